This is an optimization exercise on Yosys and OpenROAD, whose aim is small area, not a production implementation. RTL that was checked went through simulation tests only; none was proved equivalent to the original. Order is by start time. A run may have started before the one above it ended, and the first run may already hold edits. Some runs may be left out. An edit can pass the tests and still lose a function that they never use. No functional check of the RTL was part of run 2. Power figures rest on the tool's default switching activity, not on a simulated workload.

## flow/run.sh

```bash
#!/bin/bash
# synth_recipe.tcl (not shown) runs the flow's synth.tcl, then flattens the netlist and writes it again
# the make line also repeats each setting of config.mk as NAME=value (left out here)
make -C /OpenROAD-flow-scripts/flow DESIGN_CONFIG=/design/flow/config.mk WORK_HOME=/design/flow/orfs CLKGATE_MAP_FILE= SYNTH_SCRIPT=/design/flow/synth_recipe.tcl finish
```

## flow/config.mk

```make
export PLATFORM = sky130hd
export DESIGN_NAME = instr_fetch_mem
export DESIGN_NICKNAME = instr_fetch_mem
export VERILOG_FILES = /design/flow/design.v
export SDC_FILE = /design/flow/constraint.sdc
export NUM_CORES = 4
export LEC_CHECK = 0
export CAP_MARGIN = 20
export CORE_MARGIN = 2
export CORE_UTILIZATION = 50
export PLACE_DENSITY = 0.6
export SLEW_MARGIN = 20
```

## flow/constraint.sdc

```tcl
create_clock -name core_clock -period 8.0 [get_ports {clk}]
set_input_delay 1.6000 -clock core_clock [delete_from_list [all_inputs] [get_ports {clk}]]
set_output_delay 1.6000 -clock core_clock [all_outputs]
set_load 0.01 [all_outputs]
```

## flow/design.v

```verilog
package mips_pkg;
  typedef enum logic [1:0] {
    IDLE = 2'd0,
    LOAD = 2'd1,
    RUN  = 2'd2
  } state_t;
  localparam logic [31:0] NOP_INSTR  = 32'h0000_0000;
  localparam int          WORD_SHIFT = 2;
endpackage
module instr_ram #(
  parameter int DATA_WIDTH = 32,
  parameter int MEM_DEPTH  = 64,
  parameter int IDX_W      = $clog2(MEM_DEPTH)
) (
  input  logic                  clk,
  input  logic                  we,
  input  logic [IDX_W-1:0]      waddr,
  input  logic [DATA_WIDTH-1:0] wdata,
  input  logic                  re,
  input  logic [IDX_W-1:0]      raddr,
  output logic [DATA_WIDTH-1:0] rdata
);
  logic [DATA_WIDTH-1:0] mem [MEM_DEPTH];
  always_ff @(posedge clk) begin
    if (we) mem[waddr] <= wdata;
  end
  always_ff @(posedge clk) begin
    if (re) rdata <= mem[raddr];
  end
endmodule
module instr_fetch_mem #(
  parameter int DATA_WIDTH = 32,
  parameter int ADDR_WIDTH = 32,
  parameter int MEM_DEPTH  = 64
) (
  input  logic                  clk,
  input  logic                  rst,
  input  logic                  prog_en,
  input  logic                  run_en,
  input  logic                  load_we,
  input  logic [ADDR_WIDTH-1:0] load_addr,
  input  logic [DATA_WIDTH-1:0] load_data,
  output logic [15:0]           load_count,
  output logic                  load_err,
  input  logic                  fetch_req,
  input  logic [ADDR_WIDTH-1:0] fetch_addr,
  input  logic                  fetch_stall,
  output logic                  fetch_ready,
  output logic                  instr_valid,
  output logic [DATA_WIDTH-1:0] instr,
  output logic [ADDR_WIDTH-1:0] instr_addr,
  output logic                  fault_misal,
  output logic                  fault_range,
  output logic [1:0]            mode
);
  localparam int IDX_W = $clog2(MEM_DEPTH);
  localparam logic [ADDR_WIDTH-1:0] DEPTH_A =
    ADDR_WIDTH'(MEM_DEPTH);
  localparam logic [DATA_WIDTH-1:0] NOP_W =
    DATA_WIDTH'(mips_pkg::NOP_INSTR);
  mips_pkg::state_t state, state_nx;
  logic [ADDR_WIDTH-1:0] l_idx, f_idx;
  logic                  l_ok, l_wr, l_drop;
  logic                  f_misal, f_range;
  logic                  accept, enter_load;
  logic                  rd_en, nop_sel;
  logic [DATA_WIDTH-1:0] rdata;
  assign l_idx   = load_addr >> mips_pkg::WORD_SHIFT;
  assign f_idx   = fetch_addr >> mips_pkg::WORD_SHIFT;
  assign l_ok    = (load_addr[1:0] == 2'b00)
                 & (l_idx < DEPTH_A);
  assign l_wr    = (state == mips_pkg::LOAD) & load_we & l_ok;
  assign l_drop  = (state == mips_pkg::LOAD) & load_we & !l_ok;
  assign f_misal = (fetch_addr[1:0] != 2'b00);
  assign f_range = (f_idx >= DEPTH_A);
  assign fetch_ready = (state == mips_pkg::RUN) & !fetch_stall;
  assign accept      = fetch_req & fetch_ready;
  assign rd_en       = accept & !f_misal & !f_range;
  assign enter_load  = (state != mips_pkg::LOAD)
                     & (state_nx == mips_pkg::LOAD);
  assign instr       = nop_sel ? NOP_W : rdata;
  assign mode        = state;
  instr_ram #(
    .DATA_WIDTH(DATA_WIDTH),
    .MEM_DEPTH (MEM_DEPTH),
    .IDX_W     (IDX_W)
  ) u_ram (
    .clk  (clk),
    .we   (l_wr),
    .waddr(l_idx[IDX_W-1:0]),
    .wdata(load_data),
    .re   (rd_en),
    .raddr(f_idx[IDX_W-1:0]),
    .rdata(rdata)
  );
  always_ff @(posedge clk) begin
    if (rst) state <= mips_pkg::IDLE;
    else     state <= state_nx;
  end
  always_comb begin
    state_nx = state;
    unique case (state)
      mips_pkg::IDLE: begin
        if (prog_en)     state_nx = mips_pkg::LOAD;
        else if (run_en) state_nx = mips_pkg::RUN;
      end
      mips_pkg::LOAD: if (!prog_en) state_nx = mips_pkg::IDLE;
      mips_pkg::RUN:  if (prog_en)  state_nx = mips_pkg::LOAD;
      default: state_nx = mips_pkg::IDLE;
    endcase
  end
  always_ff @(posedge clk) begin
    if (rst || enter_load) begin
      load_count <= '0;
      load_err   <= 1'b0;
    end else begin
      if (l_wr && load_count != 16'hFFFF)
        load_count <= load_count + 16'd1;
      if (l_drop)
        load_err <= 1'b1;
    end
  end
  always_ff @(posedge clk) begin
    if (rst) begin
      instr_valid <= 1'b0;
      instr_addr  <= '0;
      fault_misal <= 1'b0;
      fault_range <= 1'b0;
      nop_sel     <= 1'b1;
    end else if (enter_load || state != mips_pkg::RUN) begin
      instr_valid <= 1'b0;
    end else if (!fetch_stall) begin
      instr_valid <= fetch_req;
      if (fetch_req) begin
        instr_addr  <= fetch_addr;
        fault_misal <= f_misal;
        fault_range <= f_range;
        nop_sel     <= f_misal | f_range;
      end
    end
  end
endmodule
```

==> impl_metrics.prom, run 1 <==
# TYPE chip_impl_metric gauge
chip_impl_metric{name="max_cap_viol",unit=""} 0
chip_impl_metric{name="pin_count",unit=""} 190
chip_impl_metric{name="routed-via-count",unit=""} 38900
chip_impl_metric{name="cts_max_level",unit=""} 4
chip_impl_metric{name="reg2reg_slack",unit="ns"} 4.59
chip_impl_info{name="category_of_the_most_critical_setup_path",value="input pin to flip-flop"} 1
chip_impl_metric{name="setup_viol",unit=""} 0
chip_impl_metric{name="worst_pin_slew",unit="ns"} 1.17
chip_impl_info{name="hold_end",value="instr_addr[24]"} 1
chip_impl_metric{name="p_per_area",unit="nW/um^2"} 247
chip_impl_metric{name="fp.coreArea",unit="sq um"} 162000
chip_impl_metric{name="fraction_of_the_yosys_area_taken_by_sequential_cells",unit="%"} 77.8
chip_impl_info{name="r2r_start",value="state[0]"} 1
chip_impl_metric{name="wl",unit="um"} 205000
chip_impl_metric{name="timing.final.hold_violations",unit=""} 0
chip_impl_metric{name="mappedNetlistArea",unit="sq um"} 81700
chip_impl_metric{name="synth_async_sr_flop_share",unit="%"} 0
chip_impl_metric{name="number_of_antenna_violations_at_the_first_check_in_global_routing",unit=""} 6
chip_impl_metric{name="layout_cell_area_excl_fill",unit="sq um"} 94000
chip_impl_metric{name="clk-insertion-delay-late",unit="ns"} 0.86
chip_impl_metric{name="cellLeakagePower",unit="nW"} 29.1
chip_impl_info{name="hold_path_class",value="flip-flop to flip-flop"} 1
chip_impl_metric{name="floorplan.die.height",unit="um"} 408
chip_impl_metric{name="clock_skew",unit="ns"} 0.0330
chip_impl_info{name="yosys_top_cell_by_area",value="sky130_fd_sc_hd__edfxtp_1"} 1
chip_impl_metric{name="timing.fmax",unit="MHz"} 225
chip_impl_metric{name="synth_edf_count",unit=""} 2080
chip_impl_metric{name="vias_per_cell",unit=""} 6.16
chip_impl_metric{name="placed_cells_incl_taps",unit=""} 5918
chip_impl_metric{name="slew-limit-headroom",unit="%"} 21.8
chip_impl_metric{name="max-clock-path-buffers",unit=""} 3
chip_impl_metric{name="postCtsSetupBuffers",unit=""} 0
chip_impl_metric{name="grt_util_all_layers",unit="%"} 24.7
chip_impl_info{name="synth_area_leaders",value="sky130_fd_sc_hd__edfxtp_1 76%, sky130_fd_sc_hd__mux4_2 15%, sky130_fd_sc_hd__dfxtp_1 1.3%, sky130_fd_sc_hd__mux2i_1 1.2%, sky130_fd_sc_hd__nor2b_1 0.48%"} 1
chip_impl_metric{name="synth_largest_type_area_fraction",unit="%"} 76.5
chip_impl_metric{name="yosysUniqueCellTypes",unit=""} 49
chip_impl_metric{name="post_route_cells_drive_above_1_share",unit="%"} 27.4
chip_impl_info{name="tritoncts",value="built"} 1
chip_impl_metric{name="worst_hold_path_cells",unit=""} 2
chip_impl_metric{name="gp_congestion",unit=""} 0.801
chip_impl_metric{name="synth_seq_cells",unit=""} 2135
chip_impl_metric{name="effective_utilization_at_floorplan",unit="%"} 50.3
chip_impl_metric{name="numClockSinks",unit=""} 2135
chip_impl_metric{name="die_w",unit="um"} 408
chip_impl_metric{name="stdcell_count",unit=""} 6319
chip_impl_metric{name="cts.clk_slew.worst_paths",unit="ns"} 0.06
chip_impl_metric{name="fill_cell_total_of_the_finished_layout",unit=""} 11800
chip_impl_metric{name="dieArea",unit="sq um"} 167000
chip_impl_metric{name="ant_nets",unit=""} 0
chip_impl_metric{name="drt_pass1_iterations",unit=""} 5
chip_impl_metric{name="drtIter0Drc",unit=""} 4481
chip_impl_info{name="critical_path.endpoint_type",value="flip-flop"} 1
chip_impl_metric{name="peak_supply_drop",unit="mV"} 0.252
chip_impl_metric{name="grt-ovfl-total",unit=""} 0
chip_impl_info{name="cts-root-buf",value="sky130_fd_sc_hd__clkbuf_16"} 1
chip_impl_metric{name="core.rowCount",unit=""} 148
chip_impl_metric{name="first_pass_grt_wire_length",unit="um"} 292000
chip_impl_metric{name="fin_setup_tns",unit="ns"} 0
chip_impl_info{name="worst_hold_startpoint",value="instr_addr[24]"} 1
chip_impl_metric{name="area_growth_syn_to_layout",unit="%"} 15.1
chip_impl_metric{name="nets",unit=""} 4064
chip_impl_metric{name="worstRegToRegCells",unit=""} 7
chip_impl_metric{name="drv_slew",unit=""} 0
chip_impl_metric{name="final_min_period_over_clock_period",unit="%"} 55.7
chip_impl_metric{name="worstPathRequired",unit="ns"} 8.56
chip_impl_metric{name="synth_nets",unit=""} 3724
chip_impl_metric{name="period_minus_slack",unit="ns"} 4.45
chip_impl_info{name="postSynth.topFlopCell",value="sky130_fd_sc_hd__edfxtp_1"} 1
chip_impl_metric{name="critPathMaxFanout",unit=""} 30
chip_impl_metric{name="synth.avg_cell_area",unit="sq um"} 22.6
chip_impl_info{name="status",value="no timing/DRC/antenna violations"} 1
chip_impl_metric{name="cts_repair_resize_count",unit=""} 0
chip_impl_metric{name="cp.arrival",unit="ns"} 5.01
chip_impl_metric{name="holdBufCountCts",unit=""} 0
chip_impl_metric{name="place_area",unit="sq um"} 87000
chip_impl_metric{name="postSynthCellCount",unit=""} 3620
chip_impl_metric{name="port-buffer-count",unit=""} 189
chip_impl_metric{name="p_total",unit="mW"} 23.2
chip_impl_info{name="crit-reg2reg-capture",value="u_ram.mem[16][9]"} 1
chip_impl_metric{name="grt_pass1_vias",unit=""} 38500
chip_impl_info{name="worst_setup_path_start_kind",value="input pin"} 1
chip_impl_metric{name="route.detailed.wl_per_inst",unit="um"} 32.4
chip_impl_info{name="rsz0062_at_grt",value="false"} 1
chip_impl_metric{name="drt_drc_violations_left",unit=""} 0
chip_impl_metric{name="dpl.hpwl",unit="um"} 121000
chip_impl_metric{name="grt_start_max_net_pins",unit=""} 101
chip_impl_metric{name="ys.warnings.count",unit=""} 2
chip_impl_metric{name="cts_made_buffers",unit=""} 211
-- placed cells by master, fill, tap and decap left out, types with 31 or more instances in the layout --
master	instances
sky130_fd_sc_hd__a211oi_1	32
sky130_fd_sc_hd__a21oi_1	68
sky130_fd_sc_hd__a22oi_1	31
sky130_fd_sc_hd__buf_12	35
sky130_fd_sc_hd__buf_4	111
sky130_fd_sc_hd__clkbuf_1	33
sky130_fd_sc_hd__clkbuf_16	213
sky130_fd_sc_hd__clkdlybuf4s50_1	151
sky130_fd_sc_hd__clkinv_1	48
sky130_fd_sc_hd__clkinv_2	55
sky130_fd_sc_hd__dfxtp_1	54
sky130_fd_sc_hd__edfxtp_1	2080
sky130_fd_sc_hd__mux2i_1	98
sky130_fd_sc_hd__mux4_2	548
sky130_fd_sc_hd__nand2_1	98
sky130_fd_sc_hd__nor2_1	34
sky130_fd_sc_hd__nor2_4	64
sky130_fd_sc_hd__nor2b_1	60
-- Yosys cell counts, types with 9 or more instances --
| cell | count |
|---|---|
| sky130_fd_sc_hd__a211oi_1 | 32 |
| sky130_fd_sc_hd__a22oi_1 | 31 |
| sky130_fd_sc_hd__mux2_2 | 20 |
| sky130_fd_sc_hd__clkbuf_1 | 78 |
| sky130_fd_sc_hd__buf_2 | 63 |
| sky130_fd_sc_hd__buf_1 | 14 |
| sky130_fd_sc_hd__buf_6 | 12 |
| sky130_fd_sc_hd__dfxtp_1 | 55 |
| sky130_fd_sc_hd__o22ai_1 | 15 |
| sky130_fd_sc_hd__nor3_1 | 12 |
| sky130_fd_sc_hd__nand2_1 | 98 |
| sky130_fd_sc_hd__xor2_1 | 10 |
| sky130_fd_sc_hd__nor2_1 | 98 |
| sky130_fd_sc_hd__o21ai_0 | 28 |
| sky130_fd_sc_hd__nand3_1 | 21 |
| sky130_fd_sc_hd__o221ai_1 | 12 |
| sky130_fd_sc_hd__nand4_1 | 9 |
| sky130_fd_sc_hd__o211ai_1 | 11 |
| sky130_fd_sc_hd__a22o_1 | 13 |
| sky130_fd_sc_hd__edfxtp_1 | 2080 |
| sky130_fd_sc_hd__mux4_2 | 548 |
| sky130_fd_sc_hd__a21oi_1 | 68 |
| sky130_fd_sc_hd__nor2b_1 | 63 |
| sky130_fd_sc_hd__nor4_1 | 16 |
| sky130_fd_sc_hd__mux2i_1 | 98 |
| sky130_fd_sc_hd__buf_4 | 30 |
-- state kept, by name, summed over array words and instances, names as in the netlist --
signal	count
load_err	1
u_ram.rdata	32
state	2
instr_valid	1
fault_misal	1
load_count	16
u_ram.mem	2048
instr_addr	32
nop_sel	1
fault_range	1
-- power by group --
group          internal, mW  total [mW]  switching, mW
Sequential             12.3        12.3        0.00232
Combinational         0.403        1.08          0.681
Clock                  5.63        9.88           4.24
Total                  18.3        23.2           4.92
-- logic make-up (layout without fill, tap and decap cells) --
family	count (synthesis)	after routing	share of synthesized area, %
buffers and inverters	202	724	1.31
adder cells (fa/ha/maj)	1	1	0.0153
flip-flops	2135	2135	77.8
AND/OR/NAND/NOR	358	358	2.13
multiplexers	666	666	16.6
other	0	2	0
XOR/XNOR	11	11	0.118
AO/OA/AOI/OAI	247	247	2.01
-- worst max-delay path, stage by stage --
cell	delay (ns)
sky130_fd_sc_hd__clkdlybuf4s50_1	0.41
sky130_fd_sc_hd__nor4_1	0.31
sky130_fd_sc_hd__nand4_1	0.21
sky130_fd_sc_hd__nor3_2	0.20
sky130_fd_sc_hd__buf_4	0.23
sky130_fd_sc_hd__nand2b_1	0.09
sky130_fd_sc_hd__nand2b_1	0.61
sky130_fd_sc_hd__nor2_4	1.03
sky130_fd_sc_hd__buf_4	0.27
-- how the worst max path moves through the flow --
stage                     cells after the start  slack, ns                to     startpoint
final                                         9       3.55  u_ram.mem[16][9]  load_addr[27]
after floorplan                               7       3.12  u_ram.mem[26][0]  load_addr[27]
after global placement                        9       2.58  u_ram.mem[16][9]  load_addr[27]
after global routing                          9       3.25   u_ram.mem[0][1]  load_addr[21]
after detailed placement                      9       2.62  u_ram.mem[0][10]  load_addr[27]
after CTS                                     2       3.51          instr[6]        nop_sel
-- metal layers --
metal  wire length, um  GRT usage (%)  part of all wire (%)
met1             87000           36.1                    42
met2            100000           39.5                    49
met3             13500           4.01                   6.6
met4              3870           5.78                   1.9
met5                 0              0                     0
-- per-stage QoR --
stage,worst slack [ns],util (%),hold WS [ns]
after floorplan,3.12,-,0.481
after global placement,2.58,53.4,0.442
after detailed placement,2.62,53.6,0.446
after CTS,3.51,57.8,0.455
after global routing,3.25,57.9,0.474
final,3.55,57.9,0.451
-- area by class of cell --
| class | count | area, sq um | area share [%] |
|---|---|---|---|
| tap | 2175 | 2720 | 2.90 |
| inverter | 2 | 7.51 | 0.00799 |
| timing repair buffer | 327 | 3250 | 3.46 |
| sequential | 2135 | 63600 | 67.6 |
| multi-input combinational | 1283 | 17500 | 18.7 |
| clock buffer | 246 | 5450 | 5.80 |
| antenna | 2 | 5.00 | 0.00532 |
| clock inverter | 149 | 1460 | 1.55 |
==> run 2, diff against run 1 <==
==> flow/design.v (replaced) <==
package mips_pkg;
  typedef enum logic [1:0] {
    IDLE = 2'd0,
    LOAD = 2'd1,
    RUN  = 2'd2
  } state_t;
  localparam logic [31:0] NOP_INSTR  = 32'h0000_0000;
  localparam int          WORD_SHIFT = 2;
endpackage
module ifm_hold #(
  parameter int W = 32
) (
  input  logic [W-1:0] q,
  input  logic [W-1:0] d,
  input  logic         we,
  input  logic         nwe,
  output logic [W-1:0] y
);
  assign y = (q | {W{we}}) & (d | {W{nwe}});
endmodule
module ifm_rd3 #(
  parameter int W = 32
) (
  input  logic [W-1:0] a0,
  input  logic [W-1:0] a1,
  input  logic [W-1:0] a2,
  input  logic         s0,
  input  logic         s1,
  input  logic         s2,
  output logic [W-1:0] yn
);
  assign yn = ~((a0 & {W{s0}}) | (a1 & {W{s1}}) | (a2 & {W{s2}}));
endmodule
module ifm_rd1 #(
  parameter int W = 32
) (
  input  logic [W-1:0] a0,
  input  logic         s0,
  output logic [W-1:0] yn
);
  assign yn = ~(a0 & {W{s0}});
endmodule
module instr_fetch_mem #(
  parameter int DATA_WIDTH = 32,
  parameter int ADDR_WIDTH = 32,
  parameter int MEM_DEPTH  = 64
) (
  input  logic                  clk,
  input  logic                  rst,
  input  logic                  prog_en,
  input  logic                  run_en,
  input  logic                  load_we,
  input  logic [ADDR_WIDTH-1:0] load_addr,
  input  logic [DATA_WIDTH-1:0] load_data,
  output logic [15:0]           load_count,
  output logic                  load_err,
  input  logic                  fetch_req,
  input  logic [ADDR_WIDTH-1:0] fetch_addr,
  input  logic                  fetch_stall,
  output logic                  fetch_ready,
  output logic                  instr_valid,
  output logic [DATA_WIDTH-1:0] instr,
  output logic [ADDR_WIDTH-1:0] instr_addr,
  output logic                  fault_misal,
  output logic                  fault_range,
  output logic [1:0]            mode
);
  localparam int IDX_W = $clog2(MEM_DEPTH);
  localparam int TOP_B = IDX_W + mips_pkg::WORD_SHIFT;
  localparam int N3    = MEM_DEPTH / 3;
  localparam int NT    = N3 + MEM_DEPTH % 3;
  logic [1:0] state;
  logic       in_load, in_run;
  logic       l_ok, l_wr, l_drop, enter_load, rd_ok;
  logic [IDX_W-1:0] widx, ridx;
  assign in_load = state[0];
  assign in_run  = state[1];
  assign mode    = state;
  assign l_ok   = (load_addr[1:0] == 2'b00)
                & (load_addr[ADDR_WIDTH-1:TOP_B] == '0);
  assign l_wr   = in_load & load_we & l_ok;
  assign l_drop = in_load & load_we & !l_ok;
  assign enter_load = prog_en & !in_load;
  assign fetch_ready = in_run & !fetch_stall;
  assign fault_misal = (instr_addr[1:0] != 2'b00);
  assign fault_range = (instr_addr[ADDR_WIDTH-1:TOP_B] != '0);
  assign rd_ok       = !fault_misal & !fault_range;
  assign widx = load_addr[TOP_B-1:mips_pkg::WORD_SHIFT];
  assign ridx = instr_addr[TOP_B-1:mips_pkg::WORD_SHIFT];
  logic [DATA_WIDTH-1:0] mem    [MEM_DEPTH];
  logic [DATA_WIDTH-1:0] mem_nx [MEM_DEPTH];
  logic [MEM_DEPTH-1:0]  wsel, nwsel, rsel;
  logic [DATA_WIDTH-1:0] term_n [NT];
  always_comb begin
    for (int i = 0; i < MEM_DEPTH; i++) begin
      wsel[i]  = l_wr & (widx == IDX_W'(i));
      nwsel[i] = !wsel[i];
      rsel[i]  = rd_ok & (ridx == IDX_W'(i));
    end
  end
  for (genvar i = 0; i < MEM_DEPTH; i++) begin : g_word
    ifm_hold #(.W(DATA_WIDTH)) u_hold (
      .q  (mem[i]),
      .d  (load_data),
      .we (wsel[i]),
      .nwe(nwsel[i]),
      .y  (mem_nx[i])
    );
    always_ff @(posedge clk) mem[i] <= mem_nx[i];
  end
  for (genvar j = 0; j < N3; j++) begin : g_rd
    ifm_rd3 #(.W(DATA_WIDTH)) u_rd (
      .a0(mem[3*j]), .a1(mem[3*j+1]), .a2(mem[3*j+2]),
      .s0(rsel[3*j]), .s1(rsel[3*j+1]), .s2(rsel[3*j+2]),
      .yn(term_n[j])
    );
  end
  for (genvar j = 3 * N3; j < MEM_DEPTH; j++) begin : g_rd1
    ifm_rd1 #(.W(DATA_WIDTH)) u_rd (
      .a0(mem[j]), .s0(rsel[j]), .yn(term_n[N3 + j - 3 * N3])
    );
  end
  always_comb begin
    instr = '0;
    for (int j = 0; j < NT; j++) instr = instr | ~term_n[j];
  end
  always_ff @(posedge clk) begin
    if (rst) state <= 2'b00;
    else begin
      state[0] <= prog_en;
      state[1] <= !prog_en & !in_load & (in_run | run_en);
    end
  end
  always_ff @(posedge clk) begin
    if (rst || enter_load) begin
      load_count <= '0;
      load_err   <= 1'b0;
    end else begin
      if (l_wr && load_count != 16'hFFFF)
        load_count <= load_count + 16'd1;
      if (l_drop)
        load_err <= 1'b1;
    end
  end
  always_ff @(posedge clk) begin
    if (rst || !in_run || prog_en) instr_valid <= 1'b0;
    else if (!fetch_stall)         instr_valid <= fetch_req;
  end
  always_ff @(posedge clk) begin
    if (!fetch_stall) instr_addr <= fetch_addr;
  end
endmodule
--- a/flow/config.mk
+++ b/flow/config.mk
@@ -12 +12,2 @@
 export SLEW_MARGIN = 20
+export SYNTH_HIERARCHICAL = 1
==> run 2 against run 1 <==
Net effect:
- register-to-register slack lost 0.56 ns
- first-iteration DRC count grew 140%
- sequential power shrank 15%
- global-route usage grew 11 points
- utilization shrank 1.7 points
- synthesized cell count grew 68%
- worst hold slack gained 0.011 ns
==> impl_metrics.prom, run 2 <==
# TYPE chip_impl_metric gauge
chip_impl_metric{name="place_area",unit="sq um"} 80000
chip_impl_info{name="hold_path_class",value="flip-flop to flip-flop"} 1
chip_impl_metric{name="drv_slew",unit=""} 0
chip_impl_metric{name="met3_wirelength",unit="um"} 32800
chip_impl_metric{name="num_antenna_cells",unit=""} 0
chip_impl_metric{name="post_route_cells_drive_above_1_share",unit="%"} 43.5
chip_impl_metric{name="critPathMaxFanout",unit=""} 32
chip_impl_metric{name="port-buffer-count",unit=""} 189
chip_impl_metric{name="cts_made_buffers",unit=""} 212
chip_impl_metric{name="slew-limit-headroom",unit="%"} 10.9
chip_impl_metric{name="floorplan.die.height",unit="um"} 399
chip_impl_metric{name="peak_supply_drop",unit="mV"} 0.226
chip_impl_metric{name="cellLeakagePower",unit="nW"} 31.3
chip_impl_metric{name="ys.warnings.count",unit=""} 11
chip_impl_metric{name="grt_pass1_vias",unit=""} 56700
chip_impl_info{name="biggest_regs",value="mem (2048), instr_addr (32), load_count (16)"} 1
chip_impl_info{name="synthMostInstantiatedCell",value="sky130_fd_sc_hd__dfxtp_1"} 1
chip_impl_metric{name="postCtsSetupBuffers",unit=""} 0
chip_impl_info{name="final_cell_mix",value="2068 x sky130_fd_sc_hd__dfxtp_1, 1920 x sky130_fd_sc_hd__o22a_2, 672 x sky130_fd_sc_hd__a222oi_1, 262 x sky130_fd_sc_hd__buf_4, 214 x sky130_fd_sc_hd__clkbuf_16"} 1
chip_impl_metric{name="vias_per_cell",unit=""} 7.38
chip_impl_metric{name="largest_stage_delay_on_the_critical_path",unit="ns"} 1.12
chip_impl_info{name="crit_chain",value="nor4_1 -> nand4_1 -> nor3_1 -> nand2_1 -> nor2_2 -> buf_4 -> a222oi_1 -> nand4_1 -> nor4_2 -> nand4_1 -> clkdlybuf4s50_1"} 1
chip_impl_metric{name="stdcell_count",unit=""} 8375
chip_impl_metric{name="layout_cell_area_excl_fill",unit="sq um"} 87500
chip_impl_info{name="worst_setup_path_start_kind",value="flip-flop"} 1
chip_impl_info{name="critical_path.endpoint_type",value="output port"} 1
chip_impl_metric{name="cts_max_level",unit=""} 4
chip_impl_metric{name="gp_congestion",unit=""} 0.923
chip_impl_metric{name="grt_start_max_net_pins",unit=""} 65
chip_impl_metric{name="synth_seq_cells",unit=""} 2100
chip_impl_metric{name="placed_cells_incl_taps",unit=""} 7981
chip_impl_metric{name="number_of_antenna_violations_at_the_first_check_in_global_routing",unit=""} 10
chip_impl_metric{name="p_total",unit="mW"} 21.3
chip_impl_metric{name="routed-via-count",unit=""} 61800
chip_impl_metric{name="dr_wl_met2",unit="um"} 130000
chip_impl_metric{name="synth_nets",unit=""} 6178
chip_impl_metric{name="net-switching-power",unit="mW"} 4.64
chip_impl_metric{name="worstPathRequired",unit="ns"} 6.40
chip_impl_metric{name="clk-insertion-delay-late",unit="ns"} 0.84
chip_impl_metric{name="fp.coreArea",unit="sq um"} 156000
chip_impl_metric{name="layout.core_utilization",unit="%"} 56.2
chip_impl_metric{name="grt_util_all_layers",unit="%"} 35.9
chip_impl_metric{name="grt-ovfl-total",unit=""} 0
chip_impl_metric{name="timing.final.hold_violations",unit=""} 0
chip_impl_info{name="category_of_the_most_critical_setup_path",value="flip-flop to output port"} 1
chip_impl_info{name="top_signal_layer_used",value="met5"} 1
chip_impl_metric{name="effective_utilization_at_floorplan",unit="%"} 50.2
chip_impl_metric{name="ant_nets",unit=""} 0
chip_impl_metric{name="nets",unit=""} 6246
chip_impl_metric{name="cellInternalPower",unit="mW"} 16.7
chip_impl_metric{name="clock_skew",unit="ns"} 0.0347
chip_impl_metric{name="wl",unit="um"} 298000
chip_impl_metric{name="final_min_period_over_clock_period",unit="%"} 97.8
chip_impl_metric{name="power.share.switching",unit="%"} 21.7
chip_impl_metric{name="synth.avg_cell_area",unit="sq um"} 12.9
chip_impl_metric{name="die_w",unit="um"} 399
chip_impl_metric{name="cp.arrival",unit="ns"} 6.22
chip_impl_metric{name="area_growth_syn_to_layout",unit="%"} 11.9
chip_impl_metric{name="fin_setup_tns",unit="ns"} 0
chip_impl_metric{name="max_cap_viol",unit=""} 0
chip_impl_metric{name="synth_largest_type_area_fraction",unit="%"} 53.0
chip_impl_info{name="critPathTopFamily",value="simple AND/OR/NAND/NOR gates"} 1
chip_impl_metric{name="largest_reg_flops",unit=""} 2048
chip_impl_metric{name="clkPwrFrac",unit="%"} 48.5
chip_impl_metric{name="core.rowCount",unit=""} 145
chip_impl_metric{name="route.detailed.wl_per_inst",unit="um"} 35.6
chip_impl_metric{name="mappedNetlistArea",unit="sq um"} 78200
chip_impl_metric{name="drt_pass1_iterations",unit=""} 12
chip_impl_metric{name="postSynthCellCount",unit=""} 6074
chip_impl_metric{name="comb_power_share",unit="%"} 2.2
chip_impl_metric{name="first_pass_grt_wire_length",unit="um"} 421000
chip_impl_metric{name="worst_pin_slew",unit="ns"} 1.33
chip_impl_metric{name="power_share_of_the_sequential_group",unit="%"} 49.3
chip_impl_metric{name="drt_drc_violations_left",unit=""} 0
chip_impl_metric{name="dieArea",unit="sq um"} 159000
chip_impl_metric{name="critPathBufInv",unit=""} 2
chip_impl_metric{name="holdBufCountCts",unit=""} 0
chip_impl_info{name="cts-root-buf",value="sky130_fd_sc_hd__clkbuf_16"} 1
chip_impl_metric{name="max-clock-path-buffers",unit=""} 3
chip_impl_info{name="postSynth.topFlopCell",value="sky130_fd_sc_hd__dfxtp_1"} 1
chip_impl_info{name="largest-register",value="mem"} 1
chip_impl_info{name="most_common_cell_after_layout_fill_and_taps_aside",value="sky130_fd_sc_hd__dfxtp_1"} 1
chip_impl_info{name="status",value="no timing/DRC/antenna violations"} 1
chip_impl_metric{name="synth_edf_count",unit=""} 32
chip_impl_metric{name="dpl.hpwl",unit="um"} 181000
chip_impl_metric{name="synth_async_sr_flop_share",unit="%"} 0
chip_impl_info{name="synthTopCellsByCount",value="2068 x sky130_fd_sc_hd__dfxtp_1, 1920 x sky130_fd_sc_hd__o22a_2, 672 x sky130_fd_sc_hd__a222oi_1"} 1
chip_impl_metric{name="fill_cell_total_of_the_finished_layout",unit=""} 13100
chip_impl_metric{name="cts.clk_slew.worst_paths",unit="ns"} 0.06
chip_impl_metric{name="timing.fmax",unit="MHz"} 128
chip_impl_metric{name="numClockSinks",unit=""} 2100
chip_impl_info{name="tritoncts",value="built"} 1
chip_impl_metric{name="cts_repair_resize_count",unit=""} 0
chip_impl_metric{name="wirelength_met1",unit="um"} 121000
chip_impl_metric{name="fraction_of_the_yosys_area_taken_by_sequential_cells",unit="%"} 54.2
chip_impl_metric{name="p_per_area",unit="nW/um^2"} 244
chip_impl_info{name="synth_area_leaders",value="sky130_fd_sc_hd__dfxtp_1 53%, sky130_fd_sc_hd__o22a_2 25%, sky130_fd_sc_hd__a222oi_1 8.6%, sky130_fd_sc_hd__buf_6 4.6%, sky130_fd_sc_hd__o22a_1 1.4%"} 1
chip_impl_metric{name="pin_count",unit=""} 190
chip_impl_info{name="cpMaxStageDelayCell",value="sky130_fd_sc_hd__a222oi_1"} 1
chip_impl_metric{name="yosysUniqueCellTypes",unit=""} 52
chip_impl_metric{name="drtIter0Drc",unit=""} 10600
chip_impl_metric{name="period_minus_slack",unit="ns"} 7.82
chip_impl_info{name="yosys_top_cell_by_area",value="sky130_fd_sc_hd__dfxtp_1"} 1
chip_impl_info{name="rsz0062_at_grt",value="false"} 1
chip_impl_metric{name="setup_viol",unit=""} 0
chip_impl_info{name="most_prevalent_standard_cell_on_the_critical_path",value="sky130_fd_sc_hd__nand4_1"} 1
run 2: cell count changes after synthesis, moves of 92 or more:
cell	delta
sky130_fd_sc_hd__buf_6	+309
sky130_fd_sc_hd__o22a_2	+1920
sky130_fd_sc_hd__buf_2	+131
sky130_fd_sc_hd__nand4_1	+169
sky130_fd_sc_hd__o22a_1	+128
sky130_fd_sc_hd__mux4_2	-548
sky130_fd_sc_hd__dfxtp_1	+2013
sky130_fd_sc_hd__a222oi_1	+672
sky130_fd_sc_hd__edfxtp_1	-2048
sky130_fd_sc_hd__mux2i_1	-92
run 2: worst paths after layout:
check | start | end | slack, ns | depth (start not counted)
max | instr_addr[28] | instr[31] | 0.18 | 11
min | load_err | load_err | 0.46 | 2
max reg2reg | state[0] | mem[27][6] | 4.03 | 6
min reg2reg | load_err | load_err | 0.46 | 2
run 2: kinds of logic (layout without fill, tap and decap cells):
family	after synthesis	count (layout)	share of synthesized area [%]
mux	6	6	0.0768
simple gates	601	601	4.15
xor+xnor	4	4	0.0448
buf+inv	620	863	6.69
compound gates	2742	2742	34.8
flops	2100	2100	54.2
fa+ha+maj	1	1	0.0160
run 2: worst reg2reg max path, stage by stage (launching register included):
cell and delay [ns]:
sky130_fd_sc_hd__dfxtp_1 0.36, sky130_fd_sc_hd__and2_1 0.23, sky130_fd_sc_hd__nand4_1 0.28, sky130_fd_sc_hd__or2_1 0.50
sky130_fd_sc_hd__nor3b_1 1.08, sky130_fd_sc_hd__nand2_2 0.91, sky130_fd_sc_hd__o22a_2 0.48
run 2: final cells by class:
type                       count  area [sq um]  share of cell area (%)
sequential                  2100         42400                    48.4
multi-input combinational   3354         31200                    35.7
clock buffer                 318          6360                    7.27
timing repair buffer         463          3950                    4.51
tap                         2058          2570                    2.94
clock inverter                71           977                    1.12
inverter                      11          41.3                  0.0472
run 2: metal layers:
metal | GRT usage (%) | vias to the layer above
met3 | 8.76 | 640
met1 | 49.0 | 31900
met2 | 53.7 | 3696
met5 | 0 | -
met4 | 16.2 | 8
li1 | - | 25600
run 2: through the flow:
stage | setup WS, ns | hold WS, ns
2_1_floorplan | 3.83 | 0.434
3_3_place_gp | 0.911 | 0.438
3_5_place_dp | 1.38 | 0.453
4_1_cts | 0.448 | 0.463
5_1_grt | 0.133 | 0.481
6_report | 0.177 | 0.462
run 2: power by group through the flow:
| stage | registers, mW | clock network (mW) | logic, mW |
|---|---|---|---|
| detailed placement | 10.7 | 0 | 0.457 |
| floorplan | 10.7 | 0 | 0.0787 |
| CTS | 10.5 | 10.4 | 0.458 |
| finish | 10.5 | 10.4 | 0.470 |
| global route | 10.5 | 10.9 | 0.473 |
| global placement | 10.7 | 0 | 0.454 |
==> run 3, diff against run 2 <==
--- a/flow/design.v
+++ b/flow/design.v
@@ -9,34 +9,21 @@
 endpackage
-module ifm_hold #(
-  parameter int W = 32
-) (
-  input  logic [W-1:0] q,
-  input  logic [W-1:0] d,
-  input  logic         we,
-  input  logic         nwe,
-  output logic [W-1:0] y
+module ifm_hold (
+  input  logic q,
+  input  logic d,
+  input  logic we,
+  input  logic nwe,
+  output logic y
 );
-  assign y = (q | {W{we}}) & (d | {W{nwe}});
+  assign y = (q | we) & (d | nwe);
 endmodule
-module ifm_rd3 #(
-  parameter int W = 32
-) (
-  input  logic [W-1:0] a0,
-  input  logic [W-1:0] a1,
-  input  logic [W-1:0] a2,
-  input  logic         s0,
-  input  logic         s1,
-  input  logic         s2,
-  output logic [W-1:0] yn
+module ifm_rd3 (
+  input  logic a0,
+  input  logic a1,
+  input  logic a2,
+  input  logic s0,
+  input  logic s1,
+  input  logic s2,
+  output logic yn
 );
-  assign yn = ~((a0 & {W{s0}}) | (a1 & {W{s1}}) | (a2 & {W{s2}}));
-endmodule
-module ifm_rd1 #(
-  parameter int W = 32
-) (
-  input  logic [W-1:0] a0,
-  input  logic         s0,
-  output logic [W-1:0] yn
-);
-  assign yn = ~(a0 & {W{s0}});
+  assign yn = ~((a0 & s0) | (a1 & s1) | (a2 & s2));
 endmodule
@@ -101,9 +88,11 @@
   for (genvar i = 0; i < MEM_DEPTH; i++) begin : g_word
-    ifm_hold #(.W(DATA_WIDTH)) u_hold (
-      .q  (mem[i]),
-      .d  (load_data),
-      .we (wsel[i]),
-      .nwe(nwsel[i]),
-      .y  (mem_nx[i])
-    );
+    for (genvar b = 0; b < DATA_WIDTH; b++) begin : g_bit
+      ifm_hold u_hold (
+        .q  (mem[i][b]),
+        .d  (load_data[b]),
+        .we (wsel[i]),
+        .nwe(nwsel[i]),
+        .y  (mem_nx[i][b])
+      );
+    end
     always_ff @(posedge clk) mem[i] <= mem_nx[i];
@@ -111,12 +100,12 @@
   for (genvar j = 0; j < N3; j++) begin : g_rd
-    ifm_rd3 #(.W(DATA_WIDTH)) u_rd (
-      .a0(mem[3*j]), .a1(mem[3*j+1]), .a2(mem[3*j+2]),
-      .s0(rsel[3*j]), .s1(rsel[3*j+1]), .s2(rsel[3*j+2]),
-      .yn(term_n[j])
-    );
+    for (genvar b = 0; b < DATA_WIDTH; b++) begin : g_bit
+      ifm_rd3 u_rd (
+        .a0(mem[3*j][b]), .a1(mem[3*j+1][b]), .a2(mem[3*j+2][b]),
+        .s0(rsel[3*j]), .s1(rsel[3*j+1]), .s2(rsel[3*j+2]),
+        .yn(term_n[j][b])
+      );
+    end
   end
   for (genvar j = 3 * N3; j < MEM_DEPTH; j++) begin : g_rd1
-    ifm_rd1 #(.W(DATA_WIDTH)) u_rd (
-      .a0(mem[j]), .s0(rsel[j]), .yn(term_n[N3 + j - 3 * N3])
-    );
+    assign term_n[N3 + j - 3 * N3] = ~(mem[j] & {DATA_WIDTH{rsel[j]}});
   end
@@ -148,5 +137,13 @@
   end
-  always_ff @(posedge clk) begin
-    if (!fetch_stall) instr_addr <= fetch_addr;
+  logic [ADDR_WIDTH-1:0] iaddr_nx;
+  for (genvar b = 0; b < ADDR_WIDTH; b++) begin : g_iaddr
+    ifm_hold u_hold (
+      .q  (instr_addr[b]),
+      .d  (fetch_addr[b]),
+      .we (!fetch_stall),
+      .nwe(fetch_stall),
+      .y  (iaddr_nx[b])
+    );
   end
+  always_ff @(posedge clk) instr_addr <= iaddr_nx;
 endmodule
==> flow/flow/run.sh (new file) <==
#!/bin/bash
# Standard ORFS layout with a leaner clock tree (no dummy loads, larger
# sink clusters driven by clkbuf_16) and minimum-size port buffers.
set -euo pipefail
export CTS_ARGS="-sink_clustering_enable -repair_clock_nets -dont_use_dummy_load -buf_list sky130_fd_sc_hd__clkbuf_16 -sink_clustering_size 28 -sink_clustering_max_diameter 70"
export BUFFER_PORTS_ARGS="-buffer_cell sky130_fd_sc_hd__buf_1"
bash standard.sh finish > standard.log 2>&1
==> flow/standard.sh (new file) <==
#!/bin/bash
# synth_recipe.tcl (not shown) runs the flow's synth.tcl, then flattens the netlist and writes it again
# the make line also repeats each setting of config.mk as NAME=value (left out here)
make -C /OpenROAD-flow-scripts/flow DESIGN_CONFIG=/design/flow/config.mk WORK_HOME=/design/flow/orfs CLKGATE_MAP_FILE= SYNTH_SCRIPT=/design/flow/synth_recipe.tcl "${@:-finish}"
--- a/flow/config.mk
+++ b/flow/config.mk
@@ -9,4 +9,4 @@
 export CORE_MARGIN = 2
-export CORE_UTILIZATION = 50
-export PLACE_DENSITY = 0.6
+export CORE_UTILIZATION = 55
+export PLACE_DENSITY = 0.65
 export SLEW_MARGIN = 20
removed: flow/run.sh
==> run 3 against run 2 <==
Net effect:
- wire length is 7.8% lower
- critical endpoint is now instr[5]
- clock skew is 0.039 ns higher
- sequential cell count stayed put
- final cell count is 8.3% lower
- largest power group unchanged
- area after synthesis is 9.4% lower
- highest routed layer unchanged
- count of clock-buffer cells in the layout is 198 lower
- clock power is 42% lower
- sequential share of layout area is 5.1 points higher
- via count is 1.2% lower
- die area is 17% lower
- non-clock buffer count is 76 lower
==> impl_metrics.prom, run 3 <==
# TYPE chip_impl_metric gauge
chip_impl_metric{name="cp.arrival",unit="ns"} 5.64
chip_impl_metric{name="core.rowCount",unit=""} 131
chip_impl_metric{name="critPathBufInv",unit=""} 2
chip_impl_metric{name="pin_count",unit=""} 190
chip_impl_metric{name="largest_reg_flops",unit=""} 2048
chip_impl_metric{name="postSynthCellCount",unit=""} 5531
chip_impl_metric{name="synth.avg_cell_area",unit="sq um"} 12.8
chip_impl_info{name="synthMostInstantiatedCell",value="sky130_fd_sc_hd__dfxtp_1"} 1
chip_impl_info{name="yosys_top_cell_by_area",value="sky130_fd_sc_hd__dfxtp_1"} 1
chip_impl_metric{name="cts_max_level",unit=""} 3
chip_impl_metric{name="setup_viol",unit=""} 0
chip_impl_metric{name="die_w",unit="um"} 363
chip_impl_metric{name="synth_edf_count",unit=""} 0
chip_impl_metric{name="route.detailed.wl_per_inst",unit="um"} 35.8
chip_impl_info{name="synth_area_leaders",value="sky130_fd_sc_hd__dfxtp_1 59%, sky130_fd_sc_hd__o22a_1 26%, sky130_fd_sc_hd__a222oi_1 9.5%, sky130_fd_sc_hd__nand4_1 1.2%, sky130_fd_sc_hd__nor2_1 0.72%"} 1
chip_impl_info{name="worst_setup_path_start_kind",value="flip-flop"} 1
chip_impl_metric{name="final_min_period_over_clock_period",unit="%"} 90.5
chip_impl_info{name="largest-register",value="mem"} 1
chip_impl_metric{name="gp_congestion",unit=""} 0.977
chip_impl_metric{name="postCtsSetupBuffers",unit=""} 0
chip_impl_info{name="crit_chain",value="nor4_1 -> nand4_1 -> nor2_1 -> or4b_1 -> buf_4 -> nor2_4 -> a222oi_1 -> nand4_1 -> or4_1 -> a2111o_1 -> buf_1"} 1
chip_impl_metric{name="effective_utilization_at_floorplan",unit="%"} 55.4
chip_impl_info{name="hold_path_class",value="flip-flop to flip-flop"} 1
chip_impl_metric{name="drt_pass1_iterations",unit=""} 17
chip_impl_info{name="status",value="no timing/DRC/antenna violations"} 1
chip_impl_metric{name="pre_cts_slack",unit="ns"} 1.79
chip_impl_metric{name="cts_made_buffers",unit=""} 120
chip_impl_metric{name="numClockSinks",unit=""} 2100
chip_impl_metric{name="worstPathRequired",unit="ns"} 6.40
chip_impl_metric{name="place_area",unit="sq um"} 75400
chip_impl_metric{name="clk-insertion-delay-late",unit="ns"} 0.81
chip_impl_metric{name="fp.coreArea",unit="sq um"} 128000
chip_impl_metric{name="timing.final.hold_violations",unit=""} 0
chip_impl_info{name="cts-root-buf",value="sky130_fd_sc_hd__clkbuf_16"} 1
chip_impl_metric{name="hold_ws",unit="ns"} 0.473
chip_impl_metric{name="fraction_of_the_yosys_area_taken_by_sequential_cells",unit="%"} 59.4
chip_impl_metric{name="layout_cell_area_excl_fill",unit="sq um"} 78500
chip_impl_metric{name="fin_setup_tns",unit="ns"} 0
chip_impl_info{name="biggest_regs",value="mem (2048), instr_addr (32), load_count (16)"} 1
chip_impl_metric{name="synth_largest_type_area_fraction",unit="%"} 59.4
chip_impl_metric{name="routed-via-count",unit=""} 61100
chip_impl_metric{name="mappedNetlistArea",unit="sq um"} 70800
chip_impl_metric{name="synth_async_sr_flop_share",unit="%"} 0
chip_impl_metric{name="number_of_antenna_violations_at_the_first_check_in_global_routing",unit=""} 28
chip_impl_info{name="postSynth.topFlopCell",value="sky130_fd_sc_hd__dfxtp_1"} 1
chip_impl_metric{name="floorplan.die.height",unit="um"} 363
chip_impl_metric{name="dieArea",unit="sq um"} 132000
chip_impl_metric{name="vias_per_cell",unit=""} 7.95
chip_impl_metric{name="ys.warnings.count",unit=""} 12
chip_impl_metric{name="cellLeakagePower",unit="nW"} 27.7
chip_impl_metric{name="postLayoutSetupSlackWorst",unit="ns"} 0.759
chip_impl_metric{name="largest_stage_delay_on_the_critical_path",unit="ns"} 0.90
chip_impl_metric{name="max-clock-path-buffers",unit=""} 3
chip_impl_info{name="most_common_cell_after_layout_fill_and_taps_aside",value="sky130_fd_sc_hd__dfxtp_1"} 1
chip_impl_metric{name="drtIter0Drc",unit=""} 10300
chip_impl_metric{name="cts.clk_slew.worst_paths",unit="ns"} 0.09
chip_impl_metric{name="timing.fmax",unit="MHz"} 138
chip_impl_metric{name="drt_drc_violations_left",unit=""} 0
chip_impl_metric{name="grt_start_max_net_pins",unit=""} 65
chip_impl_metric{name="critPathMaxFanout",unit=""} 32
chip_impl_metric{name="cts_repair_resize_count",unit=""} 0
chip_impl_metric{name="p_per_area",unit="nW/um^2"} 215
chip_impl_metric{name="max_cap_viol",unit=""} 0
chip_impl_metric{name="peak_supply_drop",unit="mV"} 0.226
chip_impl_metric{name="yosysUniqueCellTypes",unit=""} 46
chip_impl_metric{name="ant_nets",unit=""} 0
chip_impl_metric{name="p_total",unit="mW"} 16.9
chip_impl_metric{name="grt_util_all_layers",unit="%"} 40.1
chip_impl_metric{name="drv_slew",unit=""} 0
chip_impl_info{name="critPathTopFamily",value="simple AND/OR/NAND/NOR gates"} 1
chip_impl_info{name="synthTopCellsByCount",value="2100 x sky130_fd_sc_hd__dfxtp_1, 2080 x sky130_fd_sc_hd__o22a_1, 672 x sky130_fd_sc_hd__a222oi_1"} 1
chip_impl_metric{name="holdBufCountCts",unit=""} 0
chip_impl_metric{name="nets",unit=""} 6111
chip_impl_metric{name="grt_pass1_vias",unit=""} 55700
chip_impl_metric{name="period_minus_slack",unit="ns"} 7.24
chip_impl_info{name="tritoncts",value="built"} 1
chip_impl_info{name="category_of_the_most_critical_setup_path",value="flip-flop to output port"} 1
chip_impl_metric{name="slew-limit-headroom",unit="%"} 15.4
chip_impl_metric{name="clock_skew",unit="ns"} 0.0737
chip_impl_info{name="rsz0062_at_grt",value="false"} 1
chip_impl_info{name="critical_path.endpoint_type",value="output port"} 1
chip_impl_metric{name="first_pass_grt_wire_length",unit="um"} 393000
chip_impl_info{name="final_cell_mix",value="2100 x sky130_fd_sc_hd__dfxtp_1, 2080 x sky130_fd_sc_hd__o22a_1, 672 x sky130_fd_sc_hd__a222oi_1, 195 x sky130_fd_sc_hd__buf_4, 156 x sky130_fd_sc_hd__buf_1"} 1
chip_impl_metric{name="area_growth_syn_to_layout",unit="%"} 10.9
chip_impl_metric{name="synth_nets",unit=""} 5635
chip_impl_info{name="cpMaxStageDelayCell",value="sky130_fd_sc_hd__nor2_4"} 1
chip_impl_metric{name="grt-ovfl-total",unit=""} 0
chip_impl_metric{name="wl",unit="um"} 275000
chip_impl_metric{name="synth_seq_cells",unit=""} 2100
chip_impl_metric{name="dpl.hpwl",unit="um"} 158000
chip_impl_metric{name="worst_pin_slew",unit="ns"} 1.27
chip_impl_metric{name="post_route_cells_drive_above_1_share",unit="%"} 8.64
chip_impl_metric{name="fill_cell_total_of_the_finished_layout",unit=""} 10500
chip_impl_metric{name="port-buffer-count",unit=""} 189
chip_impl_info{name="most_prevalent_standard_cell_on_the_critical_path",value="sky130_fd_sc_hd__nand4_1"} 1
[run 3: cell types whose count changed after synthesis, moves of 29 or more]
| cell | change |
|---|---|
| sky130_fd_sc_hd__a2111o_1 | +32 |
| sky130_fd_sc_hd__edfxtp_1 | -32 |
| sky130_fd_sc_hd__nor4_1 | -29 |
| sky130_fd_sc_hd__nand4_1 | -44 |
| sky130_fd_sc_hd__or4_1 | +41 |
| sky130_fd_sc_hd__and4_1 | -39 |
| sky130_fd_sc_hd__buf_6 | -319 |
| sky130_fd_sc_hd__buf_2 | -190 |
| sky130_fd_sc_hd__o22a_2 | -1920 |
| sky130_fd_sc_hd__dfxtp_1 | +32 |
| sky130_fd_sc_hd__o22a_1 | +1952 |
| sky130_fd_sc_hd__buf_4 | -61 |
| sky130_fd_sc_hd__nand3_1 | +42 |
[run 3: stage by stage]
stage	util (%)	instances
2_1_floorplan	-	5531
3_3_place_gp	59.0	7543
3_5_place_dp	59.1	7545
4_1_cts	61.4	7665
5_1_grt	61.4	7669
6_report	61.5	7681
[run 3: path summary, 6_finish.rpt]
check / startpoint / endpoint / slack (ns) / cells past startpoint
setup / recovery: instr_addr[27] / instr[5] / 0.76 / 11
hold / removal: mem[14][16] / mem[14][16] / 0.47 / 1
setup reg to reg: state[0] / mem[39][23] / 4.21 / 5
hold reg to reg: mem[14][16] / mem[14][16] / 0.47 / 1
[run 3: final cells by class]
type / instances / area [sq um] / area share (%)
timing repair buffer: 387 / 2360 / 3.01
tap: 1662 / 2080 / 2.65
antenna: 14 / 35.0 / 0.0446
inverter: 6 / 22.5 / 0.0287
clock buffer: 120 / 3000 / 3.83
multi-input combinational: 3392 / 28900 / 36.9
sequential: 2100 / 42000 / 53.6
[run 3: per-layer routing]
layer,up-vias,track usage [%],share of wire (%)
li1,25300,-,-
met1,31200,54.0,39
met2,3848,58.9,42
met3,758,9.84,12
met4,22,22.5,6.3
met5,-,0,0.047
[run 3: kinds of logic (layout without fill, tap and decap cells)]
logic type | after synthesis | count (layout) | synth area share (%)
compound gates | 2817 | 2817 | 36.0
xor+xnor | 1 | 1 | 0.0124
fa+ha+maj | 1 | 1 | 0.0177
buf+inv | 39 | 513 | 0.262
flops | 2100 | 2100 | 59.4
mux | 1 | 1 | 0.0141
other cells | 0 | 14 | 0
simple gates | 572 | 572 | 4.27
[run 3: power breakdown]
part	internal, mW	switching (mW)
Clock	2.64	3.36
Combinational	0.0918	0.321
Sequential	10.5	0.0199
Total	13.2	3.70
[run 3: modules after synthesis (local to each module, per instance)]
module / flip-flops and latches / times used / cell area, sq um / cells
instr_fetch_mem: 2100 / 1 / 45900 / 2779
ifm_rd3: 0 / 672 / 10.0 / 1
ifm_hold: 0 / 2080 / 8.76 / 1
==> run 4, diff against run 3 <==
--- a/flow/design.v
+++ b/flow/design.v
@@ -28,2 +28,24 @@
   assign yn = ~((a0 & s0) | (a1 & s1) | (a2 & s2));
+endmodule
+module ifm_nandn #(
+  parameter int N = 22
+) (
+  input  logic [N-1:0] an,
+  output logic         y
+);
+  assign y = ~&an;
+endmodule
+module ifm_and2 (
+  input  logic a,
+  input  logic b,
+  output logic y
+);
+  assign y = a & b;
+endmodule
+module ifm_nand2 (
+  input  logic a,
+  input  logic b,
+  output logic y
+);
+  assign y = ~(a & b);
 endmodule
@@ -72,3 +94,11 @@
   assign fault_misal = (instr_addr[1:0] != 2'b00);
-  assign fault_range = (instr_addr[ADDR_WIDTH-1:TOP_B] != '0);
+  logic range_nx;
+  ifm_hold u_range_hold (
+    .q  (fault_range),
+    .d  (fetch_addr[ADDR_WIDTH-1:TOP_B] != '0),
+    .we (!fetch_stall),
+    .nwe(fetch_stall),
+    .y  (range_nx)
+  );
+  always_ff @(posedge clk) fault_range <= range_nx;
   assign rd_ok       = !fault_misal & !fault_range;
@@ -80,8 +110,21 @@
   logic [DATA_WIDTH-1:0] term_n [NT];
+  localparam int HB = IDX_W / 2;
+  localparam int NL = 1 << HB;
+  localparam int NH = MEM_DEPTH / NL;
+  logic [NL-1:0] wlo, rlo;
+  logic [NH-1:0] whi, rhi;
   always_comb begin
-    for (int i = 0; i < MEM_DEPTH; i++) begin
-      wsel[i]  = l_wr & (widx == IDX_W'(i));
-      nwsel[i] = !wsel[i];
-      rsel[i]  = rd_ok & (ridx == IDX_W'(i));
+    for (int k = 0; k < NL; k++) begin
+      wlo[k] = (widx[HB-1:0] == HB'(k));
+      rlo[k] = (ridx[HB-1:0] == HB'(k));
     end
+    for (int m = 0; m < NH; m++) begin
+      whi[m] = l_wr  & (widx[IDX_W-1:HB] == (IDX_W-HB)'(m));
+      rhi[m] = rd_ok & (ridx[IDX_W-1:HB] == (IDX_W-HB)'(m));
+    end
+  end
+  for (genvar i = 0; i < MEM_DEPTH; i++) begin : g_sel
+    ifm_and2  u_ws  (.a(whi[i / NL]), .b(wlo[i % NL]), .y(wsel[i]));
+    ifm_nand2 u_nws (.a(whi[i / NL]), .b(wlo[i % NL]), .y(nwsel[i]));
+    ifm_and2  u_rs  (.a(rhi[i / NL]), .b(rlo[i % NL]), .y(rsel[i]));
   end
@@ -111,5 +154,8 @@
   end
-  always_comb begin
-    instr = '0;
-    for (int j = 0; j < NT; j++) instr = instr | ~term_n[j];
+  for (genvar b = 0; b < DATA_WIDTH; b++) begin : g_or
+    logic [NT-1:0] tb;
+    for (genvar j = 0; j < NT; j++) begin : g_t
+      assign tb[j] = term_n[j][b];
+    end
+    ifm_nandn #(.N(NT)) u_or (.an(tb), .y(instr[b]));
   end
--- a/flow/config.mk
+++ b/flow/config.mk
@@ -9,4 +9,4 @@
 export CORE_MARGIN = 2
-export CORE_UTILIZATION = 55
-export PLACE_DENSITY = 0.65
+export CORE_UTILIZATION = 60
+export PLACE_DENSITY = 0.7
 export SLEW_MARGIN = 20
==> run 4 against run 3 <==
Net effect:
- final cell count shrank 2.4%
- sequential share of layout area grew 0.45 points
- area after synthesis shrank 0.10%
- sequential power is essentially flat
- synthesized cell count shrank 1.2%
- combinational power grew 4%
- worst hold slack lost 0.0074 ns
- global-route usage grew 2.4 points
- critical endpoint is now instr[16]
==> impl_metrics.prom, run 4 <==
# TYPE chip_impl_metric gauge
chip_impl_metric{name="dieArea",unit="sq um"} 121000
chip_impl_info{name="synth_area_leaders",value="sky130_fd_sc_hd__dfxtp_1 59%, sky130_fd_sc_hd__o22a_1 26%, sky130_fd_sc_hd__a222oi_1 9.5%, sky130_fd_sc_hd__nand4_1 1.5%, sky130_fd_sc_hd__and2_1 1.2%"} 1
chip_impl_info{name="most_prevalent_standard_cell_on_the_critical_path",value="sky130_fd_sc_hd__nand4_1"} 1
chip_impl_metric{name="gr-usage-met2",unit="%"} 62.2
chip_impl_metric{name="mappedNetlistArea",unit="sq um"} 70700
chip_impl_info{name="synthMostInstantiatedCell",value="sky130_fd_sc_hd__dfxtp_1"} 1
chip_impl_metric{name="stdcell_count",unit=""} 7494
chip_impl_metric{name="vias_per_cell",unit=""} 8.07
chip_impl_info{name="worst_setup_path_start_kind",value="flip-flop"} 1
chip_impl_metric{name="critPathMaxFanout",unit=""} 17
chip_impl_metric{name="drv_slew",unit=""} 0
chip_impl_metric{name="gp_congestion",unit=""} 0.949
chip_impl_metric{name="effective_utilization_at_floorplan",unit="%"} 60.7
chip_impl_metric{name="fraction_of_the_yosys_area_taken_by_sequential_cells",unit="%"} 59.5
chip_impl_metric{name="synth_largest_type_area_fraction",unit="%"} 59.5
chip_impl_metric{name="cts_max_level",unit=""} 3
chip_impl_metric{name="pin_count",unit=""} 190
chip_impl_metric{name="largest_reg_flops",unit=""} 2048
chip_impl_metric{name="ys.warnings.count",unit=""} 12
chip_impl_info{name="tritoncts",value="built"} 1
chip_impl_info{name="largest-register",value="mem"} 1
chip_impl_info{name="rsz0062_at_grt",value="false"} 1
chip_impl_metric{name="p_per_area",unit="nW/um^2"} 212
chip_impl_metric{name="placed_cells_incl_taps",unit=""} 7377
chip_impl_metric{name="max-clock-path-buffers",unit=""} 3
chip_impl_info{name="cpMaxStageDelayCell",value="sky130_fd_sc_hd__nor4_1"} 1
chip_impl_metric{name="max_cap_viol",unit=""} 0
chip_impl_info{name="cts-root-buf",value="sky130_fd_sc_hd__clkbuf_16"} 1
chip_impl_metric{name="grt-ovfl-total",unit=""} 0
chip_impl_metric{name="routed-via-count",unit=""} 60500
chip_impl_metric{name="postCtsSetupBuffers",unit=""} 0
chip_impl_metric{name="worstPathRequired",unit="ns"} 6.40
chip_impl_info{name="most_common_cell_after_layout_fill_and_taps_aside",value="sky130_fd_sc_hd__dfxtp_1"} 1
chip_impl_metric{name="period_minus_slack",unit="ns"} 7.05
chip_impl_metric{name="nets",unit=""} 6071
chip_impl_metric{name="cts.clk_slew.worst_paths",unit="ns"} 0.11
chip_impl_metric{name="die_w",unit="um"} 347
chip_impl_info{name="hold_path_class",value="flip-flop to flip-flop"} 1
chip_impl_metric{name="core.rowCount",unit=""} 125
chip_impl_info{name="crit_chain",value="or2_2 -> or3_1 -> nor2_1 -> and2_1 -> a222oi_1 -> nand4_1 -> nor4_1 -> nand4_1 -> buf_1"} 1
chip_impl_metric{name="grt_pass1_vias",unit=""} 55000
chip_impl_metric{name="ant_nets",unit=""} 0
chip_impl_metric{name="cts_made_buffers",unit=""} 106
chip_impl_metric{name="synth_async_sr_flop_share",unit="%"} 0
chip_impl_metric{name="timing.final.hold_violations",unit=""} 0
chip_impl_metric{name="holdBufCountCts",unit=""} 0
chip_impl_metric{name="grt_util_all_layers",unit="%"} 42.5
chip_impl_metric{name="numClockSinks",unit=""} 2101
chip_impl_info{name="category_of_the_most_critical_setup_path",value="flip-flop to output port"} 1
chip_impl_metric{name="final_min_period_over_clock_period",unit="%"} 88.1
chip_impl_metric{name="cts_repair_resize_count",unit=""} 0
chip_impl_metric{name="grt_start_max_net_pins",unit=""} 65
chip_impl_metric{name="p_total",unit="mW"} 16.5
chip_impl_metric{name="first_pass_grt_wire_length",unit="um"} 385000
chip_impl_metric{name="fin_setup_tns",unit="ns"} 0
chip_impl_metric{name="yosysUniqueCellTypes",unit=""} 40
chip_impl_metric{name="synth.avg_cell_area",unit="sq um"} 12.9
chip_impl_metric{name="drt_drc_violations_left",unit=""} 0
chip_impl_info{name="final_cell_mix",value="2101 x sky130_fd_sc_hd__dfxtp_1, 2081 x sky130_fd_sc_hd__o22a_1, 672 x sky130_fd_sc_hd__a222oi_1, 204 x sky130_fd_sc_hd__buf_4, 168 x sky130_fd_sc_hd__nand4_1"} 1
chip_impl_info{name="synthTopCellsByCount",value="2101 x sky130_fd_sc_hd__dfxtp_1, 2081 x sky130_fd_sc_hd__o22a_1, 672 x sky130_fd_sc_hd__a222oi_1"} 1
chip_impl_info{name="status",value="no timing/DRC/antenna violations"} 1
chip_impl_metric{name="area_growth_syn_to_layout",unit="%"} 10.1
chip_impl_info{name="grt_busiest_layer",value="met2"} 1
chip_impl_metric{name="synth_seq_cells",unit=""} 2101
chip_impl_info{name="critical_path.endpoint_type",value="output port"} 1
chip_impl_metric{name="slew-limit-headroom",unit="%"} 12.4
chip_impl_metric{name="port-buffer-count",unit=""} 189
chip_impl_metric{name="synth_nets",unit=""} 5570
chip_impl_info{name="biggest_regs",value="mem (2048), instr_addr (32), load_count (16)"} 1
chip_impl_metric{name="drtIter0Drc",unit=""} 11500
chip_impl_metric{name="synth_edf_count",unit=""} 0
chip_impl_info{name="postSynth.topFlopCell",value="sky130_fd_sc_hd__dfxtp_1"} 1
chip_impl_metric{name="layout_cell_area_excl_fill",unit="sq um"} 77900
chip_impl_metric{name="dpl.hpwl",unit="um"} 160000
chip_impl_metric{name="wl",unit="um"} 268000
chip_impl_metric{name="route.detailed.wl_per_inst",unit="um"} 35.8
chip_impl_info{name="yosys_top_cell_by_area",value="sky130_fd_sc_hd__dfxtp_1"} 1
chip_impl_metric{name="number_of_antenna_violations_at_the_first_check_in_global_routing",unit=""} 24
chip_impl_metric{name="setup_viol",unit=""} 0
chip_impl_metric{name="postSynthCellCount",unit=""} 5466
chip_impl_metric{name="timing.fmax",unit="MHz"} 142
chip_impl_metric{name="largest_stage_delay_on_the_critical_path",unit="ns"} 1.16
chip_impl_metric{name="groute.layer.met1.usage",unit="%"} 58.5
chip_impl_metric{name="cellLeakagePower",unit="nW"} 27.2
chip_impl_metric{name="clock_skew",unit="ns"} 0.0422
chip_impl_metric{name="fp.coreArea",unit="sq um"} 117000
chip_impl_metric{name="place_area",unit="sq um"} 75100
chip_impl_metric{name="grtUsageMet3",unit="%"} 12.4
chip_impl_metric{name="peak_supply_drop",unit="mV"} 0.210
chip_impl_metric{name="postLayoutSetupSlackWorst",unit="ns"} 0.950
chip_impl_metric{name="pre_cts_slack",unit="ns"} 2.00
chip_impl_metric{name="post_route_cells_drive_above_1_share",unit="%"} 7.29
chip_impl_metric{name="cp.arrival",unit="ns"} 5.45
chip_impl_metric{name="worst_pin_slew",unit="ns"} 1.30
chip_impl_metric{name="clk-insertion-delay-late",unit="ns"} 0.73
chip_impl_metric{name="drt_pass1_iterations",unit=""} 14
chip_impl_metric{name="floorplan.die.height",unit="um"} 347
-- run 4: changes by cell type after synthesis, sizes merged, moves of 36 or more --
cell | previous run | this run
and4 | 1 | 38
nand4 | 135 | 171
nor2 | 146 | 26
or4 | 46 | 2
nand3 | 46 | 4
and2 | 3 | 131
-- run 4: stage by stage --
stage	utilization, %	hold slack (ns)
6_report	66.8	0.466
5_1_grt	66.8	0.486
4_1_cts	66.8	0.464
3_5_place_dp	64.5	0.448
3_3_place_gp	64.4	0.435
2_1_floorplan	-	0.435
-- run 4: per-module statistics from Yosys, one instance, submodules excluded, a selection --
module	cells inside	copies in the design
instr_fetch_mem	2297	1
ifm_nand2	1	64
ifm_and2	1	128
ifm_hold	1	2081
ifm_rd3	1	672
-- run 4: cells by family (layout without fill, tap and decap cells) --
| family | Yosys count | after routing | share of synthesized area [%] |
|---|---|---|---|
| AOI/OAI and AO/OA | 2773 | 2773 | 35.5 |
| DFF | 2101 | 2101 | 59.5 |
| and+or+nand+nor | 572 | 572 | 4.86 |
| buffers and inverters | 11 | 510 | 0.0796 |
| muxes | 5 | 5 | 0.0708 |
| xor gates and xnor gates | 3 | 3 | 0.0372 |
| adders and majority gates | 1 | 1 | 0.0177 |
| other | 0 | 5 | 0 |
-- run 4: power breakdown --
| group | internal [mW] | leakage, nW | switching, mW |
|---|---|---|---|
| registers | 10.5 | 16.9 | 0.0141 |
| logic | 0.0985 | 9.00 | 0.333 |
| clock network | 2.36 | 1.31 | 3.25 |
| total | 12.9 | 27.2 | 3.60 |
-- run 4: final cells by class --
type | count | area, sq um
antenna | 5 | 12.5
clock buffer | 106 | 2650
fill | 9177 | 38600
inverter | 4 | 15.0
multi-input combinational | 3354 | 28800
sequential | 2101 | 42100
tap | 1524 | 1910
timing repair buffer | 400 | 2390
-- run 4: worst max-delay path, delay by kind of cell (launching register included) --
family	cells	cell delay (ns)
flops	1	0.37
buf+inv	1	0.25
compound gates	1	0.54
simple gates	7	3.52
-- run 4: worst paths after layout --
kind	from	end	slack (ns)	cells after the start
worst min-delay path	load_err	load_err	0.47	2
worst max register to register	state[0]	mem[21][5]	4.47	6
worst max-delay path	instr_addr[1]	instr[16]	0.95	9
worst min register to register	load_err	load_err	0.47	2
-- run 4: layer usage --
layer | up-vias | wire length [um]
li1 | 25100 | -
met1 | 30700 | 103000
met2 | 4047 | 113000
met3 | 588 | 37600
met4 | 28 | 14100
met5 | - | 278
==> run 5, diff against run 4 <==
--- a/flow/design.v
+++ b/flow/design.v
@@ -28,24 +28,2 @@
   assign yn = ~((a0 & s0) | (a1 & s1) | (a2 & s2));
-endmodule
-module ifm_nandn #(
-  parameter int N = 22
-) (
-  input  logic [N-1:0] an,
-  output logic         y
-);
-  assign y = ~&an;
-endmodule
-module ifm_and2 (
-  input  logic a,
-  input  logic b,
-  output logic y
-);
-  assign y = a & b;
-endmodule
-module ifm_nand2 (
-  input  logic a,
-  input  logic b,
-  output logic y
-);
-  assign y = ~(a & b);
 endmodule
@@ -94,11 +72,3 @@
   assign fault_misal = (instr_addr[1:0] != 2'b00);
-  logic range_nx;
-  ifm_hold u_range_hold (
-    .q  (fault_range),
-    .d  (fetch_addr[ADDR_WIDTH-1:TOP_B] != '0),
-    .we (!fetch_stall),
-    .nwe(fetch_stall),
-    .y  (range_nx)
-  );
-  always_ff @(posedge clk) fault_range <= range_nx;
+  assign fault_range = (instr_addr[ADDR_WIDTH-1:TOP_B] != '0);
   assign rd_ok       = !fault_misal & !fault_range;
@@ -110,21 +80,8 @@
   logic [DATA_WIDTH-1:0] term_n [NT];
-  localparam int HB = IDX_W / 2;
-  localparam int NL = 1 << HB;
-  localparam int NH = MEM_DEPTH / NL;
-  logic [NL-1:0] wlo, rlo;
-  logic [NH-1:0] whi, rhi;
   always_comb begin
-    for (int k = 0; k < NL; k++) begin
-      wlo[k] = (widx[HB-1:0] == HB'(k));
-      rlo[k] = (ridx[HB-1:0] == HB'(k));
+    for (int i = 0; i < MEM_DEPTH; i++) begin
+      wsel[i]  = l_wr & (widx == IDX_W'(i));
+      nwsel[i] = !wsel[i];
+      rsel[i]  = rd_ok & (ridx == IDX_W'(i));
     end
-    for (int m = 0; m < NH; m++) begin
-      whi[m] = l_wr  & (widx[IDX_W-1:HB] == (IDX_W-HB)'(m));
-      rhi[m] = rd_ok & (ridx[IDX_W-1:HB] == (IDX_W-HB)'(m));
-    end
-  end
-  for (genvar i = 0; i < MEM_DEPTH; i++) begin : g_sel
-    ifm_and2  u_ws  (.a(whi[i / NL]), .b(wlo[i % NL]), .y(wsel[i]));
-    ifm_nand2 u_nws (.a(whi[i / NL]), .b(wlo[i % NL]), .y(nwsel[i]));
-    ifm_and2  u_rs  (.a(rhi[i / NL]), .b(rlo[i % NL]), .y(rsel[i]));
   end
@@ -154,8 +111,5 @@
   end
-  for (genvar b = 0; b < DATA_WIDTH; b++) begin : g_or
-    logic [NT-1:0] tb;
-    for (genvar j = 0; j < NT; j++) begin : g_t
-      assign tb[j] = term_n[j][b];
-    end
-    ifm_nandn #(.N(NT)) u_or (.an(tb), .y(instr[b]));
+  always_comb begin
+    instr = '0;
+    for (int j = 0; j < NT; j++) instr = instr | ~term_n[j];
   end
==> run 5 against run 4 <==
Net effect:
- synthesized cell count grew 1.2%
- die area about the same
- via count up 2.3%
- utilization fell by 0.35 points
- non-clock buffer count shrank 6
- area after synthesis increased by 0.10%
- clock skew is 0.020 ns higher
- register-to-register slack lost 0.19 ns
- first-iteration DRC count decreased by 1.3%
- critical path type unchanged
- largest power group unchanged
==> impl_metrics.prom, run 5 <==
# TYPE chip_impl_metric gauge
chip_impl_metric{name="port-buffer-count",unit=""} 189
chip_impl_info{name="cts-root-buf",value="sky130_fd_sc_hd__clkbuf_16"} 1
chip_impl_metric{name="holdBufCountCts",unit=""} 0
chip_impl_metric{name="postLayoutSetupSlackWorst",unit="ns"} 0.731
chip_impl_metric{name="nets",unit=""} 6110
chip_impl_metric{name="ant_nets",unit=""} 0
chip_impl_metric{name="worst_pin_slew",unit="ns"} 1.36
chip_impl_info{name="crit-reg2reg-capture",value="mem[40][3]"} 1
chip_impl_info{name="category_of_the_most_critical_setup_path",value="flip-flop to output port"} 1
chip_impl_metric{name="gp_congestion",unit=""} 0.984
chip_impl_info{name="final_cell_mix",value="2100 x sky130_fd_sc_hd__dfxtp_1, 2080 x sky130_fd_sc_hd__o22a_1, 672 x sky130_fd_sc_hd__a222oi_1, 200 x sky130_fd_sc_hd__buf_4, 156 x sky130_fd_sc_hd__buf_1"} 1
chip_impl_info{name="status",value="no timing/DRC/antenna violations"} 1
chip_impl_metric{name="first_pass_grt_wire_length",unit="um"} 396000
chip_impl_metric{name="drt_drc_violations_left",unit=""} 0
chip_impl_info{name="r2r_start",value="state[0]"} 1
chip_impl_info{name="most_prevalent_standard_cell_on_the_critical_path",value="sky130_fd_sc_hd__nand4_1"} 1
chip_impl_metric{name="worstRegToRegCells",unit=""} 5
chip_impl_metric{name="pin_count",unit=""} 190
chip_impl_metric{name="floorplan.die.height",unit="um"} 348
chip_impl_metric{name="cellLeakagePower",unit="nW"} 27.6
chip_impl_metric{name="cts.clk_slew.worst_paths",unit="ns"} 0.10
chip_impl_metric{name="cts_made_buffers",unit=""} 112
chip_impl_info{name="critPathTopFamily",value="simple AND/OR/NAND/NOR gates"} 1
chip_impl_metric{name="drv_slew",unit=""} 0
chip_impl_metric{name="max_cap_viol",unit=""} 0
chip_impl_info{name="tritoncts",value="built"} 1
chip_impl_metric{name="timing.fmax",unit="MHz"} 138
chip_impl_info{name="critical_path.endpoint_type",value="output port"} 1
chip_impl_metric{name="synth_async_sr_flop_share",unit="%"} 0
chip_impl_metric{name="numClockSinks",unit=""} 2100
chip_impl_metric{name="worstPathRequired",unit="ns"} 6.40
chip_impl_metric{name="postCtsSetupBuffers",unit=""} 0
chip_impl_metric{name="number_of_antenna_violations_at_the_first_check_in_global_routing",unit=""} 24
chip_impl_metric{name="area_growth_syn_to_layout",unit="%"} 10.4
chip_impl_metric{name="synth_seq_cells",unit=""} 2100
chip_impl_metric{name="slew-limit-headroom",unit="%"} 9.18
chip_impl_metric{name="period_minus_slack",unit="ns"} 7.27
chip_impl_metric{name="fin_setup_tns",unit="ns"} 0
chip_impl_info{name="cpMaxStageDelayCell",value="sky130_fd_sc_hd__nor2_4"} 1
chip_impl_metric{name="synth_edf_count",unit=""} 0
chip_impl_metric{name="setup_viol",unit=""} 0
chip_impl_metric{name="largest_reg_flops",unit=""} 2048
chip_impl_metric{name="die_w",unit="um"} 348
chip_impl_metric{name="critPathMaxFanout",unit=""} 30
chip_impl_metric{name="route.detailed.wl_per_inst",unit="um"} 36.4
chip_impl_info{name="largest-register",value="mem"} 1
chip_impl_metric{name="routed-via-count",unit=""} 61900
chip_impl_metric{name="grt-ovfl-total",unit=""} 0
chip_impl_metric{name="core.rowCount",unit=""} 126
chip_impl_metric{name="largest_stage_delay_on_the_critical_path",unit="ns"} 1.06
chip_impl_metric{name="vias_per_cell",unit=""} 8.19
chip_impl_metric{name="max-clock-path-buffers",unit=""} 3
chip_impl_info{name="hold_path_class",value="flip-flop to flip-flop"} 1
chip_impl_metric{name="critPathBufInv",unit=""} 2
chip_impl_info{name="synthTopCellsByCount",value="2100 x sky130_fd_sc_hd__dfxtp_1, 2080 x sky130_fd_sc_hd__o22a_1, 672 x sky130_fd_sc_hd__a222oi_1"} 1
chip_impl_metric{name="cts_max_level",unit=""} 3
chip_impl_info{name="crit_chain",value="nor4_1 -> nand4_1 -> nor2_1 -> or4b_1 -> buf_4 -> nor2_4 -> a222oi_1 -> nand4_1 -> or4_1 -> a2111o_1 -> buf_1"} 1
chip_impl_metric{name="pre_cts_slack",unit="ns"} 1.63
chip_impl_metric{name="synth_largest_type_area_fraction",unit="%"} 59.4
chip_impl_metric{name="fraction_of_the_yosys_area_taken_by_sequential_cells",unit="%"} 59.4
chip_impl_metric{name="drt_pass1_iterations",unit=""} 15
chip_impl_metric{name="dpl.hpwl",unit="um"} 159000
chip_impl_metric{name="effective_utilization_at_floorplan",unit="%"} 60.2
chip_impl_metric{name="fp.coreArea",unit="sq um"} 118000
chip_impl_metric{name="grt_start_max_net_pins",unit=""} 65
chip_impl_metric{name="worst_hold_path_cells",unit=""} 1
chip_impl_metric{name="cp.arrival",unit="ns"} 5.67
chip_impl_metric{name="dieArea",unit="sq um"} 121000
chip_impl_metric{name="drtIter0Drc",unit=""} 11300
chip_impl_metric{name="synth.avg_cell_area",unit="sq um"} 12.8
chip_impl_info{name="hold_end",value="mem[22][12]"} 1
chip_impl_info{name="synthMostInstantiatedCell",value="sky130_fd_sc_hd__dfxtp_1"} 1
chip_impl_metric{name="mappedNetlistArea",unit="sq um"} 70800
chip_impl_metric{name="clk-insertion-delay-late",unit="ns"} 0.78
chip_impl_info{name="worst_setup_path_startpoint",value="instr_addr[21]"} 1
chip_impl_info{name="biggest_regs",value="mem (2048), instr_addr (32), load_count (16)"} 1
chip_impl_metric{name="postSynthCellCount",unit=""} 5531
chip_impl_info{name="synth_area_leaders",value="sky130_fd_sc_hd__dfxtp_1 59%, sky130_fd_sc_hd__o22a_1 26%, sky130_fd_sc_hd__a222oi_1 9.5%, sky130_fd_sc_hd__nand4_1 1.2%, sky130_fd_sc_hd__nor2_1 0.72%"} 1
chip_impl_info{name="worst_setup_path_start_kind",value="flip-flop"} 1
chip_impl_metric{name="clock_skew",unit="ns"} 0.0617
chip_impl_metric{name="cts_repair_resize_count",unit=""} 0
chip_impl_metric{name="post_route_cells_drive_above_1_share",unit="%"} 8.81
chip_impl_info{name="worst_hold_startpoint",value="mem[22][12]"} 1
chip_impl_metric{name="grt_pass1_vias",unit=""} 56800
chip_impl_metric{name="ys.warnings.count",unit=""} 12
chip_impl_metric{name="grt_util_all_layers",unit="%"} 43.7
chip_impl_info{name="postSynth.topFlopCell",value="sky130_fd_sc_hd__dfxtp_1"} 1
chip_impl_info{name="most_common_cell_after_layout_fill_and_taps_aside",value="sky130_fd_sc_hd__dfxtp_1"} 1
chip_impl_metric{name="reg2reg_slack",unit="ns"} 4.28
chip_impl_metric{name="synth_nets",unit=""} 5635
chip_impl_metric{name="yosysUniqueCellTypes",unit=""} 46
chip_impl_metric{name="p_per_area",unit="nW/um^2"} 213
chip_impl_info{name="rsz0062_at_grt",value="false"} 1
chip_impl_metric{name="hold_ws",unit="ns"} 0.473
chip_impl_metric{name="timing.final.hold_violations",unit=""} 0
chip_impl_info{name="yosys_top_cell_by_area",value="sky130_fd_sc_hd__dfxtp_1"} 1
chip_impl_metric{name="wl",unit="um"} 275000
chip_impl_metric{name="peak_supply_drop",unit="mV"} 0.205
chip_impl_metric{name="final_min_period_over_clock_period",unit="%"} 90.9
-- run 5: changes by cell type after synthesis, moves of 7 or more --
cell                       previous run  this run
sky130_fd_sc_hd__a2111o_1             0        32
sky130_fd_sc_hd__and2_1             131         3
sky130_fd_sc_hd__and4_1              37         1
sky130_fd_sc_hd__clkbuf_1             4        18
sky130_fd_sc_hd__nand2_1            114       125
sky130_fd_sc_hd__nand3_1              4        46
sky130_fd_sc_hd__nand4_1            168       134
sky130_fd_sc_hd__nor2_1              26       135
sky130_fd_sc_hd__nor2_4               0         8
sky130_fd_sc_hd__nor3b_1             10         0
sky130_fd_sc_hd__nor4_1              39        18
sky130_fd_sc_hd__or3_1                4        11
sky130_fd_sc_hd__or4_1                2        42
-- run 5: cells by family (layout without fill, tap and decap cells) --
| family | count (synthesis) | in the layout | share of synthesized area (%) |
|---|---|---|---|
| fa+ha+maj | 1 | 1 | 0.0177 |
| buf+inv | 39 | 512 | 0.262 |
| simple gates | 572 | 572 | 4.27 |
| other cells | 0 | 11 | 0 |
| mux | 1 | 1 | 0.0141 |
| flops | 2100 | 2100 | 59.4 |
| xor+xnor | 1 | 1 | 0.0124 |
| compound gates | 2817 | 2817 | 36.0 |
-- run 5: metal layers --
layer	up-vias	global-route usage, %	wire (um)
li1	25200	-	-
met1	31100	56.4	100000
met2	4509	64.6	116000
met3	935	12.5	37600
met4	30	27.3	20700
met5	-	2.00	550
-- run 5: worst register-to-register path: stages (launching register included) --
cell and delay, ns:
sky130_fd_sc_hd__dfxtp_1 0.46, sky130_fd_sc_hd__and2_1 0.54, sky130_fd_sc_hd__nand2b_1 0.35, sky130_fd_sc_hd__nor4_2 0.95, sky130_fd_sc_hd__nand2_2 0.85, sky130_fd_sc_hd__o22a_1 0.47
-- run 5: where the power goes --
part           switching [mW]  internal [mW]
Clock                    3.29           2.48
Combinational           0.323         0.0924
Sequential             0.0197           10.5
Total                    3.63           13.0
-- run 5: worst max-delay path by stage --
stage                           end  cells after the start  slack (ns)
final                     instr[15]                     11        0.73
after CTS                 instr[11]                     12        0.82
after global routing      instr[15]                     11        0.77
after global placement    instr[11]                     12        1.75
after floorplan            instr[0]                     10        3.28
after detailed placement  instr[11]                     12        1.63
-- run 5: final cells by class --
| cell class | instances | area [sq um] |
|---|---|---|
| clock buffer | 112 | 2800 |
| multi-input combinational | 3392 | 29000 |
| fill | 9206 | 39400 |
| tap | 1536 | 1920 |
| timing repair buffer | 394 | 2380 |
| inverter | 6 | 22.5 |
| antenna | 11 | 27.5 |
| sequential | 2100 | 42000 |
-- run 5: metrics by stage --
| step | cell area, sq um | utilization, % | total power [mW] | std cells |
|---|---|---|---|---|
| finish | 78200 | 66.5 | 16.7 | 7551 |
| floorplan | 70800 | - | 10.8 | 5531 |
| detailed placement | 75300 | 64.0 | 11.1 | 7423 |
| global route | 78200 | 66.5 | 17.1 | 7546 |
| CTS | 78100 | 66.4 | 16.7 | 7535 |
| global placement | 75300 | 64.0 | 11.1 | 7423 |
-- run 5: modules after synthesis, one instance, submodules excluded --
module	cells inside	flops+latches	cell area, sq um
ifm_hold	1	0	8.76
ifm_rd3	1	0	10.0
instr_fetch_mem	2779	2100	45900

## re-timing with driven ports
No port has a modelled driver above. Below, the same layouts with a new extraction and two added sets of constraints.
Step 1 assumes that a clkbuf_16 drives the clock port and a buf_2 every other input.
Step 2 times the ports against the registers' clock, not the clock port: input delays grow and output delays shrink by t, the midpoint of the rising clock arrivals with the driver on.
Three values: no drivers, after step 1, after step 2; two values: the first two.
run | t (ns) | setup slack, ns | worst hold slack (ns) | clock arrival spread, ns
run 1 | 0.934 | 3.547 / 3.517 / 2.679 | 0.451 / 0.451 / 0.451 | 0.035 / 0.035
run 2 | 0.917 | 0.177 / 0.092 / 1.009 | 0.462 / 0.462 / 0.462 | 0.055 / 0.056
run 3 | 0.846 | 0.759 / 0.675 / 1.521 | 0.473 / 0.473 / 0.473 | 0.105 / 0.104
run 4 | 0.803 | 0.950 / 0.869 / 1.672 | 0.466 / 0.466 / 0.466 | 0.074 / 0.074
run 5 | 0.814 | 0.731 / 0.652 / 1.466 | 0.473 / 0.473 / 0.473 | 0.098 / 0.098
After both steps every run listed still meets setup and hold. For run 1, which loses most, drivers alone change the setup slack by -0.030 ns; drivers and shift together by -0.868 ns.
